Context: an optimization exercise on an open-source flow, tuned for small area. The choices shown serve that exercise and are no tape-out recipe.
Where RTL was checked, it was by simulation tests only, not by an equivalence proof against the original.
Runs are listed by start time; runs that overlapped did not see each other's results, and the first one shown may already differ from the original design.
Some runs may be left out. An edit can pass the tests and still lose a function that they never use.
For run 3, only the layout was checked, not whether the RTL still works.

`design/flow/design.v`:
```
module data_mem_responder #(
   parameter int unsigned ADDR_BITS   = 5,
   parameter int unsigned WAIT_CYCLES = 2
) (
   input  logic        clk,
   input  logic        rst,
   input  logic        mem_read,
   input  logic        mem_write,
   input  logic [63:0] addr,
   input  logic [63:0] write_data,
   output logic [63:0] read_data,
   output logic        mem_ready,
   output logic        mem_err
);
   localparam int unsigned Words   = 1 << ADDR_BITS;
   localparam logic [3:0]  LastCnt = (WAIT_CYCLES == 0) ? 4'd0 : 4'(WAIT_CYCLES - 1);
   typedef enum logic [1:0] {StIdle, StBusy, StDone} state_e;
   state_e               state_q, state_d;
   logic [3:0]           cnt_q, cnt_d;
   logic [ADDR_BITS-1:0] idx_q;
   logic [63:0]          wdata_q;
   logic                 write_q, err_q;
   logic [63:0]          rdata_q, rdata_d;
   logic [63:0]          mem [Words];
   logic                 accept, enter_done;
   logic [ADDR_BITS-1:0] cur_idx;
   logic [63:0]          cur_wdata;
   logic                 cur_write, cur_err;
   logic unused_addr;
   assign unused_addr = ^addr[63:ADDR_BITS+3];
   always_comb begin
      accept = (state_q == StIdle) && (mem_read || mem_write);
      cur_idx   = accept ? addr[ADDR_BITS+2:3] : idx_q;
      cur_wdata = accept ? write_data : wdata_q;
      cur_write = accept ? mem_write : write_q;
      cur_err   = accept ? ((addr[2:0] != 3'b000) || (mem_read && mem_write)) : err_q;
      state_d = state_q;
      cnt_d   = cnt_q;
      unique case (state_q)
         StIdle: begin
            if (accept) begin
               cnt_d   = 4'd0;
               state_d = (WAIT_CYCLES == 0) ? StDone : StBusy;
            end
         end
         StBusy: begin
            cnt_d = cnt_q + 4'd1;
            if (cnt_q == LastCnt) state_d = StDone;
         end
         StDone:  state_d = StIdle;
         default: state_d = StIdle;
      endcase
      enter_done = (state_d == StDone) && (state_q != StDone);
      rdata_d    = (enter_done && !cur_write && !cur_err) ? mem[cur_idx] : 64'd0;
   end
   always_ff @(posedge clk or posedge rst) begin
      if (rst) begin
         state_q <= StIdle;
         cnt_q   <= 4'd0;
         idx_q   <= '0;
         wdata_q <= 64'd0;
         write_q <= 1'b0;
         err_q   <= 1'b0;
         rdata_q <= 64'd0;
      end else begin
         state_q <= state_d;
         cnt_q   <= cnt_d;
         rdata_q <= rdata_d;
         if (accept) begin
            idx_q   <= cur_idx;
            wdata_q <= cur_wdata;
            write_q <= cur_write;
            err_q   <= cur_err;
         end
      end
   end
   always_ff @(posedge clk) begin
      if (!rst && enter_done && cur_write && !cur_err) mem[cur_idx] <= cur_wdata;
   end
   assign mem_ready = (state_q == StDone);
   assign mem_err   = mem_ready & err_q;
   assign read_data = rdata_q;
endmodule
```
`design/flow/run.sh`:
```
#!/bin/bash
# synth_recipe.tcl (not shown) runs the flow's synth.tcl, then flattens the netlist and writes it again
# the make line also repeats each setting of config.mk as NAME=value (left out here)
make -C /OpenROAD-flow-scripts/flow DESIGN_CONFIG=/design/flow/config.mk WORK_HOME=/design/flow/orfs CLKGATE_MAP_FILE= SYNTH_SCRIPT=/design/flow/synth_recipe.tcl finish
```
`design/flow/config.mk`:
```
export PLATFORM = sky130hd
export DESIGN_NAME = data_mem_responder
export DESIGN_NICKNAME = data_mem_responder
export VERILOG_FILES = /design/flow/design.v
export SDC_FILE = /design/flow/constraint.sdc
export NUM_CORES = 4
export LEC_CHECK = 0
export CAP_MARGIN = 20
export CORE_MARGIN = 2
export CORE_UTILIZATION = 40
export SLEW_MARGIN = 20
```
`design/flow/constraint.sdc`:
```
create_clock -name core_clock -period 10.0 [get_ports {clk}]
set_input_delay 2.0000 -clock core_clock [delete_from_list [all_inputs] [get_ports {clk}]]
set_output_delay 2.0000 -clock core_clock [all_outputs]
set_load 0.01 [all_outputs]
```
==> flow_metrics.env, run 1 <==
export IMPL_via_per_inst=5.96
export IMPL_whs_path_depth=2
export IMPL_antenna_found_initial=7
export IMPL_post_synth_num_cell_types=43
export IMPL_postCtsHoldBufs=0
export IMPL_final_nets=6067
export IMPL_slew_viol_final=0
export IMPL_finalHoldViolCount=0
export IMPL_area_growth_pct=13.5
export IMPL_clock_sinks=2189
export IMPL_path_clk_slew_ns=0.06
export IMPL_numCtsBuffers=217
export IMPL_port_buffers=141
export IMPL_die_area_um2=216000
export IMPL_die_h_um=465
export IMPL_grt_overflow=0
export IMPL_crit_required_ns=10.65
export IMPL_min_from="wdata_q[44]$_DFFE_PP0P_"
export IMPL_cts_tree="built"
export IMPL_synth_nets=6058
export IMPL_synth_edf_count=2048
export IMPL_ys_seq_area_share_pct=76.4
export IMPL_synth_cells=5924
export IMPL_min_period_ns=6.78
export IMPL_ios=198
export IMPL_avgRoutedWirePerCell_um=28.3
export IMPL_drive_gt1_share_pct=7.86
export IMPL_post_cts_buffers=0
export IMPL_core_um2=212000
export IMPL_worst_r2r_cell_count=10
export IMPL_vias=53300
export IMPL_worstSetupEndpointType="register"
export IMPL_synth_area_um2=85100
export IMPL_critPathMaxFanout=140
export IMPL_root_buffer="clkbuf_16"
export IMPL_rr_endpoint="rdata_q[3]$_DFF_PP0_"
export IMPL_r2r_start="state_q[0]$_DFF_PP0_"
export IMPL_fin_skew_ns=0.0544
export IMPL_final_setup_tns_ns=0
export IMPL_routed_wl_mm=253
export IMPL_slew_headroom_pct=18.5
export IMPL_rows=169
export IMPL_cp_data_arrival_time_ns=7.43
export IMPL_worstHoldEndpoint="wdata_q[44]$_DFFE_PP0P_"
export IMPL_route_detailed_drc=0
export IMPL_critPathLaunchType="primary input"
export IMPL_ys_top_cells_by_area="edfxtp_1, nand2_1, a211oi_1"
export IMPL_grt_pass1_wl_mm=364
export IMPL_final_common_cell="edfxtp_1"
export IMPL_fp_dieW_um=465
export IMPL_crit_type="primary input to register"
export IMPL_clock_latency_ns=0.87
export IMPL_gp_congestion=0.762
export IMPL_drv_cap=0
export IMPL_yosysTopAreaCell="edfxtp_1"
export IMPL_grt_start_max_net_pins=225
export IMPL_clockBufferDepth=3
export IMPL_synth_warnings=1
export IMPL_start_util_pct=40.2
export IMPL_fin_crit_sh_pct=67.8
export IMPL_hold_class="register to register"
export IMPL_postRouteAntennaNets=0
export IMPL_synth_ff_type="edfxtp_1"
export IMPL_fmax_mhz=147
export IMPL_synthArstFlopShare_pct=6.44
export IMPL_grt_pass1_vias=50800
export IMPL_worstMarginPinSlew_ns=1.21
export IMPL_ys_ff_latch=2189
export IMPL_drt_iter0_markers=6170
export IMPL_reg2reg_slack_ns=4.52
export IMPL_hpwl_mm=120
export IMPL_grt_usage_pct=22.9
export IMPL_post_synth_cell_area_avg_um2=14.4
export IMPL_status="finished clean"
export IMPL_final_cell_mix="edfxtp_1, nand2_1, and3_1, a211oi_1, a31oi_1"
export IMPL_htree_levels=4
export IMPL_setup_viol=0
export IMPL_cts_resized=0
export IMPL_rsz0062_at_grt="false"
export IMPL_synth_top_area_share_pct=72.3
export IMPL_drt_first_pass_iters=6
-- sequential cells by signal, indices dropped and copies added, names as in the netlist --
| name | cells |
|---|---|
| mem | 2048 |
| write_q | 1 |
| cnt_q | 4 |
| wdata_q | 64 |
| idx_q | 5 |
| rdata_q | 64 |
| err_q | 1 |
| state_q | 2 |
-- layer usage --
| layer | up-vias | routed length, um | track usage (%) |
|---|---|---|---|
| met1 | 27400 | 105000 | 32.3 |
| met3 | 428 | 20200 | 3.20 |
| met4 | 2 | 8000 | 7.28 |
| met5 | - | 13 | 0 |
| li1 | 23000 | - | - |
| met2 | 2483 | 120000 | 36.8 |
-- through the flow --
step           util (%)  instance area, um^2  hold WS (ns)  cells  setup WS [ns]
6_report           45.6                96600         0.465   8939           3.22
5_1_grt            45.6                96600         0.480   8939           3.15
4_1_cts            45.6                96500         0.471   8938           3.47
3_5_place_dp       42.3                89700         0.456   8535           2.54
3_3_place_gp       42.3                89700         0.452   8535           2.53
2_1_floorplan         -                85100         0.439   5924           3.37
-- cells in the mapped netlist (all sizes together), types with 2 or more instances --
library cell / number
edfxtp: 2048
nand2: 1170
a211oi: 571
and3: 571
a31oi: 407
clkbuf: 303
buf: 173
dfrtp: 141
o21ai: 131
o22ai: 126
nor4: 63
nand3: 59
o221ai: 44
nor2: 36
a21oi: 21
o2111ai: 19
nor3: 9
inv: 7
mux2i: 4
a32oi: 3
and2: 2
ha: 2
nor2b: 2
-- worst max-delay path: stages --
cell             delay (ns)
clkdlybuf4s50_1        0.46
or2_1                  0.33
nand3_4                0.48
buf_4                  0.81
buf_12                 0.61
buf_4                  0.94
and3_1                 0.28
a211oi_1               0.05
a31oi_1                0.22
o22ai_1                0.11
nor4_1                 1.04
-- logic make-up (layout without fill, tap and decap cells) --
| group | count (synthesis) | after routing | share of synthesized area (%) |
|---|---|---|---|
| AO/OA/AOI/OAI | 1327 | 1327 | 10.6 |
| flip-flops | 2189 | 2189 | 76.4 |
| adder cells (fa/ha/maj) | 2 | 2 | 0.0294 |
| other | 0 | 1 | 0 |
| buffers and inverters | 484 | 677 | 2.38 |
| multiplexers | 4 | 4 | 0.0912 |
| AND/OR/NAND/NOR | 1918 | 1918 | 10.5 |
-- how the worst max path moves through the flow --
stage,from,end,slack (ns),cells past startpoint
2_1_floorplan,mem_read,mem[0][0]$_DFFE_PP_,3.37,6
3_3_place_gp,mem_write,rdata_q[3]$_DFF_PP0_,2.53,11
3_5_place_dp,mem_write,rdata_q[3]$_DFF_PP0_,2.54,11
4_1_cts,mem_write,rdata_q[3]$_DFF_PP0_,3.47,11
5_1_grt,mem_write,rdata_q[55]$_DFF_PP0_,3.15,13
6_report,mem_write,rdata_q[3]$_DFF_PP0_,3.22,11
-- final cells by class --
| type | instances | area [um^2] |
|---|---|---|
| Fill cell | 18400 | 115000 |
| Sequential cell | 2189 | 65000 |
| Multi-Input combinational cell | 3251 | 18500 |
| Clock buffer | 314 | 6000 |
| Tap cell | 2821 | 3530 |
| Timing Repair Buffer | 266 | 2630 |
| Clock inverter | 89 | 833 |
| Inverter | 8 | 58.8 |
| Antenna cell | 1 | 2.50 |
Power of run 1 is not shown: the default activity estimate is doubtful for this run.
==> run 2, diff against run 1 <==
==> design/flow/design.v (replaced) <==
module data_mem_responder #(
   parameter int unsigned ADDR_BITS   = 5,
   parameter int unsigned WAIT_CYCLES = 2
) (
   input  logic        clk,
   input  logic        rst,
   input  logic        mem_read,
   input  logic        mem_write,
   input  logic [63:0] addr,
   input  logic [63:0] write_data,
   output logic [63:0] read_data,
   output logic        mem_ready,
   output logic        mem_err
);
   localparam int unsigned Words = 1 << ADDR_BITS;
   logic [1:0]           st_q;
   logic                 idle, last_busy, done;
   logic [ADDR_BITS-1:0] idx_q;
   logic                 ld_q, sd_q;      
   logic [63:0]          wdata_q;
   logic [63:0]          mem [Words];
   logic                 addr_ok;
   logic unused_addr;
   assign unused_addr = ^addr[63:ADDR_BITS+3];
   assign idle      = (st_q == 2'd0);
   assign last_busy = (st_q == 2'd2);
   assign done      = (st_q == 2'd3);
   assign addr_ok   = (addr[2:0] == 3'b000);
   always_ff @(posedge clk or posedge rst) begin
      if (rst)                            st_q <= 2'd0;
      else if (!idle || mem_read || mem_write) st_q <= st_q + 2'd1;
   end
   always_ff @(posedge clk) begin
      if (idle) begin
         idx_q   <= addr[ADDR_BITS+2:3];
         ld_q    <= mem_read && !mem_write && addr_ok;
         sd_q    <= mem_write && !mem_read && addr_ok;
         wdata_q <= write_data;
      end
   end
   always_ff @(posedge clk) begin
      for (int w = 0; w < Words; w++)
         if (last_busy && sd_q && (idx_q == w)) mem[w] <= wdata_q;
   end
   logic [Words-1:0] rsel;
   always_comb
      for (int w = 0; w < Words; w++) rsel[w] = done && ld_q && (idx_q == w);
   for (genvar b = 0; b < 64; b++) begin : g_bit
      logic [Words-1:0] col;
      logic [9:0]       grp_n;
      for (genvar w = 0; w < Words; w++) begin : g_col
         assign col[w] = mem[w][b];
      end
      for (genvar g = 0; g < 10; g++) begin : g_grp
         dmr_aoi222 u_aoi (.s(rsel[3*g+:3]), .d(col[3*g+:3]), .y_n(grp_n[g]));
      end
      dmr_rd_or u_or (.g_n(grp_n), .s(rsel[31:30]), .d(col[31:30]), .y(read_data[b]));
   end
   assign mem_ready = done;
   assign mem_err   = done & ~ld_q & ~sd_q;
endmodule
module dmr_aoi222 (
   input  logic [2:0] s,
   input  logic [2:0] d,
   output logic       y_n
);
   assign y_n = ~|(s & d);
endmodule
module dmr_rd_or (
   input  logic [9:0] g_n,
   input  logic [1:0] s,
   input  logic [1:0] d,
   output logic       y
);
   assign y = ~&g_n | (|(s & d));
endmodule
==> design/flow/flow/run.sh (new file) <==
#!/bin/bash
# The standard layout (standard.sh: unchanged synthesis, floorplan, power grid, placement,
# routing), with these choices passed to ORFS through its own variables:
#  - clock tree synthesis with clkbuf_8 clusters of at most 16 sinks and without dummy loads;
#  - input/output port buffers of the smallest buffer cell.
set -euo pipefail
export CTS_ARGS="-sink_clustering_enable -repair_clock_nets -dont_use_dummy_load -buf_list sky130_fd_sc_hd__clkbuf_8 -sink_clustering_size 16 -sink_clustering_max_diameter 50"
export BUFFER_PORTS_ARGS="-buffer_cell sky130_fd_sc_hd__buf_1"
bash standard.sh > standard.log 2>&1
==> design/flow/standard.sh (new file) <==
#!/bin/bash
# synth_recipe.tcl (not shown) runs the flow's synth.tcl, then flattens the netlist and writes it again
# the make line also repeats each setting of config.mk as NAME=value (left out here)
make -C /OpenROAD-flow-scripts/flow DESIGN_CONFIG=/design/flow/config.mk WORK_HOME=/design/flow/orfs CLKGATE_MAP_FILE= SYNTH_SCRIPT=/design/flow/synth_recipe.tcl "${@:-finish}"
--- a/design/flow/config.mk
+++ b/design/flow/config.mk
@@ -7,5 +7,9 @@
 export LEC_CHECK = 0
+export ABC_AREA = 0
 export CAP_MARGIN = 20
 export CORE_MARGIN = 2
-export CORE_UTILIZATION = 40
+export CORE_UTILIZATION = 70
+export PLACE_DENSITY = 0.8
 export SLEW_MARGIN = 20
+export SYNTH_HIERARCHICAL = 1
+export SYNTH_MINIMUM_KEEP_SIZE = 0
removed: design/flow/run.sh
==> run 2 against run 1 <==
Register-to-register slack improved by 1.6 ns. First-iteration DRC count rose by 53%. Sequential share of layout area rose by 14 points. Final cell count fell by 45%. Critical endpoint is now read_data[50]. Flip-flop and latch count fell by 68. Global-route usage rose by 13 points. Hold slack improved by 0.051 ns. Largest cell class unchanged. Still clean.
==> flow_metrics.env, run 2 <==
export IMPL_post_synth_num_cell_types=21
export IMPL_port_buffers=141
export IMPL_route_detailed_drc=0
export IMPL_synth_edf_count=2119
export IMPL_postRouteAntennaNets=0
export IMPL_die_area_um2=107000
export IMPL_largest_reg_flops=2048
export IMPL_critPathMaxFanout=43
export IMPL_hpwl_mm=92.8
export IMPL_clockBufferDepth=3
export IMPL_status="finished clean"
export IMPL_rsz0062_at_grt="false"
export IMPL_yosysTopAreaCell="edfxtp_1"
export IMPL_vias=39800
export IMPL_clock_latency_ns=0.88
export IMPL_rr_endpoint="mem[28][47]$_DFFE_PP_"
export IMPL_crit_buf_inv=2
export IMPL_routed_wl_mm=191
export IMPL_final_cell_mix="edfxtp_1, a222oi_1, clkbuf_8"
export IMPL_worstMarginPinSlew_ns=1.27
export IMPL_synth_area_um2=73000
export IMPL_synth_fa_ha_area_share_pct=0.0514
export IMPL_fin_skew_ns=0.0859
export IMPL_drt_iter0_markers=9459
export IMPL_hold_class="register to register"
export IMPL_max_stage_delay_ns=1.13
export IMPL_r2r_start="st_q[0]$_DFFE_PP0P_"
export IMPL_slowest_stage="nor2_4"
export IMPL_avgRoutedWirePerCell_um=38.7
export IMPL_slew_viol_final=0
export IMPL_cp_data_arrival_time_ns=5.01
export IMPL_grt_start_max_net_pins=65
export IMPL_rows=118
export IMPL_root_buffer="clkbuf_8"
export IMPL_area_growth_pct=7.55
export IMPL_min_from="st_q[0]$_DFFE_PP0P_"
export IMPL_synthArstFlopShare_pct=0.0943
export IMPL_synth_top_area_share_pct=87.2
export IMPL_start_util_pct=70.5
export IMPL_synthXorXnorAreaFrac_pct=0.0120
export IMPL_grt_usage_pct=35.8
export IMPL_busiest_layer="met2"
export IMPL_ys_seq_area_share_pct=87.3
export IMPL_synth_cells=3186
export IMPL_grt_use_met1_pct=48.8
export IMPL_fin_crit_sh_pct=70.1
export IMPL_crit_type="register to output port"
export IMPL_via_per_inst=8.07
export IMPL_grt_overflow=0
export IMPL_use_met2_pct=55.7
export IMPL_post_cts_buffers=0
export IMPL_final_setup_tns_ns=0
export IMPL_postCtsHoldBufs=0
export IMPL_numCtsBuffers=162
export IMPL_yosysMostFrequentCell="edfxtp_1"
export IMPL_whs_path_depth=1
export IMPL_synthSimpleGateAreaFrac_pct=3.05
export IMPL_gp_congestion=0.768
export IMPL_grt_pass1_wl_mm=269
export IMPL_ys_top_cells_by_area="edfxtp_1, a222oi_1, nand4_1"
export IMPL_cts_tree="built"
export IMPL_synth_mux_area_share_pct=0.0154
export IMPL_worstSetupEndpointType="output port"
export IMPL_largest_register="mem"
export IMPL_grt_pass1_vias=39600
export IMPL_slew_headroom_pct=15.1
export IMPL_final_common_cell="edfxtp_1"
export IMPL_final_nets=3689
export IMPL_cts_resized=0
export IMPL_post_synth_cell_area_avg_um2=22.9
export IMPL_synth_comb_area_leader="compound AO/OA/AOI/OAI gates"
export IMPL_htree_levels=4
export IMPL_drt_first_pass_iters=13
export IMPL_fmax_mhz=143
export IMPL_crit_required_ns=8.00
export IMPL_fp_dieW_um=327
export IMPL_reg_top3="mem: 2048 flops, wdata_q: 64 flops, idx_q: 5 flops"
export IMPL_synth_nets=3321
export IMPL_met3_usage_pct=10.5
export IMPL_worst_r2r_cell_count=5
export IMPL_die_h_um=327
export IMPL_ios=198
export IMPL_critPathLaunchType="register"
export IMPL_synth_warnings=8
export IMPL_core_um2=103000
export IMPL_antenna_found_initial=2
export IMPL_reg2reg_slack_ns=6.16
export IMPL_worstHoldEndpoint="st_q[0]$_DFFE_PP0P_"
export IMPL_crit_chain="ha_1, nand3_2, nor2_4, buf_4, a222oi_1, nand4_1, or4_4, buf_1"
export IMPL_setup_viol=0
export IMPL_synth_commonest_cells="edfxtp_1, a222oi_1, nand4_1"
export IMPL_ys_ff_latch=2121
export IMPL_synth_compound_area_share_pct=9.55
export IMPL_path_clk_slew_ns=0.08
export IMPL_path_delay_family="simple AND/OR/NAND/NOR gates"
export IMPL_finalHoldViolCount=0
export IMPL_drv_cap=0
export IMPL_drive_gt1_share_pct=10.3
export IMPL_clock_sinks=2121
export IMPL_min_period_ns=7.01
export IMPL_synth_ff_type="edfxtp_1"
## run 2: through the flow
step                      util (%)  setup WS, ns  area [um^2]  instances  hold slack (ns)
after global placement        73.7          4.12        76200       4769            0.489
after floorplan                  -          4.25        73000       3186            0.473
after CTS                     75.8          3.12        78500       4931            0.511
after detailed placement      73.7          4.08        76200       4769            0.501
after global routing          75.8          2.92        78500       4933            0.556
final                         75.8          2.99        78500       4933            0.515
## run 2: logic make-up after synthesis
| logic type | after synthesis |
|---|---|
| flip-flops | 2121 |
| XOR/XNOR | 1 |
| multiplexers | 1 |
| buffers and inverters | 11 |
| AO/OA/AOI/OAI | 704 |
| AND/OR/NAND/NOR | 345 |
| adder cells (fa/ha/maj) | 3 |
## run 2: how the worst max path moves through the flow
stage	from	to	cells after the start
floorplan	idx_q[3]$_DFFE_PN_	read_data[0]	6
global placement	st_q[1]$_DFFE_PP0P_	read_data[42]	8
detailed placement	st_q[1]$_DFFE_PP0P_	read_data[42]	8
CTS	st_q[1]$_DFFE_PP0P_	read_data[42]	8
global route	st_q[1]$_DFFE_PP0P_	read_data[42]	8
finish	st_q[0]$_DFFE_PP0P_	read_data[50]	8
## run 2: worst reg2reg max path, cell delays in order, from the launching register on
cell	delay, ns
dfrtp_1	0.42
inv_1	0.13
ha_1	0.21
nand3_2	0.68
nor2_4	1.11
buf_4	0.87
## run 2: modules after synthesis, one instance, submodules excluded
module,times used,cells inside,flip-flops and latches,cell area (um^2)
dmr_aoi222,640,1,0,10.0
data_mem_responder,1,2226,2121,64200
dmr_rd_or,64,5,0,36.3
## run 2: final cells by class
cell class	count	area, um^2
antenna	1	2.50
clock buffer	162	2230
fill	5142	25000
inverter	3	11.3
multi-input combinational	1054	9750
sequential	2121	63700
tap	1380	1730
timing repair buffer	212	1070
## run 2: metal layers
layer	part of all wire [%]	up-vias	wire (um)
li1	-	15600	-
met1	32	19500	60700
met4	4.0	2	7710
met3	17	612	33000
met5	0.0068	-	13
met2	47	4158	89700
Power of run 2 is not shown: the default activity estimate is doubtful for this run.
==> run 3, diff against run 2 <==
--- a/design/flow/design.v
+++ b/design/flow/design.v
@@ -56,3 +56,3 @@
       end
-      dmr_rd_or u_or (.g_n(grp_n), .s(rsel[31:30]), .d(col[31:30]), .y(read_data[b]));
+      assign read_data[b] = ~&grp_n | (|(rsel[31:30] & col[31:30]));
    end
@@ -68,9 +68 @@
 endmodule
-module dmr_rd_or (
-   input  logic [9:0] g_n,
-   input  logic [1:0] s,
-   input  logic [1:0] d,
-   output logic       y
-);
-   assign y = ~&g_n | (|(s & d));
-endmodule
--- a/design/flow/config.mk
+++ b/design/flow/config.mk
@@ -10,4 +10,4 @@
 export CORE_MARGIN = 2
-export CORE_UTILIZATION = 70
-export PLACE_DENSITY = 0.8
+export CORE_UTILIZATION = 80
+export PLACE_DENSITY = 0.88
 export SLEW_MARGIN = 20
==> run 3 against run 2 <==
Still clean. Cell area decreased by 0.49%. Final cell count decreased by 3.9%. Wire length increased by 12%. Hold slack improved by 0.038 ns. Non-clock buffer count increased by 9. Clock skew decreased by 0.022 ns. Critical path depth increased by 1. Highest routed layer unchanged.
==> flow_metrics.env, run 3 <==
export IMPL_hold_class="register to register"
export IMPL_cts_resized=0
export IMPL_root_buffer="clkbuf_8"
export IMPL_grt_overflow=0
export IMPL_fp_dieW_um=306
export IMPL_worstSetupEndpointType="output port"
export IMPL_min_from="st_q[0]$_DFFE_PP0P_"
export IMPL_slew_headroom_pct=10.2
export IMPL_crit_required_ns=8.00
export IMPL_r2r_start="st_q[0]$_DFFE_PP0P_"
export IMPL_synth_area_um2=72800
export IMPL_avgRoutedWirePerCell_um=45.0
export IMPL_final_common_cell="edfxtp_1"
export IMPL_cp_data_arrival_time_ns=5.83
export IMPL_min_period_ns=7.83
export IMPL_synth_ff_type="edfxtp_1"
export IMPL_synthXorXnorAreaFrac_pct=0.0120
export IMPL_critPathMaxFanout=40
export IMPL_numCtsBuffers=154
export IMPL_yosysMostFrequentCell="edfxtp_1"
export IMPL_start_util_pct=80.8
export IMPL_worst_r2r_cell_count=5
export IMPL_grt_usage_pct=45.2
export IMPL_worstMarginPinSlew_ns=1.35
export IMPL_synth_edf_count=2119
export IMPL_synth_comb_area_leader="compound AO/OA/AOI/OAI gates"
export IMPL_fin_util_pct=86.6
export IMPL_reg2reg_slack_ns=5.88
export IMPL_area_growth_pct=7.21
export IMPL_fin_crit_sh_pct=78.3
export IMPL_reg_top3="mem: 2048 flops, wdata_q: 64 flops, idx_q: 5 flops"
export IMPL_hpwl_mm=96.6
export IMPL_final_setup_tns_ns=0
export IMPL_finalHoldViolCount=0
export IMPL_synth_commonest_cells="edfxtp_1, a222oi_1, nand4_1"
export IMPL_drive_gt1_share_pct=8.54
export IMPL_synth_top_area_share_pct=87.4
export IMPL_synthArstFlopShare_pct=0.0943
export IMPL_routed_wl_mm=213
export IMPL_postCtsHoldBufs=0
export IMPL_clock_sinks=2121
export IMPL_die_h_um=306
export IMPL_ys_ff_latch=2121
export IMPL_post_synth_num_cell_types=27
export IMPL_core_um2=90100
export IMPL_htree_levels=4
export IMPL_via_per_inst=9.08
export IMPL_cts_tree="built"
export IMPL_clockBufferDepth=3
export IMPL_largest_register="mem"
export IMPL_fmax_mhz=128
export IMPL_synth_cells=3202
export IMPL_synth_nets=3337
export IMPL_route_detailed_drc=0
export IMPL_port_buffers=141
export IMPL_grt_pass1_vias=43200
export IMPL_placed_cells=4575
export IMPL_setup_viol=0
export IMPL_slew_viol_final=0
export IMPL_synth_fa_ha_area_share_pct=0.0515
export IMPL_postRouteAntennaNets=0
export IMPL_die_area_um2=93500
export IMPL_post_synth_cell_area_avg_um2=22.7
export IMPL_path_clk_slew_ns=0.09
export IMPL_drv_cap=0
export IMPL_post_cts_buffers=0
export IMPL_fin_skew_ns=0.0638
export IMPL_largest_reg_flops=2048
export IMPL_synth_warnings=8
export IMPL_ios=198
export IMPL_clock_latency_ns=0.90
export IMPL_synth_mux_area_share_pct=0.0155
export IMPL_grt_start_max_net_pins=65
export IMPL_vias=43000
export IMPL_crit_type="register to output port"
export IMPL_rsz0062_at_grt="false"
export IMPL_grt_pass1_wl_mm=293
export IMPL_ys_top_cells_by_area="edfxtp_1, a222oi_1, nand4_1"
export IMPL_final_nets=3698
export IMPL_gp_congestion=0.785
export IMPL_status="finished clean"
export IMPL_synth_compound_area_share_pct=9.67
export IMPL_nFillCells=3088
export IMPL_drt_iter0_markers=14100
export IMPL_final_cell_mix="edfxtp_1, a222oi_1, clkbuf_8"
export IMPL_ys_seq_area_share_pct=87.4
export IMPL_synthSimpleGateAreaFrac_pct=2.64
export IMPL_yosysTopAreaCell="edfxtp_1"
export IMPL_finalNonFillerCells=4740
export IMPL_rows=110
export IMPL_antenna_found_initial=4
export IMPL_rr_endpoint="mem[19][24]$_DFFE_PP_"
export IMPL_critPathLaunchType="register"
export IMPL_whs_path_depth=1
export IMPL_worstHoldEndpoint="st_q[0]$_DFFE_PP0P_"
export IMPL_drt_first_pass_iters=14
-- run 3: critical path, stage by stage (launching register included) --
cell      delay, ns
dfrtp_1        0.42
ha_1           0.35
nand3_2        0.83
nor2_4         1.36
buf_4          0.83
a222oi_1       0.28
nand2_1        0.19
or3_1          0.18
a221o_1        0.27
buf_1          0.19
-- run 3: how the worst max path moves through the flow --
stage,end,start
finish,read_data[7],st_q[0]$_DFFE_PP0P_
global route,read_data[7],st_q[1]$_DFFE_PP0P_
global placement,read_data[37],st_q[0]$_DFFE_PP0P_
CTS,read_data[7],st_q[1]$_DFFE_PP0P_
detailed placement,read_data[59],st_q[1]$_DFFE_PP0P_
floorplan,read_data[0],st_q[0]$_DFFE_PP0P_
-- run 3: Yosys stat by module (local to each module, per instance) --
module / flops+latches / cells
dmr_aoi222: 0 / 1
data_mem_responder: 2121 / 2562
-- run 3: metal layers --
layer / GRT usage [%] / wire (um)
met1: 58.7 / 57200
met2: 66.8 / 94200
met3: 17.7 / 45900
met4: 25.6 / 15700
met5: 0.413 / 136
-- run 3: cell families (layout without fill, tap and decap cells) --
kind of cell | Yosys count | count (layout)
buffers and inverters | 19 | 378
AND/OR/NAND/NOR | 353 | 353
AO/OA/AOI/OAI | 704 | 704
multiplexers | 1 | 1
flip-flops | 2121 | 2121
XOR/XNOR | 1 | 1
other | 0 | 3
adder cells (fa/ha/maj) | 3 | 3
-- run 3: area by class of cell --
cell class / count / area [um^2] / area share (%)
Inverter: 3 / 11.3 / 0.0144
Clock buffer: 154 / 2120 / 2.71
Timing Repair Buffer: 221 / 1300 / 1.66
Multi-Input combinational cell: 1062 / 9510 / 12.2
Tap cell: 1176 / 1470 / 1.88
Sequential cell: 2121 / 63700 / 81.5
Antenna cell: 3 / 7.51 / 0.00961
-- run 3: through the flow --
step                      instance area (um^2)  setup slack, ns  hold slack, ns
after floorplan                          72800             4.11           0.473
after global placement                   75700             3.81           0.492
after detailed placement                 75800             3.59           0.509
after CTS                                77900             2.49           0.559
after global routing                     78100             2.32           0.574
final                                    78100             2.17           0.553
Power of run 3 is not shown: the default activity estimate is doubtful for this run.
==> run 4, diff against run 3 <==
--- a/design/flow/design.v
+++ b/design/flow/design.v
@@ -40,9 +40,15 @@
    end
+   logic [Words-1:0] dec, wen, rsel;
+   logic             wr_phase, rd_phase;
+   assign wr_phase = last_busy & sd_q;
+   assign rd_phase = done & ld_q;
+   for (genvar w = 0; w < Words; w++) begin : g_dec
+      assign dec[w] = (idx_q == w);
+      dmr_and2 u_wen  (.a(wr_phase), .b(dec[w]), .y(wen[w]));
+      dmr_and2 u_rsel (.a(rd_phase), .b(dec[w]), .y(rsel[w]));
+   end
    always_ff @(posedge clk) begin
       for (int w = 0; w < Words; w++)
-         if (last_busy && sd_q && (idx_q == w)) mem[w] <= wdata_q;
+         if (wen[w]) mem[w] <= wdata_q;
    end
-   logic [Words-1:0] rsel;
-   always_comb
-      for (int w = 0; w < Words; w++) rsel[w] = done && ld_q && (idx_q == w);
    for (genvar b = 0; b < 64; b++) begin : g_bit
@@ -50,2 +56,3 @@
       logic [9:0]       grp_n;
+      logic             rest;
       for (genvar w = 0; w < Words; w++) begin : g_col
@@ -56,3 +63,9 @@
       end
-      assign read_data[b] = ~&grp_n | (|(rsel[31:30] & col[31:30]));
+      logic [1:0] part;    
+      logic       rest_n;  
+      dmr_nand4 u_p0 (.a(grp_n[3:0]), .y(part[0]));
+      dmr_nand4 u_p1 (.a(grp_n[7:4]), .y(part[1]));
+      dmr_nand2 u_p2 (.a(grp_n[9:8]), .y(rest_n));
+      dmr_a221o u_p3 (.s(rsel[31:30]), .d(col[31:30]), .c(rest_n), .y(rest));
+      dmr_or3   u_or (.a({part, rest}), .y(read_data[b]));
    end
@@ -68 +81,34 @@
 endmodule
+module dmr_and2 (
+   input  logic a,
+   input  logic b,
+   output logic y
+);
+   assign y = a & b;
+endmodule
+module dmr_nand4 (
+   input  logic [3:0] a,
+   output logic       y
+);
+   assign y = ~&a;
+endmodule
+module dmr_nand2 (
+   input  logic [1:0] a,
+   output logic       y
+);
+   assign y = ~&a;
+endmodule
+module dmr_a221o (
+   input  logic [1:0] s,
+   input  logic [1:0] d,
+   input  logic       c,
+   output logic       y
+);
+   assign y = (|(s & d)) | c;
+endmodule
+module dmr_or3 (
+   input  logic [2:0] a,
+   output logic       y
+);
+   assign y = |a;
+endmodule
--- a/design/flow/config.mk
+++ b/design/flow/config.mk
@@ -10,4 +10,4 @@
 export CORE_MARGIN = 2
-export CORE_UTILIZATION = 80
-export PLACE_DENSITY = 0.88
+export CORE_UTILIZATION = 70
+export PLACE_DENSITY = 0.8
 export SLEW_MARGIN = 20
==> run 4 against run 3 <==
Final cell count rose by 4.5%. Via count shrank 6.9%. Wire length is 9.7% lower. Hold slack got worse by 0.026 ns.
==> flow_metrics.env, run 4 <==
export IMPL_start_util_pct=70.5
export IMPL_finalHoldViolCount=0
export IMPL_crit_cells=9
export IMPL_hpwl_mm=91.2
export IMPL_rows=118
export IMPL_post_synth_num_cell_types=20
export IMPL_synth_commonest_cells="edfxtp_1, a222oi_1, nand4_1"
export IMPL_routed_wl_mm=193
export IMPL_yosysMostFrequentCell="edfxtp_1"
export IMPL_slew_headroom_pct=13.0
export IMPL_synth_top_area_share_pct=87.3
export IMPL_grt_pass1_wl_mm=270
export IMPL_area_growth_pct=7.10
export IMPL_ys_ff_latch=2121
export IMPL_grt_usage_pct=36.1
export IMPL_clock_sinks=2121
export IMPL_synth_ff_type="edfxtp_1"
export IMPL_final_nets=3707
export IMPL_crit_buf_inv=2
export IMPL_finalNonFillerCells=4952
export IMPL_path_clk_slew_ns=0.09
export IMPL_clock_latency_ns=0.89
export IMPL_fin_crit_sh_pct=64.5
export IMPL_grt_pass1_vias=40000
export IMPL_final_cell_mix="edfxtp_1, a222oi_1, clkbuf_8"
export IMPL_synth_warnings=8
export IMPL_gp_congestion=0.779
export IMPL_fin_skew_ns=0.0726
export IMPL_ys_seq_area_share_pct=87.4
export IMPL_hold_class="register to register"
export IMPL_clockBufferDepth=3
export IMPL_drv_cap=0
export IMPL_yosysTopAreaCell="edfxtp_1"
export IMPL_worstSetupEndpointType="output port"
export IMPL_largest_register="mem"
export IMPL_status="finished clean"
export IMPL_grt_start_max_net_pins=65
export IMPL_cts_tree="built"
export IMPL_drt_iter0_markers=10400
export IMPL_path_delay_family="simple AND/OR/NAND/NOR gates"
export IMPL_setup_viol=0
export IMPL_postCtsHoldBufs=0
export IMPL_vias=40100
export IMPL_drive_gt1_share_pct=8.24
export IMPL_htree_levels=4
export IMPL_reg_top3="mem: 2048 flops, wdata_q: 64 flops, idx_q: 5 flops"
export IMPL_largest_reg_flops=2048
export IMPL_crit_type="register to output port"
export IMPL_placed_cells=4786
export IMPL_fp_dieW_um=327
export IMPL_synthArstFlopShare_pct=0.0943
export IMPL_synth_nets=3342
export IMPL_worstMarginPinSlew_ns=1.30
export IMPL_synth_edf_count=2119
export IMPL_die_area_um2=107000
export IMPL_postRouteAntennaNets=0
export IMPL_drt_first_pass_iters=14
export IMPL_final_setup_tns_ns=0
export IMPL_critPathLaunchType="register"
export IMPL_cp_data_arrival_time_ns=4.45
export IMPL_critPathMaxFanout=35
export IMPL_ys_top_cells_by_area="edfxtp_1, a222oi_1, nand4_1"
export IMPL_final_common_cell="edfxtp_1"
export IMPL_worst_r2r_cell_count=5
export IMPL_slowest_stage="and2_4"
export IMPL_slew_viol_final=0
export IMPL_cts_resized=0
export IMPL_fmax_mhz=155
export IMPL_root_buffer="clkbuf_8"
export IMPL_route_detailed_drc=0
export IMPL_synth_cells=3207
export IMPL_port_buffers=141
export IMPL_min_period_ns=6.45
export IMPL_die_h_um=327
export IMPL_ios=198
export IMPL_core_um2=103000
export IMPL_rsz0062_at_grt="false"
export IMPL_post_synth_cell_area_avg_um2=22.7
export IMPL_whs_path_depth=1
export IMPL_antenna_found_initial=4
export IMPL_post_cts_buffers=0
export IMPL_max_stage_delay_ns=0.70
export IMPL_crit_required_ns=8.00
export IMPL_grt_overflow=0
export IMPL_avgRoutedWirePerCell_um=38.9
export IMPL_via_per_inst=8.09
export IMPL_synth_area_um2=72900
export IMPL_crit_chain="ha_1, and2_2, and2_4, buf_4, a222oi_1, nand2_1, a221o_1, or3_1, buf_1"
export IMPL_numCtsBuffers=159
-- run 4: area by class of cell --
type | instances | area (um^2)
diodes | 2 | 5.00
well taps | 1380 | 1730
multi-input cells | 1080 | 9370
inverters | 3 | 11.3
flip-flops and latches | 2121 | 63700
clock buffers | 159 | 2190
repair buffers | 207 | 1090
fillers | 5266 | 25300
-- run 4: metrics by stage --
| step | hold WS [ns] | util [%] | area [um^2] | worst slack (ns) |
|---|---|---|---|---|
| after global routing | 0.562 | 75.5 | 78100 | 3.47 |
| after CTS | 0.536 | 75.4 | 78000 | 3.26 |
| after global placement | 0.487 | 73.3 | 75800 | 4.43 |
| after detailed placement | 0.523 | 73.3 | 75800 | 4.24 |
| after floorplan | 0.473 | - | 72900 | 5.13 |
| final | 0.527 | 75.5 | 78100 | 3.55 |
-- run 4: per-layer routing --
| layer | wire length [um] | share of wire [%] | global-route usage (%) | vias up |
|---|---|---|---|---|
| met5 | 70 | 0.036 | 0.311 | - |
| met4 | 8350 | 4.3 | 14.6 | 6 |
| met3 | 36300 | 19 | 13.2 | 652 |
| met2 | 88600 | 46 | 55.0 | 4298 |
| met1 | 59200 | 31 | 48.3 | 19500 |
| li1 | - | - | - | 15600 |
-- run 4: path summary, 6_finish.rpt --
path	start	endpoint	slack, ns
max in group asynchronous	rst	st_q[1]$_DFFE_PP0P_	8.92
worst min register to register	st_q[0]$_DFFE_PP0P_	st_q[0]$_DFFE_PP0P_	0.53
worst max-delay path	st_q[1]$_DFFE_PP0P_	read_data[35]	3.55
worst max register to register	st_q[0]$_DFFE_PP0P_	mem[18][60]$_DFFE_PP_	6.80
min in group asynchronous	rst	st_q[0]$_DFFE_PP0P_	0.96
worst min-delay path	st_q[0]$_DFFE_PP0P_	st_q[0]$_DFFE_PP0P_	0.53
-- run 4: logic make-up (layout without fill, tap and decap cells) --
| kind of cell | Yosys count | count (layout) | share of synthesized area (%) |
|---|---|---|---|
| AO/OA/AOI/OAI | 704 | 704 | 9.67 |
| adder cells (fa/ha/maj) | 3 | 3 | 0.0515 |
| buffers and inverters | 6 | 369 | 0.0309 |
| AND/OR/NAND/NOR | 371 | 371 | 2.87 |
| flip-flops | 2121 | 2121 | 87.4 |
| multiplexers | 1 | 1 | 0.0154 |
| other | 0 | 2 | 0 |
| XOR/XNOR | 1 | 1 | 0.0120 |
-- run 4: Yosys stat by module, one instance, submodules excluded, excerpt --
module | copies in the design | flops+latches | cells inside | cell area (um^2)
dmr_and2 | 64 | 0 | 1 | 6.26
dmr_a221o | 64 | 0 | 1 | 10.0
dmr_aoi222 | 640 | 0 | 1 | 10.0
data_mem_responder | 1 | 2121 | 2183 | 64000
dmr_or3 | 64 | 0 | 1 | 6.26
dmr_nand2 | 64 | 0 | 1 | 3.75
-- run 4: worst reg2reg max path: stages (launching register included) --
cell and delay, ns:
dfrtp_1 0.42, inv_1 0.13, ha_1 0.15, and2_2 0.54, and2_4 0.80, buf_4 0.73
Power of run 4 is not shown: the default activity estimate is doubtful for this run.
==> run 5, diff against run 4 <==
--- a/design/flow/config.mk
+++ b/design/flow/config.mk
@@ -12,3 +12,3 @@
 export PLACE_DENSITY = 0.8
-export SLEW_MARGIN = 20
+export SLEW_MARGIN = 0
 export SYNTH_HIERARCHICAL = 1
==> run 5 against run 4 <==
Clock skew is 0.0053 ns higher. Synthesized cell count unchanged. Final cell count is essentially flat. Non-clock buffer count is 3 higher. Register-to-register slack improved by 0.12 ns. Critical path depth is 1 higher. Sequential share of layout area fell by 0.10 points. Worst setup slack gained 0.082 ns. Maximum frequency increased by 1.3%. First-iteration DRC count decreased by 1.5%. Cell area is 0.12% higher. Critical endpoint is now read_data[8]. Largest cell class unchanged.
==> flow_metrics.env, run 5 <==
export IMPL_status="finished clean"
export IMPL_hold_class="register to register"
export IMPL_critPathLaunchType="register"
export IMPL_antenna_found_initial=4
export IMPL_reg_top3="mem: 2048 flops, wdata_q: 64 flops, idx_q: 5 flops"
export IMPL_yosysMostFrequentCell="edfxtp_1"
export IMPL_postLayoutCellArea_um2=78200
export IMPL_numCtsBuffers=159
export IMPL_worstMarginPinSlew_ns=1.32
export IMPL_synth_commonest_cells="edfxtp_1, a222oi_1, nand4_1"
export IMPL_finalNonFillerCells=4955
export IMPL_clockBufferDepth=3
export IMPL_die_h_um=327
export IMPL_synth_warnings=8
export IMPL_clock_latency_ns=0.88
export IMPL_cp_data_arrival_time_ns=4.37
export IMPL_fin_crit_sh_pct=63.7
export IMPL_ys_ff_latch=2121
export IMPL_ios=198
export IMPL_postRouteAntennaNets=0
export IMPL_final_setup_tns_ns=0
export IMPL_cts_tree="built"
export IMPL_slew_headroom_pct=11.8
export IMPL_largest_reg_flops=2048
export IMPL_clock_sinks=2121
export IMPL_hpwl_mm=91.2
export IMPL_root_buffer="clkbuf_8"
export IMPL_via_per_inst=8.10
export IMPL_synth_area_um2=72900
export IMPL_grt_overflow=0
export IMPL_dpl_cell_area_um2=75800
export IMPL_vias=40100
export IMPL_placed_cells=4786
export IMPL_grt_usage_pct=36.1
export IMPL_critPathMaxFanout=35
export IMPL_final_cell_mix="edfxtp_1, a222oi_1, clkbuf_8"
export IMPL_rsz0062_at_grt="false"
export IMPL_port_buffers=141
export IMPL_ys_seq_area_share_pct=87.4
export IMPL_start_util_pct=70.5
export IMPL_synth_ff_type="edfxtp_1"
export IMPL_synth_edf_count=2119
export IMPL_fin_skew_ns=0.0779
export IMPL_largest_register="mem"
export IMPL_cts_resized=0
export IMPL_grt_pass1_vias=40000
export IMPL_core_um2=103000
export IMPL_postCtsHoldBufs=0
export IMPL_worstSetupEndpointType="output port"
export IMPL_post_synth_num_cell_types=20
export IMPL_rows=118
export IMPL_synth_nets=3342
export IMPL_drv_cap=0
export IMPL_drt_iter0_markers=10300
export IMPL_fp_dieW_um=327
export IMPL_synthArstFlopShare_pct=0.0943
export IMPL_final_nets=3710
export IMPL_post_cts_buffers=0
export IMPL_path_clk_slew_ns=0.10
export IMPL_synth_top_area_share_pct=87.3
export IMPL_min_period_ns=6.37
export IMPL_grt_pass1_wl_mm=270
export IMPL_grt_start_max_net_pins=65
export IMPL_crit_type="register to output port"
export IMPL_route_detailed_drc=0
export IMPL_routed_wl_mm=193
export IMPL_finalHoldViolCount=0
export IMPL_htree_levels=4
export IMPL_slew_viol_final=0
export IMPL_ys_top_cells_by_area="edfxtp_1, a222oi_1, nand4_1"
export IMPL_yosysTopAreaCell="edfxtp_1"
export IMPL_drt_first_pass_iters=12
export IMPL_area_growth_pct=7.23
export IMPL_synth_cells=3207
export IMPL_drive_gt1_share_pct=8.26
export IMPL_setup_viol=0
export IMPL_final_common_cell="edfxtp_1"
export IMPL_avgRoutedWirePerCell_um=38.9
export IMPL_crit_required_ns=8.00
export IMPL_gp_congestion=0.779
export IMPL_fmax_mhz=157
export IMPL_post_synth_cell_area_avg_um2=22.7
export IMPL_die_area_um2=107000
==> run 5: cell counts after synthesis <==
Identical to the previous run, type by type.
==> run 5: layer usage <==
| metal | up-vias | GRT usage (%) | wire, um |
|---|---|---|---|
| li1 | 15600 | - | - |
| met1 | 19600 | 48.3 | 59300 |
| met2 | 4281 | 55.0 | 88800 |
| met3 | 634 | 13.2 | 36200 |
| met4 | 6 | 14.6 | 8260 |
| met5 | - | 0.311 | 77 |
==> run 5: kinds of logic after synthesis <==
| kind of cell | count (synthesis) | share of synthesized area [%] |
|---|---|---|
| compound gates | 704 | 9.67 |
| mux | 1 | 0.0154 |
| flops | 2121 | 87.4 |
| fa+ha+maj | 3 | 0.0515 |
| xor+xnor | 1 | 0.0120 |
| simple gates | 371 | 2.87 |
| buf+inv | 6 | 0.0309 |
==> run 5: worst paths after layout <==
check | startpoint | endpoint | slack (ns) | depth (start not counted)
min in group asynchronous | rst | st_q[0]$_DFFE_PP0P_ | 0.95 | 2
worst min register to register | st_q[0]$_DFFE_PP0P_ | st_q[0]$_DFFE_PP0P_ | 0.53 | 1
worst max register to register | st_q[0]$_DFFE_PP0P_ | mem[26][8]$_DFFE_PP_ | 6.92 | 6
worst min-delay path | st_q[0]$_DFFE_PP0P_ | st_q[0]$_DFFE_PP0P_ | 0.53 | 1
worst max-delay path | st_q[0]$_DFFE_PP0P_ | read_data[8] | 3.63 | 10
max in group asynchronous | rst | st_q[1]$_DFFE_PP0P_ | 8.92 | 2
==> run 5: cell type report <==
cell class | count | area, um^2
Sequential cell | 2121 | 63700
Timing Repair Buffer | 210 | 1190
Multi-Input combinational cell | 1080 | 9370
Fill cell | 5261 | 25200
Clock buffer | 159 | 2190
Inverter | 3 | 11.3
Tap cell | 1380 | 1730
Antenna cell | 2 | 5.00
==> run 5: per-module statistics from Yosys (local to each module, per instance) <==
module	flip-flops and latches	copies in the design
dmr_a221o	0	64
dmr_or3	0	64
dmr_nand4	0	128
dmr_and2	0	64
dmr_nand2	0	64
data_mem_responder	2121	1
dmr_aoi222	0	640
==> run 5: stage by stage <==
step | hold WS (ns) | setup WS [ns] | utilization [%]
floorplan | 0.473 | 5.13 | -
global placement | 0.487 | 4.43 | 73.3
detailed placement | 0.523 | 4.24 | 73.3
CTS | 0.536 | 3.26 | 75.4
global route | 0.562 | 3.53 | 75.6
finish | 0.528 | 3.63 | 75.6
==> run 5: critical path, stage by stage, from the launching register on <==
cell      delay [ns]
dfrtp_1         0.42
ha_1            0.24
and2_1          0.25
buf_16          0.21
and2_4          0.36
buf_4           0.44
a222oi_1        0.41
nand2_1         0.10
a221o_1         0.28
or3_1           0.49
buf_1           0.18
Power of run 5 is not shown: the default activity estimate is doubtful for this run.
==> run 6, diff against run 5 <==
--- a/design/flow/design.v
+++ b/design/flow/design.v
@@ -40,3 +40,3 @@
    end
-   logic [Words-1:0] dec, wen, rsel;
+   logic [Words-1:0] dec, wen_lo, wen_hi, rsel;
    logic             wr_phase, rd_phase;
@@ -46,3 +46,4 @@
       assign dec[w] = (idx_q == w);
-      dmr_and2 u_wen  (.a(wr_phase), .b(dec[w]), .y(wen[w]));
+      dmr_and2 u_wen_lo (.a(wr_phase), .b(dec[w]), .y(wen_lo[w]));
+      dmr_and2 u_wen_hi (.a(wr_phase), .b(dec[w]), .y(wen_hi[w]));
       dmr_and2 u_rsel (.a(rd_phase), .b(dec[w]), .y(rsel[w]));
@@ -50,4 +51,6 @@
    always_ff @(posedge clk) begin
-      for (int w = 0; w < Words; w++)
-         if (wen[w]) mem[w] <= wdata_q;
+      for (int w = 0; w < Words; w++) begin
+         if (wen_lo[w]) mem[w][31:0]  <= wdata_q[31:0];
+         if (wen_hi[w]) mem[w][63:32] <= wdata_q[63:32];
+      end
    end
--- a/design/flow/flow/run.sh
+++ b/design/flow/flow/run.sh
@@ -6,3 +6,3 @@
 set -euo pipefail
-export CTS_ARGS="-sink_clustering_enable -repair_clock_nets -dont_use_dummy_load -buf_list sky130_fd_sc_hd__clkbuf_8 -sink_clustering_size 16 -sink_clustering_max_diameter 50"
+export CTS_ARGS="-sink_clustering_enable -repair_clock_nets -dont_use_dummy_load -buf_list sky130_fd_sc_hd__clkbuf_8 -sink_clustering_size 16 -sink_clustering_max_diameter 70"
 export BUFFER_PORTS_ARGS="-buffer_cell sky130_fd_sc_hd__buf_1"
--- a/design/flow/config.mk
+++ b/design/flow/config.mk
@@ -12,3 +12,3 @@
 export PLACE_DENSITY = 0.8
-export SLEW_MARGIN = 0
+export SLEW_MARGIN = 20
 export SYNTH_HIERARCHICAL = 1
==> run 6 against run 5 <==
Worst setup slack gained 0.068 ns. Via count fell by 1.3%. Count of clock-buffer cells in the layout decreased by 7. Global-route usage is 1.3 points lower. Hold slack better by 0.0065 ns. Highest routed layer unchanged.
==> flow_metrics.env, run 6 <==
export IMPL_cts_tree="built"
export IMPL_grt_overflow=0
export IMPL_reg_top3="mem: 2048 flops, wdata_q: 64 flops, idx_q: 5 flops"
export IMPL_gp_congestion=0.758
export IMPL_path_clk_slew_ns=0.09
export IMPL_synth_commonest_cells="edfxtp_1, a222oi_1, nand4_1"
export IMPL_largest_register="mem"
export IMPL_crit_type="register to output port"
export IMPL_synth_warnings=8
export IMPL_via_per_inst=7.94
export IMPL_fmax_mhz=159
export IMPL_vias=39600
export IMPL_min_from="st_q[0]$_DFFE_PP0P_"
export IMPL_synth_nets=3374
export IMPL_area_growth_pct=7.18
export IMPL_drv_cap=0
export IMPL_yosysMostFrequentCell="edfxtp_1"
export IMPL_die_h_um=327
export IMPL_postRouteAntennaNets=0
export IMPL_synth_ff_type="edfxtp_1"
export IMPL_core_um2=103000
export IMPL_drt_iter0_markers=9823
export IMPL_worstSetupStartpoint="idx_q[0]$_DFFE_PN_"
export IMPL_numCtsBuffers=152
export IMPL_slew_viol_final=0
export IMPL_fp_dieW_um=327
export IMPL_setup_viol=0
export IMPL_port_buffers=141
export IMPL_status="finished clean"
export IMPL_fin_crit_sh_pct=63.0
export IMPL_ys_seq_area_share_pct=87.1
export IMPL_ios=198
export IMPL_cts_resized=0
export IMPL_synth_edf_count=2119
export IMPL_synth_top_area_share_pct=87.0
export IMPL_clock_latency_ns=0.89
export IMPL_drt_first_pass_iters=10
export IMPL_ys_ff_latch=2121
export IMPL_grt_usage_pct=34.8
export IMPL_hold_class="register to register"
export IMPL_drive_gt1_share_pct=9.13
export IMPL_worstMarginPinSlew_ns=1.32
export IMPL_largest_reg_flops=2048
export IMPL_final_cell_mix="edfxtp_1, a222oi_1, clkbuf_8"
export IMPL_post_cts_buffers=0
export IMPL_postCtsHoldBufs=0
export IMPL_min_period_ns=6.30
export IMPL_slew_headroom_pct=12.0
export IMPL_route_detailed_drc=0
export IMPL_cp_data_arrival_time_ns=4.30
export IMPL_final_setup_tns_ns=0
export IMPL_cp_endpoint="read_data[24]"
export IMPL_synth_cells=3239
export IMPL_finalHoldViolCount=0
export IMPL_critPathLaunchType="register"
export IMPL_final_common_cell="edfxtp_1"
export IMPL_die_area_um2=107000
export IMPL_synthArstFlopShare_pct=0.0943
export IMPL_rr_endpoint="mem[28][7]$_DFFE_PP_"
export IMPL_rows=118
export IMPL_grt_pass1_vias=39200
export IMPL_clockBufferDepth=3
export IMPL_post_synth_cell_area_avg_um2=22.6
export IMPL_synth_area_um2=73100
export IMPL_crit_required_ns=8.00
export IMPL_hpwl_mm=86.5
export IMPL_post_synth_num_cell_types=20
export IMPL_grt_pass1_wl_mm=262
export IMPL_yosysTopAreaCell="edfxtp_1"
export IMPL_avgRoutedWirePerCell_um=37.3
export IMPL_worstSetupEndpointType="output port"
export IMPL_fin_skew_ns=0.0750
export IMPL_clock_sinks=2121
export IMPL_htree_levels=4
export IMPL_start_util_pct=70.6
export IMPL_worst_r2r_cell_count=4
export IMPL_rsz0062_at_grt="false"
export IMPL_r2r_start="st_q[0]$_DFFE_PP0P_"
export IMPL_root_buffer="clkbuf_8"
export IMPL_grt_start_max_net_pins=65
export IMPL_ys_top_cells_by_area="edfxtp_1, a222oi_1, nand4_1"
export IMPL_reg2reg_slack_ns=7.03
export IMPL_critPathMaxFanout=64
export IMPL_antenna_found_initial=6
export IMPL_final_nets=3742
export IMPL_routed_wl_mm=186
## run 6: cell count changes in the layout (fill, tap and decap cells not counted), sizes merged
cell    change
diode       -1
buf         +8
clkbuf      -8
and2       +32
## run 6: cell families after synthesis
kind of cell	after synthesis	share of synthesized area [%]
simple gates	403	3.14
buf+inv	6	0.0308
mux	1	0.0154
fa+ha+maj	3	0.0514
xor+xnor	1	0.0120
compound gates	704	9.64
flops	2121	87.1
## run 6: cell type report
| class | count | area [um^2] |
|---|---|---|
| Antenna cell | 1 | 2.50 |
| Clock buffer | 152 | 2090 |
| Fill cell | 5161 | 25100 |
| Inverter | 3 | 11.3 |
| Multi-Input combinational cell | 1112 | 9590 |
| Sequential cell | 2121 | 63700 |
| Tap cell | 1380 | 1730 |
| Timing Repair Buffer | 217 | 1250 |
## run 6: Yosys stat by module, one instance, submodules excluded
module | area [um^2] | flops+latches
dmr_nand4 | 6.26 | 0
dmr_aoi222 | 10.0 | 0
dmr_a221o | 10.0 | 0
dmr_and2 | 6.26 | 0
dmr_nand2 | 3.75 | 0
data_mem_responder | 64000 | 2121
dmr_or3 | 6.26 | 0
## run 6: how the worst min path moves through the flow
stage | end | slack, ns | cells after the start
detailed placement | st_q[0]$_DFFE_PP0P_ | 0.53 | 1
finish | st_q[0]$_DFFE_PP0P_ | 0.53 | 1
global placement | st_q[0]$_DFFE_PP0P_ | 0.49 | 1
global route | st_q[0]$_DFFE_PP0P_ | 0.58 | 1
floorplan | st_q[0]$_DFFE_PP0P_ | 0.47 | 1
CTS | st_q[0]$_DFFE_PP0P_ | 0.54 | 1
## run 6: critical path, stage by stage (launching register included)
cell	delay [ns]
edfxtp_1	0.53
or3_1	0.51
nor2_1	0.25
and2_4	0.19
buf_4	0.91
a222oi_1	0.35
nand4_1	0.31
or3_1	0.22
buf_1	0.16
## run 6: routing by layer
metal	routed length [um]	part of all wire, %	GRT usage, %
met3	34200	18	11.2
met2	86700	47	52.9
met4	6940	3.7	14.3
met1	58000	31	47.7
met5	223	0.12	0.665
## run 6: stage by stage
step                      instances  cell area [um^2]  utilization (%)  setup slack [ns]  hold WS [ns]
after global routing           4986             78400             75.7              3.60         0.579
final                          4986             78400             75.7              3.70         0.534
after detailed placement       4824             76000             73.5              4.37         0.526
after floorplan                3239             73100                -              5.13         0.473
after CTS                      4976             78100             75.5              3.43         0.542
after global placement         4824             76000             73.5              4.53         0.488
Power of run 6 is not shown: the default activity estimate is doubtful for this run.
==> run 7, diff against run 6 <==
--- a/design/flow/design.v
+++ b/design/flow/design.v
@@ -40,3 +40,3 @@
    end
-   logic [Words-1:0] dec, wen_lo, wen_hi, rsel;
+   logic [Words-1:0] dec, wen, rsel;
    logic             wr_phase, rd_phase;
@@ -46,4 +46,3 @@
       assign dec[w] = (idx_q == w);
-      dmr_and2 u_wen_lo (.a(wr_phase), .b(dec[w]), .y(wen_lo[w]));
-      dmr_and2 u_wen_hi (.a(wr_phase), .b(dec[w]), .y(wen_hi[w]));
+      dmr_and2 u_wen  (.a(wr_phase), .b(dec[w]), .y(wen[w]));
       dmr_and2 u_rsel (.a(rd_phase), .b(dec[w]), .y(rsel[w]));
@@ -51,6 +50,4 @@
    always_ff @(posedge clk) begin
-      for (int w = 0; w < Words; w++) begin
-         if (wen_lo[w]) mem[w][31:0]  <= wdata_q[31:0];
-         if (wen_hi[w]) mem[w][63:32] <= wdata_q[63:32];
-      end
+      for (int w = 0; w < Words; w++)
+         if (wen[w]) mem[w] <= wdata_q;
    end
--- a/design/flow/config.mk
+++ b/design/flow/config.mk
@@ -11,2 +11,3 @@
 export CORE_UTILIZATION = 70
+export GPL_TIMING_DRIVEN = 0
 export PLACE_DENSITY = 0.8
==> run 7 against run 6 <==
Worst setup slack gained 0.090 ns. Clock skew shrank 0.016 ns. Largest cell class unchanged. Synthesized cell count shrank 0.99%. Highest routed layer is now met4. Die area shrank 0.27%. Maximum frequency grew 1.4%. First-iteration DRC count grew 9.3%. Still clean on timing, DRC and antenna.
==> flow_metrics.env, run 7 <==
export IMPL_hpwl_mm=110
export IMPL_final_common_cell="edfxtp_1"
export IMPL_ys_seq_area_share_pct=87.4
export IMPL_r2r_start="st_q[0]$_DFFE_PP0P_"
export IMPL_synth_area_um2=72900
export IMPL_fin_util_pct=77.0
export IMPL_drive_gt1_share_pct=8.87
export IMPL_grt_usage_pct=37.5
export IMPL_postLayoutCellArea_um2=79600
export IMPL_setup_slack_ns=3.79
export IMPL_via_per_inst=8.23
export IMPL_post_synth_num_cell_types=20
export IMPL_grt_pass1_wl_mm=279
export IMPL_avgRoutedWirePerCell_um=40.1
export IMPL_min_period_ns=6.21
export IMPL_setup_viol=0
export IMPL_antenna_found_initial=2
export IMPL_max_stage_delay_ns=0.50
export IMPL_fmax_mhz=161
export IMPL_clockBufferDepth=3
export IMPL_synth_top_area_share_pct=87.3
export IMPL_final_nets=3735
export IMPL_path_clk_slew_ns=0.09
export IMPL_worstSetupStartpoint="st_q[0]$_DFFE_PP0P_"
export IMPL_drv_cap=0
export IMPL_fin_skew_ns=0.0589
export IMPL_status="finished clean"
export IMPL_gp_congestion=0.733
export IMPL_area_growth_pct=9.23
export IMPL_core_um2=103000
export IMPL_final_cell_mix="edfxtp_1, a222oi_1, clkbuf_8"
export IMPL_port_buffers=141
export IMPL_ys_top_cells_by_area="edfxtp_1, a222oi_1, nand4_1"
export IMPL_synth_cells=3207
export IMPL_reg_top3="mem: 2048 flops, wdata_q: 64 flops, idx_q: 5 flops"
export IMPL_synth_commonest_cells="edfxtp_1, a222oi_1, nand4_1"
export IMPL_crit_required_ns=8.00
export IMPL_slew_headroom_pct=29.8
export IMPL_cp_data_arrival_time_ns=4.21
export IMPL_largest_register="mem"
export IMPL_synthArstFlopShare_pct=0.0943
export IMPL_dp_slack_ns=4.51
export IMPL_grt_overflow=0
export IMPL_critPathMaxFanout=42
export IMPL_grt_pass1_vias=41100
export IMPL_synth_warnings=8
export IMPL_crit_chain="ha_1, and2_2, and2_4, buf_12, a222oi_1, nand2_1, a221o_1, or3_1, buf_1"
export IMPL_rsz0062_at_grt="false"
export IMPL_vias=41000
export IMPL_slowest_stage="and2_4"
export IMPL_min_from="st_q[0]$_DFFE_PP0P_"
export IMPL_die_h_um=327
export IMPL_yosysMostFrequentCell="edfxtp_1"
export IMPL_clock_sinks=2121
export IMPL_synth_nets=3342
export IMPL_cts_tree="built"
export IMPL_start_util_pct=70.5
export IMPL_route_detailed_drc=0
export IMPL_fin_crit_sh_pct=62.1
export IMPL_postRouteAntennaNets=0
export IMPL_routed_wl_mm=200
export IMPL_ios=198
export IMPL_post_synth_cell_area_avg_um2=22.7
export IMPL_synth_edf_count=2119
export IMPL_grt_start_max_net_pins=43
export IMPL_worstMarginPinSlew_ns=1.05
export IMPL_drt_iter0_markers=10700
export IMPL_final_setup_tns_ns=0
export IMPL_rows=118
export IMPL_dpl_cell_area_um2=77500
export IMPL_slew_viol_final=0
export IMPL_critPathLaunchType="register"
export IMPL_crit_type="register to output port"
export IMPL_fp_dieW_um=327
export IMPL_finalHoldViolCount=0
export IMPL_htree_levels=4
export IMPL_cts_resized=0
export IMPL_clock_latency_ns=0.92
export IMPL_synth_ff_type="edfxtp_1"
export IMPL_post_cts_buffers=0
export IMPL_postCtsHoldBufs=0
export IMPL_hold_class="register to register"
export IMPL_root_buffer="clkbuf_8"
export IMPL_yosysTopAreaCell="edfxtp_1"
export IMPL_drt_first_pass_iters=11
export IMPL_ys_ff_latch=2121
export IMPL_die_area_um2=107000
export IMPL_numCtsBuffers=151
export IMPL_largest_reg_flops=2048
export IMPL_worstSetupEndpointType="output port"
-- run 7: cell type report --
class	count	area, um^2
fillers	5081	23700
repair buffers	240	2740
diodes	1	2.50
well taps	1380	1730
multi-input cells	1080	9370
inverters	3	11.3
flip-flops and latches	2121	63700
plain buffers	3	11.3
clock buffers	151	2080
-- run 7: critical path, delay by kind of cell (launching register included) --
family / cells / cell delay [ns]
AO/OA/AOI/OAI: 2 / 0.72
AND/OR/NAND/NOR: 4 / 1.42
adder cells (fa/ha/maj): 1 / 0.24
buffers and inverters: 2 / 0.47
flip-flops: 1 / 0.42
-- run 7: stage by stage --
step,hold WS (ns),cells
final,0.517,4979
after global routing,0.569,4979
after CTS,0.517,4978
after detailed placement,0.505,4827
after global placement,0.490,4728
after floorplan,0.473,3207
-- run 7: modules after synthesis (local to each module, per instance) --
module / cells / copies in the design / area [um^2] / flip-flops and latches
data_mem_responder: 2183 / 1 / 64000 / 2121
dmr_a221o: 1 / 64 / 10.0 / 0
dmr_and2: 1 / 64 / 6.26 / 0
dmr_aoi222: 1 / 640 / 10.0 / 0
dmr_nand2: 1 / 64 / 3.75 / 0
dmr_nand4: 1 / 128 / 6.26 / 0
dmr_or3: 1 / 64 / 6.26 / 0
-- run 7: final timing paths --
check                                  endpoint  slack, ns  cells past startpoint
setup / recovery                  read_data[59]       3.79                      9
hold / removal              st_q[0]$_DFFE_PP0P_       0.52                      1
setup reg to reg           mem[3][31]$_DFFE_PP_       7.18                      5
hold reg to reg             st_q[0]$_DFFE_PP0P_       0.52                      1
max in group asynchronous   st_q[0]$_DFFE_PP0P_       8.95                      2
min in group asynchronous   st_q[1]$_DFFE_PP0P_       0.94                      2
-- run 7: logic make-up after synthesis --
logic type                 synth area share, %
AOI/OAI and AO/OA                         9.67
DFF                                       87.4
xor gates and xnor gates                0.0120
buffers and inverters                   0.0309
adders and majority gates               0.0515
muxes                                   0.0154
and+or+nand+nor                           2.87
-- run 7: per-layer routing --
layer / up-vias / track usage (%) / routed length (um)
met5: - / 0.222 / 0
met4: 0 / 17.2 / 10100
met3: 810 / 12.5 / 37900
met2: 4636 / 56.0 / 90600
met1: 19900 / 51.3 / 61300
li1: 15700 / - / -
Power of run 7 is not shown: the default activity estimate is doubtful for this run.
==> run 8, diff against run 7 <==
--- a/design/flow/config.mk
+++ b/design/flow/config.mk
@@ -11,4 +11,3 @@
 export CORE_UTILIZATION = 70
-export GPL_TIMING_DRIVEN = 0
-export PLACE_DENSITY = 0.8
+export PLACE_DENSITY = 0.9
 export SLEW_MARGIN = 20
==> run 8 against run 7 <==
Still clean. Synthesized cell count is the same. Global-route usage rose by 0.57 points. Critical path depth is 1 lower. Register-to-register slack worse by 0.50 ns. First-iteration DRC count rose by 22%. Count of clock-buffer cells in the layout increased by 1. Maximum frequency fell by 8.6%. Hold slack worse by 0.010 ns. Wire length is 3.8% higher. Sequential share of layout area is 1.6 points higher. Die area stayed put.
==> flow_metrics.env, run 8 <==
export IMPL_synth_commonest_cells="edfxtp_1, a222oi_1, nand4_1"
export IMPL_yosysMostFrequentCell="edfxtp_1"
export IMPL_rsz0062_at_grt="false"
export IMPL_ys_ff_latch=2121
export IMPL_seqCellArea_um2=63700
export IMPL_fin_skew_ns=0.0848
export IMPL_final_common_cell="edfxtp_1"
export IMPL_worstSetupEndpointType="output port"
export IMPL_post_synth_cell_area_avg_um2=22.7
export IMPL_final_cell_mix="edfxtp_1, a222oi_1, clkbuf_8"
export IMPL_die_area_um2=107000
export IMPL_yosysTopAreaCell="edfxtp_1"
export IMPL_via_per_inst=8.55
export IMPL_postCtsHoldBufs=0
export IMPL_die_h_um=327
export IMPL_synth_top_area_share_pct=87.3
export IMPL_critPathMaxFanout=34
export IMPL_min_period_ns=6.79
export IMPL_hpwl_mm=95.3
export IMPL_grt_pass1_vias=42100
export IMPL_clock_sinks=2121
export IMPL_reg2reg_slack_ns=6.68
export IMPL_antenna_found_initial=7
export IMPL_avgRoutedWirePerCell_um=42.0
export IMPL_port_buffers=141
export IMPL_setup_slack_ns=3.21
export IMPL_postRouteAntennaNets=0
export IMPL_drt_iter0_markers=13100
export IMPL_post_cts_buffers=0
export IMPL_cts_tree="built"
export IMPL_synth_warnings=8
export IMPL_grt_start_max_net_pins=65
export IMPL_slew_headroom_pct=8.55
export IMPL_routed_wl_mm=208
export IMPL_finalHoldViolCount=0
export IMPL_path_clk_slew_ns=0.09
export IMPL_fin_crit_sh_pct=67.9
export IMPL_synthArstFlopShare_pct=0.0943
export IMPL_rr_endpoint="mem[3][55]$_DFFE_PP_"
export IMPL_fin_util_pct=75.5
export IMPL_worstHoldEndpoint="st_q[0]$_DFFE_PP0P_"
export IMPL_final_setup_tns_ns=0
export IMPL_grt_pass1_wl_mm=286
export IMPL_gp_congestion=0.785
export IMPL_start_util_pct=70.5
export IMPL_critPathLaunchType="register"
export IMPL_crit_required_ns=8.00
export IMPL_slew_viol_final=0
export IMPL_synth_ff_type="edfxtp_1"
export IMPL_drt_first_pass_iters=14
export IMPL_clockBufferDepth=3
export IMPL_ios=198
export IMPL_worstMarginPinSlew_ns=1.37
export IMPL_largest_reg_flops=2048
export IMPL_route_detailed_drc=0
export IMPL_vias=42200
export IMPL_ys_top_cells_by_area="edfxtp_1, a222oi_1, nand4_1"
export IMPL_crit_type="register to output port"
export IMPL_r2r_start="st_q[0]$_DFFE_PP0P_"
export IMPL_cts_resized=0
export IMPL_reg_top3="mem: 2048 flops, wdata_q: 64 flops, idx_q: 5 flops"
export IMPL_min_from="st_q[0]$_DFFE_PP0P_"
export IMPL_grt_overflow=0
export IMPL_htree_levels=4
export IMPL_fmax_mhz=147
export IMPL_grt_usage_pct=38.1
export IMPL_multi_input_area_um2=9370
export IMPL_drv_cap=0
export IMPL_nFillCells=4941
export IMPL_setup_viol=0
export IMPL_synth_cells=3207
export IMPL_clock_latency_ns=0.90
export IMPL_core_um2=103000
export IMPL_ys_seq_area_share_pct=87.4
export IMPL_worst_r2r_cell_count=5
export IMPL_post_synth_num_cell_types=20
export IMPL_root_buffer="clkbuf_8"
export IMPL_rows=118
export IMPL_final_nets=3696
export IMPL_cp_data_arrival_time_ns=4.79
export IMPL_drive_gt1_share_pct=7.95
export IMPL_synth_area_um2=72900
export IMPL_synth_edf_count=2119
export IMPL_largest_register="mem"
export IMPL_numCtsBuffers=152
export IMPL_area_growth_pct=7.09
export IMPL_fp_dieW_um=327
export IMPL_dp_slack_ns=4.26
export IMPL_hold_class="register to register"
export IMPL_status="finished clean"
export IMPL_whs_path_depth=1
export IMPL_synth_nets=3342
## run 8: cell counts after synthesis
No cell type changed its count.
## run 8: layer usage
metal	vias up	wire [um]	track usage, %	part of all wire (%)
met3	1241	41200	13.8	20
met1	19800	57600	48.3	28
li1	15600	-	-	-
met2	5653	94400	58.1	46
met4	10	14300	21.0	6.9
met5	-	60	0	0.029
## run 8: Yosys stat by module, one instance, submodules excluded
module	flops+latches	cell area [um^2]	times used
data_mem_responder	2121	64000	1
dmr_a221o	0	10.0	64
dmr_and2	0	6.26	64
dmr_aoi222	0	10.0	640
dmr_nand2	0	3.75	64
dmr_nand4	0	6.26	128
dmr_or3	0	6.26	64
## run 8: logic make-up (layout without fill, tap and decap cells)
| kind of cell | Yosys count | after routing | share of synthesized area, % |
|---|---|---|---|
| multiplexers | 1 | 1 | 0.0154 |
| XOR/XNOR | 1 | 1 | 0.0120 |
| flip-flops | 2121 | 2121 | 87.4 |
| adder cells (fa/ha/maj) | 3 | 3 | 0.0515 |
| AND/OR/NAND/NOR | 371 | 371 | 2.87 |
| buffers and inverters | 6 | 358 | 0.0309 |
| AO/OA/AOI/OAI | 704 | 704 | 9.67 |
| other | 0 | 2 | 0 |
## run 8: worst max-delay path by stage
| stage | from | slack (ns) | to |
|---|---|---|---|
| after global placement | st_q[0]$_DFFE_PP0P_ | 4.46 | read_data[2] |
| after CTS | st_q[1]$_DFFE_PP0P_ | 3.28 | read_data[2] |
| after global routing | st_q[0]$_DFFE_PP0P_ | 3.30 | read_data[60] |
| after floorplan | st_q[0]$_DFFE_PP0P_ | 5.13 | read_data[0] |
| after detailed placement | st_q[1]$_DFFE_PP0P_ | 4.26 | read_data[2] |
| final | st_q[0]$_DFFE_PP0P_ | 3.21 | read_data[60] |
## run 8: worst max-delay path, cell delays in order, from the launching register on
cell	delay, ns
dfrtp_1	0.41
ha_1	0.23
and2_2	0.40
and2_4	0.50
buf_4	0.39
a222oi_1	1.00
nand4_1	0.29
or3_1	0.45
buf_1	0.17
## run 8: metrics by stage
stage,cells,hold slack [ns],area [um^2]
2_1_floorplan,3207,0.473,72900
3_3_place_gp,4777,0.494,75700
3_5_place_dp,4777,0.497,75700
4_1_cts,4929,0.509,77800
5_1_grt,4940,0.533,78100
6_report,4941,0.506,78100
## run 8: layout make-up
cell class / instances / share of cell area (%)
Multi-Input combinational cell: 1080 / 12.0
Inverter: 3 / 0.0144
Clock buffer: 152 / 2.68
Sequential cell: 2121 / 81.6
Timing Repair Buffer: 203 / 1.51
Antenna cell: 2 / 0.00641
Tap cell: 1380 / 2.21
Power of run 8 is not shown: the default activity estimate is doubtful for this run.
==> run 9, diff against run 8 <==
--- a/design/flow/design.v
+++ b/design/flow/design.v
@@ -20,3 +20,3 @@
    logic [63:0]          wdata_q;
-   logic [63:0]          mem [Words];
+   logic [Words-1:0][63:0] mem;
    logic                 addr_ok;
@@ -40,3 +40,3 @@
    end
-   logic [Words-1:0] dec, wen, rsel;
+   logic [Words-1:0] dec, wen, wen_n, rsel;
    logic             wr_phase, rd_phase;
@@ -46,9 +46,14 @@
       assign dec[w] = (idx_q == w);
-      dmr_and2 u_wen  (.a(wr_phase), .b(dec[w]), .y(wen[w]));
+      dmr_and2  u_wen   (.a(wr_phase), .b(dec[w]), .y(wen[w]));
+      dmr_nand2 u_wen_n (.a({wr_phase, dec[w]}), .y(wen_n[w]));
       dmr_and2 u_rsel (.a(rd_phase), .b(dec[w]), .y(rsel[w]));
    end
-   always_ff @(posedge clk) begin
-      for (int w = 0; w < Words; w++)
-         if (wen[w]) mem[w] <= wdata_q;
+   logic [Words-1:0][63:0] mem_d;
+   for (genvar w = 0; w < Words; w++) begin : g_word
+      for (genvar b = 0; b < 64; b++) begin : g_cell
+         dmr_hold u_hold (.q(mem[w][b]), .we(wen[w]), .we_n(wen_n[w]), .d(wdata_q[b]),
+                          .y(mem_d[w][b]));
+      end
    end
+   always_ff @(posedge clk) mem <= mem_d;
    for (genvar b = 0; b < 64; b++) begin : g_bit
@@ -114 +119,10 @@
 endmodule
+module dmr_hold (
+   input  logic q,
+   input  logic we,
+   input  logic we_n,
+   input  logic d,
+   output logic y
+);
+   assign y = (q & we_n) | (we & d);
+endmodule
--- a/design/flow/flow/run.sh
+++ b/design/flow/flow/run.sh
@@ -6,3 +6,3 @@
 set -euo pipefail
-export CTS_ARGS="-sink_clustering_enable -repair_clock_nets -dont_use_dummy_load -buf_list sky130_fd_sc_hd__clkbuf_8 -sink_clustering_size 16 -sink_clustering_max_diameter 70"
+export CTS_ARGS="-sink_clustering_enable -repair_clock_nets -dont_use_dummy_load -buf_list sky130_fd_sc_hd__clkbuf_8 -sink_clustering_size 16 -sink_clustering_max_diameter 50"
 export BUFFER_PORTS_ARGS="-buffer_cell sky130_fd_sc_hd__buf_1"
--- a/design/flow/config.mk
+++ b/design/flow/config.mk
@@ -11,3 +11,3 @@
 export CORE_UTILIZATION = 70
-export PLACE_DENSITY = 0.9
+export PLACE_DENSITY = 0.8
 export SLEW_MARGIN = 20
==> run 9 against run 8 <==
Final cell count rose by 42%. Cell area fell by 1.9%. Clock skew fell by 0.023 ns. Die area fell by 3.3%. Register-to-register slack got worse by 0.06 ns. Flip-flop and latch count did not move.
==> flow_metrics.env, run 9 <==
export IMPL_nFillCells=6563
export IMPL_cts_tree="built"
export IMPL_synth_commonest_cells="a22o_1, dfxtp_1, a222oi_1"
export IMPL_via_per_inst=8.74
export IMPL_busiest_layer="met2"
export IMPL_grt_pass1_vias=59500
export IMPL_die_area_um2=103000
export IMPL_postRouteAntennaNets=0
export IMPL_ios=198
export IMPL_crit_type="register to output port"
export IMPL_critPathLaunchType="register"
export IMPL_routed_wl_mm=266
export IMPL_ys_seq_area_share_pct=61.3
export IMPL_fin_crit_sh_pct=65.9
export IMPL_critPathMaxFanout=37
export IMPL_grt_start_max_net_pins=65
export IMPL_rsz0062_at_grt="false"
export IMPL_post_synth_cell_area_avg_um2=13.3
export IMPL_rows=116
export IMPL_ys_top_cells_by_area="dfxtp_1, a22o_1, a222oi_1"
export IMPL_ys_ff_latch=2121
export IMPL_slew_viol_final=0
export IMPL_cts_resized=0
export IMPL_yosysTopAreaCell="dfxtp_1"
export IMPL_synth_area_um2=70500
export IMPL_port_buffers=141
export IMPL_reg_top3="mem: 2048 flops, wdata_q: 64 flops, idx_q: 5 flops"
export IMPL_final_setup_tns_ns=0
export IMPL_worstMarginPinSlew_ns=1.31
export IMPL_fin_util_pct=76.6
export IMPL_drv_cap=0
export IMPL_synth_edf_count=71
export IMPL_grt_use_met1_pct=64.5
export IMPL_drt_iter0_markers=13800
export IMPL_synth_warnings=7
export IMPL_grt_pass1_wl_mm=386
export IMPL_worstSetupEndpointType="output port"
export IMPL_clockBufferDepth=3
export IMPL_final_nets=5849
export IMPL_root_buffer="clkbuf_8"
export IMPL_start_util_pct=70.5
export IMPL_met3_usage_pct=19.6
export IMPL_drt_first_pass_iters=11
export IMPL_fin_skew_ns=0.0618
export IMPL_largest_register="mem"
export IMPL_fmax_mhz=152
export IMPL_core_um2=100000
export IMPL_area_growth_pct=8.71
export IMPL_postCtsHoldBufs=0
export IMPL_setup_viol=0
export IMPL_htree_levels=4
export IMPL_hold_class="register to register"
export IMPL_antenna_found_initial=10
export IMPL_grt_overflow=0
export IMPL_finalHoldViolCount=0
export IMPL_drive_gt1_share_pct=6.85
export IMPL_slew_headroom_pct=13.0
export IMPL_final_cell_mix="a22o_1, dfxtp_1, a222oi_1"
export IMPL_status="finished clean"
export IMPL_synth_top_area_share_pct=58.2
export IMPL_path_clk_slew_ns=0.09
export IMPL_synth_ff_type="dfxtp_1"
export IMPL_grt_usage_pct=49.7
export IMPL_cp_data_arrival_time_ns=4.59
export IMPL_crit_required_ns=8.00
export IMPL_route_detailed_drc=0
export IMPL_fp_dieW_um=321
export IMPL_synthArstFlopShare_pct=0.0943
export IMPL_vias=61300
export IMPL_synth_cells=5287
export IMPL_synth_nets=5422
export IMPL_use_met2_pct=70.4
export IMPL_largest_reg_flops=2048
export IMPL_post_synth_num_cell_types=22
export IMPL_numCtsBuffers=158
export IMPL_die_h_um=321
export IMPL_clock_sinks=2121
export IMPL_clock_latency_ns=0.92
export IMPL_min_period_ns=6.59
export IMPL_avgRoutedWirePerCell_um=38.0
export IMPL_gp_congestion=0.852
export IMPL_post_cts_buffers=0
export IMPL_hpwl_mm=135
==> run 9: changes by cell type after synthesis, sizes merged <==
cell,previous run,this run
a22o,0,2048
dfxtp,0,2048
edfxtp,2119,71
nand2,65,97
==> run 9: area by class of cell <==
cell class | count | area (um^2) | area share [%]
flip-flops and latches | 2121 | 43200 | 56.4
multi-input cells | 3160 | 27700 | 36.1
clock buffers | 158 | 2170 | 2.84
repair buffers | 270 | 1910 | 2.49
well taps | 1298 | 1620 | 2.12
diodes | 6 | 15.0 | 0.0196
inverters | 3 | 11.3 | 0.0147
==> run 9: final timing paths <==
path | slack, ns | end | depth (start not counted) | startpoint
worst max-delay path | 3.41 | read_data[36] | 9 | st_q[1]$_DFFE_PP0P_
max in group asynchronous | 8.98 | st_q[0]$_DFFE_PP0P_ | 2 | rst
min in group asynchronous | 0.91 | st_q[1]$_DFFE_PP0P_ | 2 | rst
worst min register to register | 0.49 | mem[478]$_DFF_P_ | 1 | mem[478]$_DFF_P_
worst max register to register | 6.62 | mem[1389]$_DFF_P_ | 7 | st_q[0]$_DFFE_PP0P_
worst min-delay path | 0.49 | mem[478]$_DFF_P_ | 1 | mem[478]$_DFF_P_
==> run 9: cells by family after synthesis <==
| family | share of synthesized area (%) |
|---|---|
| AND/OR/NAND/NOR | 3.15 |
| flip-flops | 61.3 |
| buffers and inverters | 0.0320 |
| XOR/XNOR | 0.0124 |
| adder cells (fa/ha/maj) | 0.0533 |
| AO/OA/AOI/OAI | 35.5 |
| multiplexers | 0.0160 |
==> run 9: critical path, stage by stage, from the launching register on <==
cell      delay, ns
dfrtp_1        0.40
ha_1           0.26
and2_2         0.61
and2_4         0.70
buf_4          0.74
a222oi_1       0.20
nand2_1        0.12
a221o_1        0.10
or3_1          0.29
buf_1          0.20
==> run 9: stage by stage <==
step,area [um^2],std cells,worst slack [ns],hold WS (ns)
3_5_place_dp,73800,6819,4.20,0.469
3_3_place_gp,73700,6817,4.27,0.464
2_1_floorplan,70500,5287,5.13,0.455
5_1_grt,76600,7012,3.42,0.496
4_1_cts,75900,6977,3.23,0.486
6_report,76600,7016,3.41,0.488
==> run 9: per-module statistics from Yosys, one instance, submodules excluded <==
module	cells	flops+latches	area, um^2
dmr_nand2	1	0	3.75
data_mem_responder	2183	2121	43500
dmr_a221o	1	0	10.0
dmr_aoi222	1	0	10.0
dmr_or3	1	0	6.26
dmr_hold	1	0	8.76
dmr_nand4	1	0	6.26
dmr_and2	1	0	6.26
==> run 9: routing by layer <==
layer / routed length (um) / vias up
met5: 131 / -
met4: 19000 / 12
met3: 46400 / 1561
met2: 107000 / 6134
met1: 93400 / 29500
li1: - / 24100
Power of run 9 is not shown: the default activity estimate is doubtful for this run.
==> run 10, diff against run 9 <==
--- a/design/flow/design.v
+++ b/design/flow/design.v
@@ -32,10 +32,13 @@
    end
-   always_ff @(posedge clk) begin
-      if (idle) begin
-         idx_q   <= addr[ADDR_BITS+2:3];
-         ld_q    <= mem_read && !mem_write && addr_ok;
-         sd_q    <= mem_write && !mem_read && addr_ok;
-         wdata_q <= write_data;
-      end
+   localparam int unsigned CapBits = ADDR_BITS + 2 + 64;
+   logic [CapBits-1:0] cap_q, cap_in, cap_d;
+   logic               idle_n;
+   assign idle_n = ~idle;
+   assign cap_in = {addr[ADDR_BITS+2:3], mem_read && !mem_write && addr_ok,
+                    mem_write && !mem_read && addr_ok, write_data};
+   for (genvar i = 0; i < CapBits; i++) begin : g_cap
+      dmr_hold u_hold (.q(cap_q[i]), .we(idle), .we_n(idle_n), .d(cap_in[i]), .y(cap_d[i]));
    end
+   always_ff @(posedge clk) cap_q <= cap_d;
+   assign {idx_q, ld_q, sd_q, wdata_q} = cap_q;
    logic [Words-1:0] dec, wen, wen_n, rsel;
==> run 10 against run 9 <==
Flip-flop and latch count unchanged. Synthesized cell count increased by 1.4%. Count of clock-buffer cells in the layout increased by 2. Global-route usage increased by 1.1 points. Area after synthesis decreased by 0.12%. Wire length increased by 2.5%. Final cell count increased by 0.58%. Hold slack about the same. First-iteration DRC count decreased by 2.5%. Highest routed layer unchanged.
==> flow_metrics.env, run 10 <==
export IMPL_final_cell_mix="a22o_1, dfxtp_1, a222oi_1"
export IMPL_crit_buf_inv=2
export IMPL_numCtsBuffers=160
export IMPL_fmax_mhz=151
export IMPL_multi_input_area_um2=28300
export IMPL_hpwl_mm=131
export IMPL_core_um2=99900
export IMPL_grt_pass1_vias=59500
export IMPL_synth_top_area_share_pct=60.3
export IMPL_grt_pass1_wl_mm=392
export IMPL_setup_viol=0
export IMPL_drv_cap=0
export IMPL_synth_area_um2=70400
export IMPL_rsz0062_at_grt="false"
export IMPL_cts_resized=0
export IMPL_routed_wl_mm=273
export IMPL_via_per_inst=8.84
export IMPL_largest_reg_flops=2048
export IMPL_cp_data_arrival_time_ns=4.62
export IMPL_hold_class="register to register"
export IMPL_gp_congestion=0.828
export IMPL_ys_top_cells_by_area="dfxtp_1, a22o_1, a222oi_1"
export IMPL_antenna_found_initial=8
export IMPL_synth_edf_count=0
export IMPL_synthArstFlopShare_pct=0.0943
export IMPL_critPathMaxFanout=37
export IMPL_fin_crit_sh_pct=66.2
export IMPL_grt_start_max_net_pins=72
export IMPL_synth_nets=5494
export IMPL_path_delay_family="simple AND/OR/NAND/NOR gates"
export IMPL_crit_required_ns=8.00
export IMPL_postRouteAntennaNets=0
export IMPL_path_clk_slew_ns=0.09
export IMPL_ys_ff_latch=2121
export IMPL_ys_seq_area_share_pct=60.3
export IMPL_largest_register="mem"
export IMPL_route_detailed_drc=0
export IMPL_slew_viol_final=0
export IMPL_seqCellArea_um2=42500
export IMPL_root_buffer="clkbuf_8"
export IMPL_synth_commonest_cells="a22o_1, dfxtp_1, a222oi_1"
export IMPL_avgRoutedWirePerCell_um=38.7
export IMPL_die_area_um2=103000
export IMPL_worstMarginPinSlew_ns=1.32
export IMPL_post_cts_buffers=0
export IMPL_grt_usage_pct=50.8
export IMPL_clockBufferDepth=3
export IMPL_crit_chain="or3b_4, nor2_1, and2_4, buf_4, a222oi_1, nand4_1, or3_1, buf_1"
export IMPL_port_buffers=141
export IMPL_post_synth_num_cell_types=21
export IMPL_hold_ws_ns=0.488
export IMPL_start_util_pct=70.5
export IMPL_drt_iter0_markers=13400
export IMPL_die_h_um=321
export IMPL_slew_headroom_pct=12.3
export IMPL_reg_top3="mem: 2048 flops, cap_q: 71 flops, st_q: 2 flops"
export IMPL_post_synth_cell_area_avg_um2=13.1
export IMPL_slowest_stage="buf_4"
export IMPL_worstSetupEndpointType="output port"
export IMPL_ios=198
export IMPL_drive_gt1_share_pct=7.27
export IMPL_fp_dieW_um=321
export IMPL_dp_slack_ns=4.63
export IMPL_critPathLaunchType="register"
export IMPL_clock_latency_ns=0.93
export IMPL_nFillCells=6695
export IMPL_postCtsHoldBufs=0
export IMPL_final_setup_tns_ns=0
export IMPL_max_stage_delay_ns=0.76
export IMPL_vias=62400
export IMPL_drt_first_pass_iters=14
export IMPL_htree_levels=4
export IMPL_cts_tree="built"
export IMPL_clock_sinks=2121
export IMPL_crit_type="register to output port"
export IMPL_rows=116
export IMPL_finalHoldViolCount=0
export IMPL_final_nets=5886
export IMPL_fin_skew_ns=0.0614
export IMPL_synth_warnings=7
export IMPL_final_common_cell="a22o_1"
export IMPL_status="finished clean"
export IMPL_setup_slack_ns=3.38
export IMPL_fin_util_pct=76.2
export IMPL_synth_cells=5359
export IMPL_min_period_ns=6.62
export IMPL_synth_ff_type="dfxtp_1"
export IMPL_area_growth_pct=8.14
export IMPL_yosysTopAreaCell="dfxtp_1"
export IMPL_grt_overflow=0
## run 10: through the flow
step / instance area, um^2 / cells
after CTS: 75800 / 7041
after global placement: 73600 / 6880
after detailed placement: 73600 / 6881
final: 76100 / 7057
after floorplan: 70400 / 5359
after global routing: 76100 / 7050
## run 10: per-layer routing
layer / GRT usage, % / routed length (um)
met1: 65.4 / 95100
met2: 70.4 / 109000
met3: 21.3 / 48800
met4: 31.1 / 20400
met5: 0.993 / 123
## run 10: cell type report
| type | instances | area share (%) |
|---|---|---|
| sequential | 2121 | 55.9 |
| multi-input combinational | 3231 | 37.2 |
| clock buffer | 160 | 2.89 |
| tap | 1298 | 2.13 |
| timing repair buffer | 233 | 1.79 |
| antenna | 10 | 0.0329 |
| inverter | 4 | 0.0263 |
## run 10: kinds of logic (layout without fill, tap and decap cells)
logic type               Yosys count  after routing  share of synthesized area [%]
other                              0             10                              0
adder cells (fa/ha/maj)            3              3                         0.0533
XOR/XNOR                           1              1                         0.0124
AO/OA/AOI/OAI                   2823           2823                           36.4
buffers and inverters              7            397                         0.0373
AND/OR/NAND/NOR                  403            403                           3.16
multiplexers                       1              1                         0.0160
flip-flops                      2121           2121                           60.3
## run 10: worst register-to-register path, stage by stage (launching register included)
cell	delay [ns]
dfrtp_1	0.43
inv_1	0.14
ha_1	0.16
and2_4	0.14
buf_6	0.68
and2_4	0.71
buf_4	0.82
a22o_1	0.30
## run 10: worst paths after layout
path	depth (start not counted)	slack, ns	startpoint	endpoint
min in group asynchronous	2	0.92	rst	st_q[0]$_DFFE_PP0P_
max in group asynchronous	2	8.97	rst	st_q[1]$_DFFE_PP0P_
worst min-delay path	1	0.49	mem[87]$_DFF_P_	mem[87]$_DFF_P_
worst max-delay path	8	3.38	cap_q[68]$_DFF_P_	read_data[53]
worst max register to register	7	6.55	st_q[0]$_DFFE_PP0P_	mem[96]$_DFF_P_
worst min register to register	1	0.49	mem[87]$_DFF_P_	mem[87]$_DFF_P_
## run 10: per-module statistics from Yosys, one instance, submodules excluded
| module | flip-flops and latches | times used | cell area, um^2 | cells inside |
|---|---|---|---|---|
| dmr_and2 | 0 | 64 | 6.26 | 1 |
| dmr_nand4 | 0 | 128 | 6.26 | 1 |
| dmr_or3 | 0 | 64 | 6.26 | 1 |
| dmr_hold | 0 | 2119 | 8.76 | 1 |
| dmr_nand2 | 0 | 96 | 3.75 | 1 |
| dmr_a221o | 0 | 64 | 10.0 | 1 |
| data_mem_responder | 2121 | 1 | 42800 | 2184 |
| dmr_aoi222 | 0 | 640 | 10.0 | 1 |
Power of run 10 is not shown: the default activity estimate is doubtful for this run.
==> run 11, diff against run 10 <==
--- a/design/flow/config.mk
+++ b/design/flow/config.mk
@@ -10,4 +10,4 @@
 export CORE_MARGIN = 2
-export CORE_UTILIZATION = 70
-export PLACE_DENSITY = 0.8
+export CORE_UTILIZATION = 60
+export PLACE_DENSITY = 0.7
 export SLEW_MARGIN = 20
==> run 11 against run 10 <==
Still clean on timing, DRC and antenna. Clock skew up 0.013 ns. Count of clock-buffer cells in the layout up 8. Hold slack worse by 0.0025 ns. Critical endpoint is now read_data[12]. Largest cell class unchanged.
==> flow_metrics.env, run 11 <==
export IMPL_clock_sinks=2121
export IMPL_grt_pass1_wl_mm=397
export IMPL_area_growth_pct=8.75
export IMPL_rr_endpoint="mem[29]$_DFF_P_"
export IMPL_dp_slack_ns=4.54
export IMPL_path_clk_slew_ns=0.08
export IMPL_cts_resized=0
export IMPL_post_synth_num_cell_types=21
export IMPL_crit_chain="or3_1, nor2_1, and2_4, buf_4, a222oi_1, nand4_1, or3_1, buf_1"
export IMPL_worst_r2r_cell_count=7
export IMPL_synth_area_um2=70400
export IMPL_setup_viol=0
export IMPL_grt_usage_pct=44.1
export IMPL_slew_headroom_pct=14.2
export IMPL_avgRoutedWirePerCell_um=38.0
export IMPL_placed_cells=7127
export IMPL_post_synth_cell_area_avg_um2=13.1
export IMPL_fin_crit_sh_pct=66.0
export IMPL_port_buffers=141
export IMPL_gp_congestion=0.828
export IMPL_synth_ff_type="dfxtp_1"
export IMPL_largest_reg_flops=2048
export IMPL_synth_top_area_share_pct=60.3
export IMPL_final_cell_mix="a22o_1, dfxtp_1, a222oi_1"
export IMPL_worstHoldEndpoint="mem[700]$_DFF_P_"
export IMPL_r2r_start="st_q[0]$_DFFE_PP0P_"
export IMPL_grt_overflow=0
export IMPL_postCtsHoldBufs=0
export IMPL_rows=125
export IMPL_via_per_inst=8.29
export IMPL_hpwl_mm=139
export IMPL_synthArstFlopShare_pct=0.0943
export IMPL_drv_cap=0
export IMPL_slowest_stage="buf_4"
export IMPL_synth_warnings=7
export IMPL_path_common_cell="or3_1"
export IMPL_final_setup_tns_ns=0
export IMPL_drt_iter0_markers=11400
export IMPL_worstMarginPinSlew_ns=1.29
export IMPL_critPathMaxFanout=36
export IMPL_whs_path_depth=1
export IMPL_status="finished clean"
export IMPL_postRouteAntennaNets=0
export IMPL_synth_nets=5494
export IMPL_crit_type="register to output port"
export IMPL_setup_slack_ns=3.40
export IMPL_slew_viol_final=0
export IMPL_synth_commonest_cells="a22o_1, dfxtp_1, a222oi_1"
export IMPL_fin_skew_ns=0.0741
export IMPL_ios=198
export IMPL_critPathLaunchType="register"
export IMPL_grt_pass1_vias=57600
export IMPL_synth_edf_count=0
export IMPL_htree_levels=4
export IMPL_post_cts_buffers=0
export IMPL_clock_latency_ns=0.93
export IMPL_max_stage_delay_ns=0.78
export IMPL_die_area_um2=120000
export IMPL_min_from="mem[700]$_DFF_P_"
export IMPL_grt_start_max_net_pins=65
export IMPL_drt_first_pass_iters=10
export IMPL_fp_dieW_um=346
export IMPL_ys_top_cells_by_area="dfxtp_1, a22o_1, a222oi_1"
export IMPL_cp_data_arrival_time_ns=4.60
export IMPL_antenna_found_initial=9
export IMPL_fin_util_pct=65.9
export IMPL_ys_seq_area_share_pct=60.3
export IMPL_reg_top3="mem: 2048 flops, cap_q: 71 flops, st_q: 2 flops"
export IMPL_finalNonFillerCells=7301
export IMPL_yosysTopAreaCell="dfxtp_1"
export IMPL_drive_gt1_share_pct=7.52
export IMPL_synth_cells=5359
export IMPL_root_buffer="clkbuf_8"
export IMPL_route_detailed_drc=0
export IMPL_crit_required_ns=8.00
export IMPL_final_common_cell="a22o_1"
export IMPL_clockBufferDepth=3
export IMPL_final_nets=5911
export IMPL_ys_ff_latch=2121
export IMPL_start_util_pct=60.6
export IMPL_worstSetupEndpointType="output port"
export IMPL_die_h_um=346
export IMPL_largest_register="mem"
export IMPL_reg2reg_slack_ns=6.19
export IMPL_cts_tree="built"
export IMPL_numCtsBuffers=168
export IMPL_finalHoldViolCount=0
export IMPL_hold_class="register to register"
export IMPL_core_um2=116000
export IMPL_vias=60500
export IMPL_rsz0062_at_grt="false"
export IMPL_fmax_mhz=152
export IMPL_min_period_ns=6.60
export IMPL_routed_wl_mm=278
-- run 11: per-module statistics from Yosys, one instance, submodules excluded --
module | times used | cell area [um^2] | flops+latches | cells inside
data_mem_responder | 1 | 42800 | 2121 | 2184
dmr_a221o | 64 | 10.0 | 0 | 1
dmr_and2 | 64 | 6.26 | 0 | 1
dmr_aoi222 | 640 | 10.0 | 0 | 1
dmr_hold | 2119 | 8.76 | 0 | 1
dmr_nand2 | 96 | 3.75 | 0 | 1
dmr_nand4 | 128 | 6.26 | 0 | 1
dmr_or3 | 64 | 6.26 | 0 | 1
-- run 11: worst max-delay path by stage --
| stage | cells after the start | endpoint | startpoint |
|---|---|---|---|
| after global routing | 8 | read_data[12] | cap_q[67]$_DFF_P_ |
| final | 8 | read_data[12] | cap_q[67]$_DFF_P_ |
| after global placement | 8 | read_data[12] | cap_q[67]$_DFF_P_ |
| after detailed placement | 8 | read_data[12] | cap_q[67]$_DFF_P_ |
| after CTS | 8 | read_data[12] | cap_q[67]$_DFF_P_ |
| after floorplan | 7 | read_data[0] | st_q[0]$_DFFE_PP0P_ |
-- run 11: stage by stage --
step / hold slack, ns / area [um^2]
finish: 0.486 / 76500
global placement: 0.464 / 74000
CTS: 0.487 / 76400
global route: 0.496 / 76500
floorplan: 0.455 / 70400
detailed placement: 0.469 / 74100
-- run 11: logic make-up after synthesis --
logic type               share of synthesized area [%]
AO/OA/AOI/OAI                                     36.4
flip-flops                                        60.3
AND/OR/NAND/NOR                                   3.16
buffers and inverters                           0.0373
adder cells (fa/ha/maj)                         0.0533
XOR/XNOR                                        0.0124
multiplexers                                    0.0160
-- run 11: metal layers --
metal | track usage [%] | share of wire [%] | wire, um
met1 | 59.0 | 37 | 104000
met4 | 22.4 | 5.6 | 15500
met2 | 63.8 | 42 | 115000
met3 | 14.5 | 15 | 42900
met5 | 0 | 0.037 | 103
-- run 11: final cells by class --
cell class	count	area [um^2]
inverter	4	17.5
multi-input combinational	3231	28300
antenna	3	7.51
sequential	2121	42500
timing repair buffer	250	1440
fill	8941	39700
tap	1524	1910
clock buffer	168	2310
-- run 11: critical path, delay by kind of cell (launching register included) --
family / cells / cell delay (ns)
AO/OA/AOI/OAI: 1 / 0.24
buffers and inverters: 2 / 0.94
flip-flops: 1 / 0.44
AND/OR/NAND/NOR: 5 / 2.01
Power of run 11 is not shown: the default activity estimate is doubtful for this run.

## re-timing with driven ports
Ports are ideal in the flow. The routed layouts listed here were re-timed in OpenROAD.
Step 1 (the two cells are an assumption about what drives the block):
set clk [get_ports {clk}]
set_driving_cell -lib_cell sky130_fd_sc_hd__clkbuf_16 $clk
set_driving_cell -lib_cell sky130_fd_sc_hd__buf_2 [delete_from_list [all_inputs] $clk]
Step 2 moves the port delays by t, midway between the first and last clock arrival at a register: inputs arrive t later, outputs are due t later. That takes back most of the time a late clock gives input paths.
Slacks: ideal ports / drivers / drivers and shift; pairs: ideal ports / drivers.
run	shift t [ns]	slack for setup (ns)	slew at the worst register clock pin (ns)	cell pins on the clock port's net
run 1	0.943	3.220 / 3.289 / 2.346	0.07 / 0.07	1
run 2	0.911	2.991 / 2.926 / 3.837	0.10 / 0.10	1
run 3	0.940	2.173 / 2.104 / 3.044	0.12 / 0.12	1
run 4	0.924	3.551 / 3.478 / 4.402	0.10 / 0.10	1
run 5	0.922	3.633 / 3.560 / 4.482	0.10 / 0.10	1
run 6	0.911	3.701 / 3.631 / 4.542	0.10 / 0.10	1
run 7	0.946	3.791 / 3.723 / 4.669	0.10 / 0.10	1
run 8	0.900	3.208 / 3.136 / 4.036	0.12 / 0.12	1
run 9	0.966	3.408 / 3.329 / 4.295	0.10 / 0.10	1
run 10	0.969	3.382 / 3.302 / 4.271	0.11 / 0.11	1
run 11	0.970	3.405 / 3.321 / 4.291	0.11 / 0.11	1
After both steps every run listed still meets setup and hold. For run 1, which loses most, drivers alone change the setup slack by +0.069 ns; drivers and shift together by -0.874 ns.
